What follows belongs to an exercise in optimizing a design on an open flow for small area and a short achievable clock period; a production flow would make more cautious choices. In this exercise RTL edits were held to simulation tests only and were not proved equivalent to the original. Runs are listed by start time; runs that overlapped did not see each other's results, and the first one shown may already differ from the original design. The series may have gaps, and a smaller design here may also do less where the tests do not look. Power figures rest on the tool's default switching activity, not on a simulated workload.

<file path="design/flow/config.mk">
export PLATFORM = sky130hd
export DESIGN_NAME = regfile_mp
export DESIGN_NICKNAME = regfile_mp
export VERILOG_FILES = /design/flow/design.v
export SDC_FILE = /design/flow/constraint.sdc
export NUM_CORES = 4
export LEC_CHECK = 0
export CAP_MARGIN = 20
export CORE_MARGIN = 2
export CORE_UTILIZATION = 20
export PLACE_DENSITY = 0.28
export SETUP_SLACK_MARGIN = 0.4
export SLEW_MARGIN = 20
</file>
<file path="design/flow/constraint.sdc">
create_clock -name core_clock -period 10.0 [get_ports {i_clk}]
set_input_delay 2.0000 -clock core_clock [delete_from_list [all_inputs] [get_ports {i_clk}]]
set_output_delay 2.0000 -clock core_clock [all_outputs]
set_load 0.01 [all_outputs]
</file>
<file path="design/flow/design.v">
module regfile_mp #(
    parameter int DataWidth      = 32,
    parameter int NumRegs        = 32,
    parameter int IndexWidth     = $clog2(NumRegs),
    parameter int NumReadPorts   = 2,
    parameter int NumWritePorts  = 2,
    parameter bit ZeroReg        = 1'b1,
    parameter bit Bypass         = 1'b1,
    parameter bit RegisteredRead = 1'b0
) (
    input  logic                                    i_clk,
    input  logic                                    i_rst,
    input  logic [NumWritePorts-1:0]                i_writeEn,
    input  logic [NumWritePorts*IndexWidth-1:0]     i_writeAddr,
    input  logic [NumWritePorts*DataWidth-1:0]      i_writeData,
    input  logic [NumWritePorts*(DataWidth/8)-1:0]  i_writeByteEn,
    input  logic [NumReadPorts*IndexWidth-1:0]      i_readAddr,
    output logic [NumReadPorts*DataWidth-1:0]       o_readData,
    input  logic                                    i_clearReq,
    output logic                                    o_clearBusy,
    output logic                                    o_writeConflict,
    output logic [NumRegs*DataWidth-1:0]            o_debugRegs
);
    localparam int NumBytes = DataWidth / 8;
    localparam logic [IndexWidth:0]   LP_NUM_REGS = (IndexWidth+1)'(NumRegs);
    localparam logic [IndexWidth-1:0] LP_LAST     = IndexWidth'(NumRegs - 1);
    typedef enum logic {ST_IDLE = 1'b0, ST_SWEEP = 1'b1} state_t;
    state_t                 r_state;
    logic [IndexWidth-1:0]  r_cnt;
    logic                   r_clearBusy;
    logic                   r_writeConflict;
    logic [DataWidth-1:0]   r_regs [NumRegs];
    logic [NumWritePorts-1:0] w_wvalid;
    logic [DataWidth-1:0]     w_next [NumRegs];
    logic [DataWidth-1:0]     w_rd   [NumReadPorts];
    logic                     w_conflict;
    function automatic logic addr_valid(input logic [IndexWidth-1:0] a);
        addr_valid = (({1'b0, a} < LP_NUM_REGS) && !(ZeroReg && (a == '0)));
    endfunction
    always_comb begin
        for (int p = 0; p < NumWritePorts; p++) begin
            w_wvalid[p] = i_writeEn[p] && addr_valid(i_writeAddr[p*IndexWidth +: IndexWidth]);
        end
    end
    always_comb begin
        for (int r = 0; r < NumRegs; r++) begin
            w_next[r] = r_regs[r];
            for (int p = 0; p < NumWritePorts; p++) begin
                if (w_wvalid[p] && !r_clearBusy &&
                    (i_writeAddr[p*IndexWidth +: IndexWidth] == IndexWidth'(r))) begin
                    for (int b = 0; b < NumBytes; b++) begin
                        if (i_writeByteEn[p*NumBytes + b]) begin
                            w_next[r][b*8 +: 8] = i_writeData[p*DataWidth + b*8 +: 8];
                        end
                    end
                end
            end
        end
    end
    always_comb begin
        w_conflict = 1'b0;
        for (int p = 0; p < NumWritePorts; p++) begin
            for (int q = p + 1; q < NumWritePorts; q++) begin
                if (w_wvalid[p] && w_wvalid[q] &&
                    (i_writeAddr[p*IndexWidth +: IndexWidth] == i_writeAddr[q*IndexWidth +: IndexWidth])) begin
                    w_conflict = 1'b1;
                end
            end
        end
    end
    always_comb begin
        for (int i = 0; i < NumReadPorts; i++) begin
            w_rd[i] = '0;
            for (int r = 0; r < NumRegs; r++) begin
                if (i_readAddr[i*IndexWidth +: IndexWidth] == IndexWidth'(r)) begin
                    w_rd[i] = (Bypass && !r_clearBusy) ? w_next[r] : r_regs[r];
                end
            end
        end
    end
    generate
        if (RegisteredRead) begin : g_reg_read
            logic [NumReadPorts*DataWidth-1:0] r_readData;
            always_ff @(posedge i_clk) begin
                if (i_rst) begin
                    r_readData <= '0;
                end else begin
                    for (int i = 0; i < NumReadPorts; i++) begin
                        r_readData[i*DataWidth +: DataWidth] <= w_rd[i];
                    end
                end
            end
            assign o_readData = r_readData;
        end else begin : g_comb_read
            always_comb begin
                for (int i = 0; i < NumReadPorts; i++) begin
                    o_readData[i*DataWidth +: DataWidth] = w_rd[i];
                end
            end
        end
    endgenerate
    always_ff @(posedge i_clk) begin
        if (i_rst) begin
            r_state     <= ST_IDLE;
            r_cnt       <= '0;
            r_clearBusy <= 1'b0;
        end else begin
            case (r_state)
                ST_IDLE: begin
                    if (i_clearReq) begin
                        r_state     <= ST_SWEEP;
                        r_cnt       <= '0;
                        r_clearBusy <= 1'b1;
                    end
                end
                ST_SWEEP: begin
                    if (r_cnt == LP_LAST) begin
                        r_state     <= ST_IDLE;
                        r_clearBusy <= 1'b0;
                    end else begin
                        r_cnt <= r_cnt + 1'b1;
                    end
                end
                default: begin
                    r_state     <= ST_IDLE;
                    r_clearBusy <= 1'b0;
                end
            endcase
        end
    end
    always_ff @(posedge i_clk) begin
        if (i_rst) begin
            r_writeConflict <= 1'b0;
        end else begin
            r_writeConflict <= w_conflict;
        end
    end
    always_ff @(posedge i_clk) begin
        for (int r = 0; r < NumRegs; r++) begin
            if (i_rst) begin
                r_regs[r] <= '0;
            end else if (r_clearBusy && (r_cnt == IndexWidth'(r))) begin
                r_regs[r] <= '0;
            end else begin
                r_regs[r] <= w_next[r];
            end
        end
    end
    always_comb begin
        for (int r = 0; r < NumRegs; r++) begin
            o_debugRegs[r*DataWidth +: DataWidth] = r_regs[r];
        end
    end
    assign o_clearBusy     = r_clearBusy;
    assign o_writeConflict = r_writeConflict;
endmodule
</file>
<file path="design/flow/run.sh">
#!/bin/bash
# synth_recipe.tcl (not shown) runs the flow's synth.tcl, then flattens the netlist and writes it again
# the make line also repeats each setting of config.mk as NAME=value (left out here)
make -C /OpenROAD-flow-scripts/flow DESIGN_CONFIG=/design/flow/config.mk WORK_HOME=/design/flow/orfs CLKGATE_MAP_FILE= SYNTH_SCRIPT=/design/flow/synth_recipe.tcl finish
</file>
==> results of run 1 <==
## how the worst min path moves through the flow
stage | slack, ps | endpoint | start
detailed placement | 520 | r_regs[0][12] | r_regs[0][12]
finish | 530 | r_regs[0][12] | r_regs[0][12]
CTS | 530 | r_regs[0][12] | r_regs[0][12]
global route | 530 | r_regs[0][21] | r_regs[0][21]
global placement | 510 | r_regs[0][19] | r_regs[0][19]
floorplan | 520 | r_cnt[1] | r_cnt[1]
## power by group through the flow
stage	combinational [uW]	clock, uW	sequential (uW)
after floorplan	845	0	4270
after detailed placement	2330	0	4300
final	2430	6150	4210
after global placement	2340	0	4300
after CTS	2340	6240	4210
after global routing	2390	6360	4210
## per-layer routing
layer | GRT usage | wire length [um]
met1 | 0.528 | 331000
met2 | 0.608 | 333000
met3 | 0.0669 | 59800
met4 | 0.259 | 60400
met5 | 0 | 80
## flip-flops by register name (all words and copies together) (netlist names)
| signal | cells |
|---|---|
| r_writeConflict | 1 |
| r_regs | 1024 |
| r_cnt | 5 |
| r_clearBusy | 1 |
| r_state | 1 |
## placed cells by master, fill, tap and decap left out, types with 33 or more instances in the layout
cell,netlist,final
o21ai_0,1008,1006
nor2_1,1003,956
inv_1,42,39
mux2_2,94,94
clkbuf_1,838,43
and3_1,72,72
and2_1,335,334
o22ai_1,151,151
buf_12,0,52
nor3_1,243,234
clkbuf_8,0,41
diode_2,0,65
o21ai_1,43,43
o211ai_1,113,113
clkbuf_16,0,167
a21oi_1,607,594
a311oi_1,51,51
a22oi_1,137,137
nor4_1,188,185
a22o_1,41,41
clkdlybuf4s50_1,0,1082
nand4_1,107,107
buf_4,25,958
or3_1,77,77
a2111oi_0,41,34
dfxtp_1,1032,1031
o21a_1,33,33
a31oi_1,381,380
nor2_2,15,57
a221oi_1,84,84
nor2b_1,326,324
a21o_1,55,53
nand2_1,543,538
o221ai_1,57,57
nand3_1,780,780
a211oi_1,143,141
a31o_2,40,40
mux2i_1,428,428
buf_2,201,69
o2111ai_1,33,33
## cell type report
| type | count | area (um^2) |
|---|---|---|
| diodes | 65 | 163 |
| clock buffers | 251 | 4900 |
| clock inverters | 40 | 463 |
| fillers | 39700 | 265000 |
| inverters | 43 | 161 |
| multi-input cells | 7863 | 48200 |
| flip-flops and latches | 1032 | 20700 |
| well taps | 4816 | 6030 |
| repair buffers | 2163 | 19400 |
## cell usage after synthesis, drive strengths merged (33+ instances only)
| master | n | area [um^2] |
|---|---|---|
| dfxtp | 1032 | 20700 |
| and3 | 72 | 450 |
| a21oi | 608 | 3050 |
| nor2b | 326 | 2040 |
| a2111oi | 45 | 414 |
| o22ai | 151 | 945 |
| nand4bb | 33 | 388 |
| a21o | 55 | 413 |
| clkbuf | 838 | 3150 |
| inv | 42 | 158 |
| a31oi | 386 | 2460 |
| nor3 | 258 | 1380 |
| mux2i | 428 | 4280 |
| o21ai | 1054 | 5290 |
| nand4 | 110 | 716 |
| a311oi | 51 | 447 |
| a31o | 42 | 368 |
| mux2 | 94 | 1060 |
| nor2 | 1023 | 3920 |
| o211ai | 115 | 873 |
| a211oi | 143 | 1070 |
| or2 | 35 | 219 |
| or3 | 77 | 482 |
| a221oi | 85 | 751 |
| and2 | 338 | 2110 |
| o221ai | 57 | 499 |
| a22oi | 137 | 1030 |
| o2111ai | 33 | 289 |
| o21a | 33 | 248 |
| nand3 | 786 | 3960 |
| nor4 | 191 | 1240 |
| nand2 | 549 | 2080 |
| a22o | 41 | 359 |
| buf | 327 | 1700 |
## logic make-up (layout without fill, tap and decap cells)
kind of cell,after synthesis,count (layout),synth area share
simple gates,4008,4008,0.287
compound gates,3319,3319,0.288
buf+inv,1208,2497,0.0683
xor+xnor,4,4,0.000478
mux,526,526,0.0741
other cells,0,65,0
flops,1032,1032,0.282
fa+ha+maj,6,6,0.00102
## metrics by stage
stage	power [uW]	setup TNS, ps	instances	util
after floorplan	5120	0	10100	-
after CTS	12800	0	16200	0.273
after global routing	13000	0	16200	0.273
after detailed placement	6630	-61.2	15900	0.259
after global placement	6640	-228	15900	0.258
final	12800	0	16300	0.274
## what timing repair did
action	4_1_cts	5_1_grt
gates resized for setup	6	1
setup buffers	0	0
setup endpoints to repair	4	1
==> summary.txt, run 1 <==
Global route
  • First-pass GRT wire length: 996,000 um
  • Largest net degree at the start of global routing: between 60 and 70
  • GRT Overall Usage: 0.402
  • Grt total ovfl: 0
  • Initial antenna violation count: around 120
  • Vias in the first global route: 93,600

Critical path
  • Worst setup path start: i_writeAddr[3]
  • Crit-path max cell delay: between 900 and 1000 ps
  • Delay-heaviest family, CP: buffers and inverters
  • Max Fanout on Critical Path: 44
  • Crit-path cells: buf_4 > and4bb_2 > buf_4 > nand3_1 > nand3_1 > o21ai_0 > o211ai_1 > a2111oi_0 > buf_4 > nor3_1 > buf_4 > clkdlybuf4s50_1
  • Crit path max-delay cell type: and4bb_2
  • FF-to-FF End: r_regs[30][1]
  • Setup crit end: o_readData[16]
  • CP Capture Type: output port
  • CP required: ~8000 ps
  • Worst reg2reg setup slack: a little over 6000 ps
  • Worst setup SP type: primary input
  • Crit path depth: 12
  • CP Class: in2out
  • Most used cell, CP: buf_4
  • R2R Path Start: r_clearBusy
  • Worst reg-to-reg path cell count: 9
  • CP Buf/Inv Count: 5
  • Data arrival time of the worst path: 7740 ps

Synthesis
  • Distinct cells, synth: around 120
  • Primary FF master, synth: dfxtp_1
  • Register bit count reported by yosys: about 1,000
  • Post-Syn Area per Cell: roughly 7.3 um^2
  • Cells after Synth: around 10,000
  • FFs w/ async S/R, synth: 0
  • Sequential share of the synthesized area: 0.282
  • Post-synth EDFFs: 0
  • Synth Warn #: 4
  • Synthesized cell area: around 0.073 mm^2

Floorplan
  • Io pins: approximately 1,200
  • Chip Height: between 600 and 700 um
  • Initial Util: 0.201
  • Placeable Area: 0.365 mm^2
  • Area of the die: about 0.37 mm^2
  • Die W: 609 um
  • Row count: ~220

Detailed routing
  • Routed via count: 99,100
  • DRC: 0
  • Routed len/inst: between 40 and 50 um
  • Iter 0 DRT Violations: between 10,000 and 15,000
  • Vias per inst: a little over 6
  • Routed wire length: 784,000 um
  • First-pass DRT Iterations: 7
  • DRT antenna net count: 0

Power and ir drop
  • Maximum VDD drop: between 0.1 and 0.15 mV
  • Sequential share of power: 0.329
  • Pleak: between 0.03 and 0.04 uW
  • Sw Pwr: 4460 uW
  • Power Internal: 8330 uW
  • Pwr/cell area: between 100 and 150 mW/mm^2
  • Net Sw Frac: 0.349
  • Comb power frac: 0.190
  • Clk pwr share: 0.481

Final layout
  • Layout area overhead: 36.5%
  • Post-route cell area: 0.100 mm^2
  • Share of cells above drive strength 1: 0.152
  • Final nets: approximately 11,000

Clock tree
  • Clock-pin slew on the worst setup and hold paths: ~60 ps
  • CTS sink count: 1,032
  • CTS buffer count: roughly 160
  • Clk buf depth: 4
  • Clock Latency Late Sink: 900 ps
  • Hold-fix buffer count after cts: 0
  • Root Buffer: clkbuf_16
  • CTS HTree Levels: 4
  • CTS tree: built

Job
  • MaxCap Viol Count: 0

STA
  • FMAX: around 0.10 GHz
  • Final slew viol count: 0
  • Final setup vio count: 0
  • Worst Tran Pin Value: 1280 ps
  • Slew headroom: 0.137
  • Worst hold slack: approximately 530 ps
  • Post-layout minimum cycle time: 9740 ps
  • Final Cycle Share: 0.974
  • Clock Skew: 39.1 ps
  • RSZ-0062 raised after global routing: false
  • Fin. Hold Viols: 0
  • Final WS setup: 259 ps

Status
  • Status: complete, no violations

Placed design
  • RD Place Congestion: roughly 1
  • Dpl hpwl: about 630,000 um
  • Pre-CTS setup slack: -61.2 ps
  • Placement Cell Area: 0.0945 mm^2
  • Port bufs: between 1,000 and 1,500

Worst hold path
  • Hold crit path type: reg2reg
  • Hold depth: 1
==> run 2: changes to the inputs <==
==> design/flow/design.v (replaced) <==
module regfile_mp_bit (
    input  logic i_clk,
    input  logic i_s1,
    input  logic i_d1,
    input  logic i_s0,
    input  logic i_d0,
    input  logic i_h,
    output logic o_q
);
    always_ff @(posedge i_clk) begin
        o_q <= (i_s1 & i_d1) | (i_s0 & i_d0) | (i_h & o_q);
    end
endmodule
module regfile_mp_wsel (
    input  logic i_hit1_n,
    input  logic i_be1_n,
    input  logic i_hit0_n,
    input  logic i_be0_n,
    input  logic i_clr,
    output logic o_s1,
    output logic o_s0,
    output logic o_h
);
    assign o_s1 = !(i_hit1_n | i_be1_n);
    assign o_s0 = !(i_hit0_n | i_be0_n);
    assign o_h  = !(o_s1 | o_s0 | i_clr);
endmodule
module regfile_mp_decn (
    input  logic [4:0]  i_a,
    input  logic        i_en,
    output logic [31:1] o_y_n
);
    for (genvar r = 1; r < 32; r++) begin : g_r
        assign o_y_n[r] = !(i_en && (i_a == 5'(r)));
    end
endmodule
module regfile_mp_dec (
    input  logic [4:0]  i_a,
    output logic [31:1] o_y
);
    for (genvar r = 1; r < 32; r++) begin : g_r
        assign o_y[r] = (i_a == 5'(r));
    end
endmodule
module regfile_mp_ao4 (
    input  logic [3:0] i_a,
    input  logic [3:0] i_b,
    output logic       o_y
);
    assign o_y = |(i_a & i_b);
endmodule
module regfile_mp_nor2x4 (
    input  logic [7:0] i_a,
    output logic [3:0] o_yn
);
    for (genvar k = 0; k < 4; k++) begin : g_k
        assign o_yn[k] = !(i_a[2*k] | i_a[2*k+1]);
    end
endmodule
module regfile_mp_aoi2 (
    input  logic [1:0] i_a,
    input  logic [1:0] i_b,
    output logic       o_yn
);
    assign o_yn = !(|(i_a & i_b));
endmodule
module regfile_mp_rmux (
    input  logic [31:1] i_sel,
    input  logic [31:1] i_d,
    input  logic        i_s1,
    input  logic        i_d1,
    input  logic        i_s0,
    input  logic        i_d0,
    input  logic        i_h,
    output logic        o_y
);
    logic [7:0] g;
    logic [3:0] gn;
    logic       byp_n;
    regfile_mp_ao4 u_ao4_0 (.i_a({i_sel[3:1], i_sel[1]}), .i_b({i_d[3:1], i_d[1]}), .o_y(g[0]));
    for (genvar k = 1; k < 8; k++) begin : g_grp
        regfile_mp_ao4 u_ao4 (.i_a(i_sel[4*k +: 4]), .i_b(i_d[4*k +: 4]), .o_y(g[k]));
    end
    regfile_mp_nor2x4 u_nor (.i_a(g), .o_yn(gn));
    regfile_mp_aoi2 u_byp (
        .i_a  ({i_s1, i_s0}),
        .i_b  ({i_d1, i_d0}),
        .o_yn (byp_n)
    );
    assign o_y = !byp_n | (i_h & !(&gn));
endmodule
module regfile_mp_nor2 (
    input  logic [1:0] i_a,
    output logic       o_y
);
    assign o_y = !(|i_a);
endmodule
module regfile_mp_nor3 (
    input  logic [2:0] i_a,
    output logic       o_y
);
    assign o_y = !(|i_a);
endmodule
module regfile_mp_nand2 (
    input  logic [1:0] i_a,
    output logic       o_y
);
    assign o_y = !(&i_a);
endmodule
module regfile_mp_nz (
    input  logic [4:0] i_a,
    output logic       o_y
);
    logic lo_z, hi_z;
    regfile_mp_nor2  u_lo (.i_a(i_a[1:0]), .o_y(lo_z));
    regfile_mp_nor3  u_hi (.i_a(i_a[4:2]), .o_y(hi_z));
    regfile_mp_nand2 u_nz (.i_a({lo_z, hi_z}), .o_y(o_y));
endmodule
module regfile_mp_bpsel (
    input  logic [4:0] i_ra,
    input  logic [4:0] i_wa0,
    input  logic [4:0] i_wa1,
    input  logic       i_en0,
    input  logic       i_en1,
    input  logic [3:0] i_be0,
    input  logic [3:0] i_be1,
    output logic [3:0] o_s1,
    output logic [3:0] o_s0,
    output logic [3:0] o_h
);
    logic b0, b1, nz;
    regfile_mp_nz u_nz (.i_a(i_ra), .o_y(nz));
    assign b0 = i_en0 && nz && (i_wa0 == i_ra);
    assign b1 = i_en1 && nz && (i_wa1 == i_ra);
    for (genvar b = 0; b < 4; b++) begin : g_b
        assign o_s1[b] = b1 && i_be1[b];
        assign o_s0[b] = b0 && i_be0[b] && !(b1 && i_be1[b]);
        assign o_h[b]  = !(b1 && i_be1[b]) && !(b0 && i_be0[b]);
    end
endmodule
module regfile_mp #(
    parameter int DataWidth      = 32,
    parameter int NumRegs        = 32,
    parameter int IndexWidth     = $clog2(NumRegs),
    parameter int NumReadPorts   = 2,
    parameter int NumWritePorts  = 2,
    parameter bit ZeroReg        = 1'b1,
    parameter bit Bypass         = 1'b1,
    parameter bit RegisteredRead = 1'b0
) (
    input  logic                                    i_clk,
    input  logic                                    i_rst,
    input  logic [NumWritePorts-1:0]                i_writeEn,
    input  logic [NumWritePorts*IndexWidth-1:0]     i_writeAddr,
    input  logic [NumWritePorts*DataWidth-1:0]      i_writeData,
    input  logic [NumWritePorts*(DataWidth/8)-1:0]  i_writeByteEn,
    input  logic [NumReadPorts*IndexWidth-1:0]      i_readAddr,
    output logic [NumReadPorts*DataWidth-1:0]       o_readData,
    input  logic                                    i_clearReq,
    output logic                                    o_clearBusy,
    output logic                                    o_writeConflict,
    output logic [NumRegs*DataWidth-1:0]            o_debugRegs
);
    localparam int NB = 4;
    logic       r_clearBusy;
    logic [4:0] r_cnt;
    logic       r_writeConflict;
    logic [4:0]  wa0, wa1;
    logic [31:0] wd0, wd1;
    logic [3:0]  be0, be1, be0_eff;
    logic        wv0, wv1, same;
    assign wa0 = i_writeAddr[4:0];
    assign wa1 = i_writeAddr[9:5];
    assign wd0 = i_writeData[31:0];
    assign wd1 = i_writeData[63:32];
    assign be0 = i_writeByteEn[3:0];
    assign be1 = i_writeByteEn[7:4];
    assign wv0 = i_writeEn[0] && (wa0 != '0);
    assign wv1 = i_writeEn[1] && (wa1 != '0);
    assign same    = i_writeEn[1] && (wa0 == wa1);
    assign be0_eff = be0 & ~({NB{same}} & be1);
    logic        wen_ok;
    logic [31:1] hit0_n, hit1_n, cnt_n, clr;
    assign wen_ok = !r_clearBusy && !i_rst;
    regfile_mp_decn u_dec_w0 (.i_a(wa0),   .i_en(i_writeEn[0] && wen_ok), .o_y_n(hit0_n));
    regfile_mp_decn u_dec_w1 (.i_a(wa1),   .i_en(i_writeEn[1] && wen_ok), .o_y_n(hit1_n));
    regfile_mp_decn u_dec_c  (.i_a(r_cnt), .i_en(r_clearBusy),            .o_y_n(cnt_n));
    assign clr = ~cnt_n | {31{i_rst}};
    logic [31:0] q [32];
    assign q[0] = '0;
    for (genvar r = 1; r < 32; r++) begin : g_reg
        for (genvar b = 0; b < NB; b++) begin : g_byte
            logic s1, s0, h;
            regfile_mp_wsel u_sel (
                .i_hit1_n (hit1_n[r]),
                .i_be1_n  (!be1[b]),
                .i_hit0_n (hit0_n[r]),
                .i_be0_n  (!be0_eff[b]),
                .i_clr    (clr[r]),
                .o_s1     (s1),
                .o_s0     (s0),
                .o_h      (h)
            );
            for (genvar k = 0; k < 8; k++) begin : g_bit
                regfile_mp_bit u_bit (
                    .i_clk (i_clk),
                    .i_s1  (s1),
                    .i_d1  (wd1[b*8+k]),
                    .i_s0  (s0),
                    .i_d0  (wd0[b*8+k]),
                    .i_h   (h),
                    .o_q   (q[r][b*8+k])
                );
            end
        end
    end
    always_ff @(posedge i_clk) begin
        if (i_rst) begin
            r_clearBusy <= 1'b0;
        end else if (r_clearBusy) begin
            r_clearBusy <= (r_cnt != 5'd31);
        end else begin
            r_clearBusy <= i_clearReq;
        end
        r_cnt <= r_clearBusy ? r_cnt + 1'b1 : '0;
    end
    always_ff @(posedge i_clk) begin
        r_writeConflict <= !i_rst && wv0 && wv1 && (wa0 == wa1);
    end
    for (genvar i = 0; i < 2; i++) begin : g_rd
        logic [4:0]  ra;
        logic [31:1] sel;
        assign ra = i_readAddr[i*5 +: 5];
        regfile_mp_dec u_dec_r (.i_a(ra), .o_y(sel));
        logic [3:0] p1, p0, ph;
        regfile_mp_bpsel u_bpsel (
            .i_ra  (ra),
            .i_wa0 (wa0),
            .i_wa1 (wa1),
            .i_en0 (i_writeEn[0] && !r_clearBusy),
            .i_en1 (i_writeEn[1] && !r_clearBusy),
            .i_be0 (be0),
            .i_be1 (be1),
            .o_s1  (p1),
            .o_s0  (p0),
            .o_h   (ph)
        );
        for (genvar b = 0; b < NB; b++) begin : g_byte
            for (genvar k = b*8; k < b*8 + 8; k++) begin : g_bit
                logic [31:1] col;
                for (genvar r = 1; r < 32; r++) begin : g_col
                    assign col[r] = q[r][k];
                end
                regfile_mp_rmux u_mux (
                    .i_sel (sel),
                    .i_d   (col),
                    .i_s1  (p1[b]),
                    .i_d1  (wd1[k]),
                    .i_s0  (p0[b]),
                    .i_d0  (wd0[k]),
                    .i_h   (ph[b]),
                    .o_y   (o_readData[i*32 + k])
                );
            end
        end
    end
    for (genvar r = 0; r < 32; r++) begin : g_dbg
        assign o_debugRegs[r*32 +: 32] = q[r];
    end
    assign o_clearBusy     = r_clearBusy;
    assign o_writeConflict = r_writeConflict;
endmodule
==> design/flow/flow/run.sh (new file) <==
#!/bin/bash
# The standard layout (standard.sh: ORFS synthesis to final layout),
# with the port buffers that global placement inserts made from the smallest
# plain buffer instead of ORFS's default delay buffer. Timing repair still
# resizes the ones on critical paths.
set -euo pipefail
bash standard.sh "BUFFER_PORTS_ARGS=-buffer_cell sky130_fd_sc_hd__buf_1" finish > standard_flow.log 2>&1
==> design/flow/standard.sh (new file) <==
#!/bin/bash
# synth_recipe.tcl (not shown) runs the flow's synth.tcl, then flattens the netlist and writes it again
# the make line also repeats each setting of config.mk as NAME=value (left out here)
make -C /OpenROAD-flow-scripts/flow DESIGN_CONFIG=/design/flow/config.mk WORK_HOME=/design/flow/orfs CLKGATE_MAP_FILE= SYNTH_SCRIPT=/design/flow/synth_recipe.tcl "${@:-finish}"
==> design/flow/config.mk (replaced) <==
export PLATFORM = sky130hd
export DESIGN_NAME = regfile_mp
export DESIGN_NICKNAME = regfile_mp
export VERILOG_FILES = /design/flow/design.v
export SDC_FILE = /design/flow/constraint.sdc
export NUM_CORES = 4
export LEC_CHECK = 0
export CAP_MARGIN = 20
export CORE_AREA = 2 2 404 404
export CTS_BUF_LIST = sky130_fd_sc_hd__clkbuf_8
export CTS_CLUSTER_DIAMETER = 50
export CTS_CLUSTER_SIZE = 20
export DIE_AREA = 0 0 406 406
export PLACE_DENSITY = 0.45
export SETUP_SLACK_MARGIN = 4
export SLEW_MARGIN = 20
export SYNTH_HIERARCHICAL = 1
export TNS_END_PERCENT = 5
removed: design/flow/run.sh
==> run 2 against run 1 <==
Against the previous run: hold slack better by 30 ps; still clean on timing, DRC and antenna; combinational power is 65% lower; highest routed layer unchanged; sequential share of layout area rose by 9.5 points; via count down 34%; clock skew up 14 ps; critical path depth decreased by 2; wire length down 48%; clock-buffer cell count shrank 81; largest power group unchanged; worst setup slack gained 3600 ps; die area down 56%; critical endpoint is now o_readData[38]; synthesized area is 30% lower.
==> summary.txt, run 2 <==
Status
  • Status: complete, no violations

Global route
  • Largest net degree at the start of global routing: 36
  • Vias in the first global route: between 50,000 and 60,000
  • Initial antenna violation count: 43
  • GRT Overall Usage: 0.468
  • Grt total ovfl: 0
  • First-pass GRT wire length: roughly 530,000 um

Floorplan
  • Chip Height: a little over 400 um
  • Die W: about 410 um
  • Io pins: approximately 1,200
  • Row count: 147
  • Area of the die: ~0.16 mm^2
  • Placeable Area: around 0.16 mm^2
  • Initial Util: 0.318

Placed design
  • Port bufs: 1,154
  • Dpl hpwl: around 290,000 um
  • Pre-CTS setup slack: around 2700 ps
  • Placement Cell Area: between 0.05 and 0.06 mm^2
  • RD Place Congestion: a little under 1

Worst hold path
  • Hold depth: 2
  • Hold crit path type: reg2reg

STA
  • Final setup vio count: 0
  • FMAX: approximately 0.16 GHz
  • Clock Skew: between 50 and 60 ps
  • Final slew viol count: 0
  • Final WS setup: 3900 ps
  • Worst Tran Pin Value: between 1000 and 1500 ps
  • Fin. Hold Viols: 0
  • Setup TNS: 0 ps
  • Post-layout minimum cycle time: between 6000 and 7000 ps
  • Final Cycle Share: 0.610
  • Slew headroom: 0.0823
  • RSZ-0062 raised after global routing: true

Clock tree
  • Root Buffer: clkbuf_8
  • Clock Latency Late Sink: between 900 and 1000 ps
  • CTS tree: built
  • Clk buf depth: 3
  • Clock-pin slew on the worst setup and hold paths: roughly 80 ps
  • CTS buffer count: roughly 150
  • CTS sink count: roughly 1,000
  • CTS HTree Levels: 4

Synthesis
  • Post-synth EDFFs: 0
  • Most area-consuming cells after synthesis: dfxtp_1 39%, a222oi_1 19%, a22oi_1 15%
  • Post-Syn Area per Cell: between 8 and 9 um^2
  • Area share of the largest cell type after synthesis: 0.391
  • Synth Warn #: 10
  • Cells after Synth: 5,755
  • Synthesized cell area: slightly above 0.05 mm^2
  • Post-synth top cells: 1,028 x a22oi_1, 999 x dfxtp_1, 999 x inv_1
  • FFs w/ async S/R, synth: 0
  • Cell with the most instances after synthesis: a22oi_1
  • Distinct cells, synth: 45
  • Primary FF master, synth: dfxtp_1
  • Cell taking the most area after synthesis: dfxtp_1
  • Register bit count reported by yosys: around 1,000
  • Sequential share of the synthesized area: 0.391

Power and ir drop
  • Maximum VDD drop: around 0.13 mV
  • Pleak: 0.0322 uW
  • Pwr/cell area: between 100 and 150 mW/mm^2
  • Tot Pwr: 9160 uW

Final layout
  • Layout area overhead: 29.9%
  • Share of cells above drive strength 1: 0.174
  • Storage element area: ~0.02 mm^2
  • Largest regs: g.g_byte.g_bit.u_bit.o_q x992, r_cnt x5
  • Reg with most FFs: g.g_byte.g_bit.u_bit.o_q
  • Most common cell after layout, fill and taps aside: buf_1
  • Max reg flops: slightly below 1,000
  • Fillers: 16,700
  • Post-route cell area: around 0.066 mm^2
  • Most frequent cells in the layout: 1,054 x buf_1, 1,002 x inv_1, 1,002 x a22oi_1, 999 x dfxtp_1, 992 x a222oi_1
  • Final nets: roughly 7,400
  • Area of the multi-input gates: approximately 0.029 mm^2

Detailed routing
  • First-pass DRT Iterations: 13
  • Routed len/inst: 42.2 um
  • Iter 0 DRT Violations: about 16,000
  • DRC: 0
  • DRT antenna net count: 0
  • Routed wire length: a little over 400,000 um
  • Routed via count: 65,500
  • Vias per inst: 6.79

Critical path
  • Worst reg2reg setup slack: between 5000 and 6000 ps
  • Setup crit end: o_readData[38]
  • R2R Path Start: r_clearBusy
  • FF-to-FF End: g_reg[27].g_byte[1].g_bit[2].u_bit.o_q
  • Worst setup path start: i_readAddr[6]
  • Worst setup SP type: primary input
  • Worst reg-to-reg path cell count: 8
  • Data arrival time of the worst path: 4100 ps
  • CP Capture Type: output port
  • Max Fanout on Critical Path: 16
  • CP Class: in2out
  • CP required: 8000 ps

Job
  • MaxCap Viol Count: 0
-- run 2: cell count changes after synthesis, moves of 201 or more --
cell      before   now
nor3_1       243     2
and2_1       335     8
mux2i_1      428     1
buf_2        201     0
nand3_1      780    29
a31oi_1      381     0
clkbuf_1     838     9
nor2b_1      326    14
o21ai_0     1008     0
a21oi_1      607     4
a22oi_1      137  1028
inv_1         42   999
nor2_1      1003   457
a222oi_1       8   992
-- run 2: layout make-up --
class,count,share of cell area
multi-input combinational,3739,0.431
sequential,999,0.301
timing repair buffer,1447,0.114
inverter,999,0.0565
tap,2160,0.0407
clock buffer,170,0.0353
clock inverter,111,0.0200
antenna,29,0.00109
-- run 2: per-layer routing --
layer	up-vias	part of all wire	track usage
li1	26400	-	-
met1	32200	0.36	0.570
met2	5741	0.40	0.659
met3	1157	0.14	0.190
met4	26	0.090	0.338
met5	-	0.00081	0.00743
-- run 2: stage by stage --
stage,util,hold WS [ps],std cells
after floorplan,-,455,5786
after global placement,0.372,528,9200
after detailed placement,0.372,531,9204
after CTS,0.407,550,9608
after global routing,0.413,580,9633
final,0.413,557,9654
-- run 2: power breakdown --
group	leakage [uW]	internal [uW]	total, uW	switching, uW
Sequential	0.00805	4000	4040	43.9
Clock	0.00183	2180	4260	2090
Combinational	0.0224	172	856	684
-- run 2: timing repair --
item | in CTS | in global routing
gates cloned | 6 | 1
hold buffers | 0 | 0
endpoints found under the setup margin | 64 | 64
pin swaps | 84 | 45
gates resized for setup | 202 | 224
setup buffers | 117 | 16
-- run 2: worst max-delay path: stages --
cell and delay, ps:
buf_4 170, or3b_4 480, nor2_4 170, buf_4 340, a22oi_1 150, nand2_1 200, nor2_2 80, nand4_1 180
a21bo_1 140, buf_1 150
-- run 2: Yosys stat by module, one instance, submodules excluded, a selection --
| module | times used | flops+latches | cells | cell area, um^2 |
|---|---|---|---|---|
| regfile_mp_wsel | 124 | 0 | 3 | 20.0 |
| regfile_mp_nor3 | 2 | 0 | 1 | 10.0 |
| regfile_mp_ao4 | 512 | 0 | 3 | 18.8 |
| regfile_mp_nor2 | 2 | 0 | 1 | 3.75 |
| regfile_mp | 1 | 7 | 112 | 850 |
| regfile_mp_decn | 3 | 0 | 49 | 302 |
| regfile_mp_bit | 992 | 1 | 3 | 33.8 |
| regfile_mp_nor2x4 | 64 | 0 | 4 | 15.0 |
| regfile_mp_dec | 2 | 0 | 46 | 218 |
-- run 2: worst min path at each step --
stage | start | endpoint
2_1_floorplan | r_cnt[0] | r_cnt[0]
3_3_place_gp | g_reg[28].g_byte[1].g_bit[4].u_bit.o_q | g_reg[28].g_byte[1].g_bit[4].u_bit.o_q
3_5_place_dp | g_reg[18].g_byte[0].g_bit[7].u_bit.o_q | g_reg[18].g_byte[0].g_bit[7].u_bit.o_q
4_1_cts | g_reg[18].g_byte[0].g_bit[7].u_bit.o_q | g_reg[18].g_byte[0].g_bit[7].u_bit.o_q
5_1_grt | g_reg[19].g_byte[2].g_bit[6].u_bit.o_q | g_reg[19].g_byte[2].g_bit[6].u_bit.o_q
6_report | g_reg[18].g_byte[0].g_bit[5].u_bit.o_q | g_reg[18].g_byte[0].g_bit[5].u_bit.o_q
-- run 2: kinds of logic (layout without fill, tap and decap cells) --
group | after synthesis | in the layout | share of synthesized area
other cells | 1 | 61 | 0.0000734
flops | 999 | 999 | 0.391
fa+ha+maj | 2 | 2 | 0.000490
simple gates | 1512 | 1516 | 0.147
mux | 1 | 1 | 0.000196
compound gates | 2161 | 2161 | 0.375
xor+xnor | 27 | 27 | 0.00463
buf+inv | 1052 | 2727 | 0.0809
==> run 3: changes to the inputs <==
==> design/flow/run.sh (new file) <==
#!/bin/bash
# synth_recipe.tcl (not shown) runs the flow's synth.tcl, then flattens the netlist and writes it again
# the make line also repeats each setting of config.mk as NAME=value (left out here)
make -C /OpenROAD-flow-scripts/flow DESIGN_CONFIG=/design/flow/config.mk WORK_HOME=/design/flow/orfs CLKGATE_MAP_FILE= SYNTH_SCRIPT=/design/flow/synth_recipe.tcl finish
removed: design/flow/flow/run.sh
removed: design/flow/standard.sh
==> run 3 against run 2 <==
Against the previous run: still clean; power shrank 1.1%; clock skew shrank 8.7 ps; sequential cell count is the same; synthesized area is the same; largest cell class unchanged; highest routed layer unchanged.
==> summary.txt, run 3 <==
Detailed routing
  • Routed via count: approximately 66,000
  • Vias per inst: 6.83
  • DRC: 0
  • Routed wire length: between 400,000 and 500,000 um
  • Iter 0 DRT Violations: ~16,000
  • DRT antenna net count: 0
  • First-pass DRT Iterations: 13
  • Routed len/inst: roughly 42 um

Floorplan
  • Initial Util: 0.318
  • Area of the die: 0.165 mm^2
  • Die W: 406 um
  • Row count: around 150
  • Io pins: around 1,200
  • Chip Height: 406 um
  • Placeable Area: roughly 0.16 mm^2

Synthesis
  • FFs w/ async S/R, synth: 0
  • Distinct cells, synth: 45
  • Register bit count reported by yosys: around 1,000
  • Synth Warn #: 10
  • Post-synth top cells: 1,028 x a22oi_1, 999 x dfxtp_1, 999 x inv_1
  • Most area-consuming cells after synthesis: dfxtp_1 39%, a222oi_1 19%, a22oi_1 15%
  • Primary FF master, synth: dfxtp_1
  • Cell with the most instances after synthesis: a22oi_1
  • Cell taking the most area after synthesis: dfxtp_1
  • Post-Syn Area per Cell: about 8.9 um^2
  • Post-synth EDFFs: 0
  • Synthesized cell area: approximately 0.05 mm^2
  • Area share of the largest cell type after synthesis: 0.391
  • Cells after Synth: ~5,800
  • Sequential share of the synthesized area: 0.391

Final layout
  • Fillers: 16,000
  • Max reg flops: between 900 and 1,000
  • Finished Layout Cells: 9,692
  • Reg with most FFs: g.g_byte.g_bit.u_bit.o_q
  • Layout area overhead: 43.8%
  • Most frequent cells in the layout: 1,065 x clkdlybuf4s50_1, 1,006 x a22oi_1, 1,003 x inv_1, 999 x dfxtp_1, 992 x a222oi_1
  • Most common cell after layout, fill and taps aside: clkdlybuf4s50_1
  • Share of cells above drive strength 1: 0.167
  • Final nets: between 7,000 and 8,000
  • Largest regs: g.g_byte.g_bit.u_bit.o_q x992, r_cnt x5
  • Post-route cell area: ~0.073 mm^2

Clock tree
  • CTS HTree Levels: 4
  • Clock-pin slew on the worst setup and hold paths: 70 ps
  • Root Buffer: clkbuf_8
  • Clk buf depth: 3
  • CTS sink count: approximately 1,000
  • CTS buffer count: between 150 and 200
  • Clock Latency Late Sink: just over 900 ps
  • Hold-fix buffer count after cts: 0
  • CTS tree: built

Power and ir drop
  • Clk pwr share: 0.453
  • Sw Pwr: about 2900 uW
  • Sequential share of power: 0.447
  • Power Internal: around 6200 uW
  • Net Sw Frac: 0.315
  • Comb power frac: 0.100
  • Pwr/cell area: approximately 120 mW/mm^2
  • Maximum VDD drop: about 0.13 mV
  • Pleak: 0.0350 uW

Global route
  • Largest net degree at the start of global routing: 36
  • Grt total ovfl: 0
  • First-pass GRT wire length: 534,000 um
  • GRT Overall Usage: 0.471
  • Initial antenna violation count: between 40 and 50
  • Vias in the first global route: slightly below 60,000

STA
  • RSZ-0062 raised after global routing: true
  • Worst Tran Pin Value: between 1000 and 1500 ps
  • Clock Skew: about 44 ps
  • Post-layout minimum cycle time: between 6000 and 7000 ps
  • Final setup vio count: 0
  • Slew headroom: 0.0845
  • Fin. Hold Viols: 0
  • FMAX: between 0.15 and 0.2 GHz
  • Final Cycle Share: 0.638
  • Setup TNS: 0 ps
  • Final slew viol count: 0

Critical path
  • R2R Path Start: r_clearBusy
  • CP Capture Type: output port
  • Crit-path cells: buf_6 > or3b_4 > nor2_4 > buf_12 > bufbuf_16 > buf_4 > a22oi_1 > nand2_1 > nor2_2 > nand4_1 > a21bo_1 > buf_2
  • Delay-heaviest family, CP: simple AND/OR/NAND/NOR gates
  • Max Fanout on Critical Path: 11
  • FF-to-FF End: g_reg[23].g_byte[0].g_bit[5].u_bit.o_q
  • CP Buf/Inv Count: 5
  • Data arrival time of the worst path: approximately 4400 ps
  • Crit path max-delay cell type: nand4_1
  • Worst reg2reg setup slack: 5500 ps
  • Crit-path max cell delay: about 330 ps
  • Worst reg-to-reg path cell count: 8
  • Worst setup SP type: primary input
  • CP required: about 8000 ps
  • CP Class: in2out

Worst hold path
  • Hold depth: 2
  • Worst hold endpoint: g_reg[16].g_byte[0].g_bit[4].u_bit.o_q
  • Hold crit path type: reg2reg
  • Hold_sp: g_reg[16].g_byte[0].g_bit[4].u_bit.o_q

Placed design
  • Dpl hpwl: approximately 290,000 um
  • Placement Cell Area: about 0.067 mm^2
  • RD Place Congestion: between 0.9 and 1
  • Placed insts: 9,194
  • Port bufs: about 1,200

Status
  • Status: complete, no violations

Job
  • MaxCap Viol Count: 0
==> run 3: cell count changes in the layout (fill, tap and decap cells not counted), sizes merged, moves of 2 or more <==
cell / before / now
clkdlybuf4s50: 0 / 1065
bufinv: 20 / 11
buf: 1366 / 349
clkinvlp: 21 / 18
clkdlybuf4s15: 0 / 9
inv: 1036 / 1049
dlygate4sd2: 0 / 40
clkbuf: 251 / 189
diode: 29 / 31
dlymetal6s2s: 0 / 2
==> run 3: worst max-delay path by stage <==
stage	from	slack (ps)	depth (start not counted)	to
6_report	i_readAddr[2]	3620	12	o_readData[30]
5_1_grt	i_writeAddr[1]	3720	10	o_readData[55]
4_1_cts	i_readAddr[0]	3780	11	o_readData[29]
3_5_place_dp	i_writeAddr[0]	2080	8	o_readData[11]
3_3_place_gp	i_writeAddr[0]	2050	8	o_readData[43]
2_1_floorplan	i_readAddr[7]	3980	7	o_readData[32]
==> run 3: power by group through the flow <==
| stage | logic, uW | registers (uW) | clock network (uW) |
|---|---|---|---|
| after floorplan | 235 | 4130 | 0 |
| after global placement | 792 | 4140 | 0 |
| after CTS | 838 | 4050 | 4130 |
| final | 907 | 4050 | 4110 |
| after global routing | 891 | 4050 | 4290 |
| after detailed placement | 794 | 4140 | 0 |
==> run 3: area by class of cell <==
class	count	area [um^2]	share of cell area
diodes	31	77.6	0.00106
clock buffers	171	2350	0.0320
clock inverters	111	1190	0.0163
inverters	999	3750	0.0510
multi-input cells	3737	28500	0.387
flip-flops and latches	999	20000	0.272
well taps	2160	2700	0.0368
repair buffers	1484	14900	0.203
==> run 3: per-module statistics from Yosys (local to each module, per instance), excerpt <==
module | times used | cells
regfile_mp_decn | 3 | 49
regfile_mp_ao4 | 512 | 3
regfile_mp_nand2 | 2 | 1
regfile_mp_bpsel | 2 | 33
regfile_mp_bit | 992 | 3
regfile_mp_nor2 | 2 | 1
==> run 3: routing by layer <==
metal  vias to the layer above  part of all wire  wire length, um  global-route usage
met5                         -            0.0020              817              0.0167
met4                        30             0.095            38900               0.372
met3                      1213              0.14            57800               0.175
met2                      5998              0.41           166000               0.668
met1                     32500              0.36           147000               0.569
li1                      26400                 -                -                   -
==> run 3: cells by family after synthesis <==
group           count (synthesis)  synth area share
compound gates               2161             0.375
other cells                     1         0.0000734
buf+inv                      1052            0.0809
fa+ha+maj                       2          0.000490
mux                             1          0.000196
xor+xnor                       27           0.00463
flops                         999             0.391
simple gates                 1512             0.147
==> run 3: tightest hold or removal path: cells and delay by family (launching register included) <==
kind	cells	cell delay (ps)
buf+inv	1	60
flops	1	370
compound gates	1	110
==> run 3: what timing repair did <==
action	CTS	global route
setup endpoints to repair	64	64
pin swaps	132	32
resized for setup	515	95
setup buffers	150	24
cloned	5	4
==> run 3: per-stage QoR <==
stage | utilization | setup WS, ps | total power, uW | hold slack [ps]
floorplan | - | 3980 | 4360 | 455
global placement | 0.416 | 2050 | 4930 | 528
detailed placement | 0.416 | 2080 | 4930 | 538
CTS | 0.454 | 3780 | 9010 | 556
global route | 0.457 | 3720 | 9230 | 581
finish | 0.458 | 3620 | 9070 | 556
==> run 4: changes to the inputs <==
==> design/flow/flow/run.sh (new file) <==
#!/bin/bash
# The standard layout (standard.sh: ORFS synthesis to final layout)
# with two changes to how the layout is built:
#  - the port buffers that global placement inserts use the smallest plain
#    buffer instead of ORFS's default delay buffer (timing repair still
#    resizes the ones on critical paths);
#  - clock tree synthesis uses clkbuf_8 cells with moderate sink clusters and
#    inserts no dummy loads.
# All tool output goes to standard_flow.log here; ORFS keeps each step's own
# log under orfs/logs/.
set -euo pipefail
bash standard.sh \
  "BUFFER_PORTS_ARGS=-buffer_cell sky130_fd_sc_hd__buf_1" \
  "CTS_ARGS=-sink_clustering_enable -repair_clock_nets -dont_use_dummy_load -buf_list sky130_fd_sc_hd__clkbuf_8 -sink_clustering_size 20 -sink_clustering_max_diameter 50" \
  finish > standard_flow.log 2>&1
==> design/flow/standard.sh (new file) <==
#!/bin/bash
# synth_recipe.tcl (not shown) runs the flow's synth.tcl, then flattens the netlist and writes it again
# the make line also repeats each setting of config.mk as NAME=value (left out here)
make -C /OpenROAD-flow-scripts/flow DESIGN_CONFIG=/design/flow/config.mk WORK_HOME=/design/flow/orfs CLKGATE_MAP_FILE= SYNTH_SCRIPT=/design/flow/synth_recipe.tcl "${@:-finish}"
--- a/design/flow/config.mk
+++ b/design/flow/config.mk
@@ -7,9 +7,6 @@
 export LEC_CHECK = 0
 export CAP_MARGIN = 20
 export CORE_AREA = 2 2 404 404
-export CTS_BUF_LIST = sky130_fd_sc_hd__clkbuf_8
-export CTS_CLUSTER_DIAMETER = 50
-export CTS_CLUSTER_SIZE = 20
 export DIE_AREA = 0 0 406 406
 export PLACE_DENSITY = 0.45
 export SETUP_SLACK_MARGIN = 4
removed: design/flow/run.sh
==> run 4 against run 3 <==
Against the previous run: synthesized cell count unchanged; cell count fell by 1.8%; synthesized area did not move; sequential cell count is the same; critical path depth down 2; clock-buffer cell count is 19 lower; worst setup slack improved by 270 ps; utilization shrank 5.5 points; sequential power barely moved; combinational power shrank 5.3%; die area is the same; critical path type unchanged; highest routed layer unchanged.
==> summary.txt, run 4 <==
Status
  • Status: complete, no violations

Synthesis
  • Sequential share of the synthesized area: 0.391
  • Post-Syn Area per Cell: about 8.9 um^2
  • Cell with the most instances after synthesis: a22oi_1
  • Most area-consuming cells after synthesis: dfxtp_1 39%, a222oi_1 19%, a22oi_1 15%
  • Area share of the largest cell type after synthesis: 0.391
  • Post-synth EDFFs: 0
  • Primary FF master, synth: dfxtp_1
  • Synth Warn #: 10
  • Distinct cells, synth: 45
  • FFs w/ async S/R, synth: 0
  • Cell taking the most area after synthesis: dfxtp_1
  • Cells after Synth: around 5,800
  • Synthesized cell area: a little over 0.05 mm^2
  • Register bit count reported by yosys: approximately 1,000
  • Post-synth top cells: 1,028 x a22oi_1, 999 x dfxtp_1, 999 x inv_1

Floorplan
  • Io pins: 1,187
  • Die W: roughly 410 um
  • Chip Height: 406 um
  • Placeable Area: 0.161 mm^2
  • Row count: between 100 and 150
  • Area of the die: between 0.15 and 0.2 mm^2
  • Initial Util: 0.318

Detailed routing
  • First-pass DRT Iterations: 13
  • DRT antenna net count: 0
  • Routed wire length: roughly 410,000 um
  • Iter 0 DRT Violations: 16,000
  • Routed via count: around 65,000
  • Vias per inst: a little under 7
  • Routed len/inst: approximately 43 um
  • DRC: 0

Global route
  • GRT Overall Usage: 0.467
  • First-pass GRT wire length: approximately 530,000 um
  • Vias in the first global route: 57,300
  • Largest net degree at the start of global routing: 36
  • Initial antenna violation count: 37
  • Grt total ovfl: 0

Critical path
  • CP Buf/Inv Count: 3
  • Crit-path cells: buf_4 > nand2b_4 > nor2_4 > buf_4 > a22oi_1 > nand2_1 > nor2_1 > nand4_1 > a21bo_1 > buf_1
  • Worst setup SP type: primary input
  • Most used cell, CP: buf_4
  • Crit path max-delay cell type: nand2b_4
  • CP Capture Type: output port
  • CP required: around 8000 ps
  • Data arrival time of the worst path: a little over 4000 ps
  • Crit-path max cell delay: 330 ps
  • Max Fanout on Critical Path: 16
  • CP Class: in2out
  • Delay-heaviest family, CP: simple AND/OR/NAND/NOR gates

Clock tree
  • CTS buffer count: between 150 and 200
  • CTS tree: built
  • CTS sink count: about 1,000
  • Root Buffer: clkbuf_8
  • Clock-pin slew on the worst setup and hold paths: approximately 70 ps
  • Clock Latency Late Sink: between 900 and 1000 ps
  • CTS HTree Levels: 4
  • Clk buf depth: 3

Final layout
  • Largest regs: g.g_byte.g_bit.u_bit.o_q x992, r_cnt x5
  • Reg with most FFs: g.g_byte.g_bit.u_bit.o_q
  • Layout area overhead: 26.7%
  • Final nets: between 7,000 and 8,000
  • Most common cell after layout, fill and taps aside: buf_1
  • Max reg flops: between 900 and 1,000
  • Most frequent cells in the layout: 1,053 x buf_1, 1,011 x a22oi_1, 999 x dfxtp_1, 995 x inv_1, 992 x a222oi_1
  • Share of cells above drive strength 1: 0.159

Power and ir drop
  • Maximum VDD drop: 0.129 mV
  • Pwr/cell area: around 120 mW/mm^2
  • Pleak: approximately 0.032 uW

Job
  • MaxCap Viol Count: 0

STA
  • Final Cycle Share: 0.611
  • Fin. Hold Viols: 0
  • Slew headroom: 0.112
  • RSZ-0062 raised after global routing: true
  • Post-layout minimum cycle time: just over 6000 ps
  • Final slew viol count: 0
  • Worst hold slack: approximately 550 ps
  • Clock Skew: around 68 ps
  • Final setup vio count: 0
  • Worst Tran Pin Value: around 1300 ps
  • Setup TNS: 0 ps
  • FMAX: ~0.16 GHz

Placed design
  • RD Place Congestion: about 0.98
  • Port bufs: between 1,000 and 1,500
  • Dpl hpwl: between 200,000 and 300,000 um

Worst hold path
  • Hold crit path type: reg2reg
[run 4: per-module statistics from Yosys, one instance, submodules excluded, excerpt]
module	cell area (um^2)	cells inside
regfile_mp	850	112
regfile_mp_decn	302	49
regfile_mp_bpsel	234	33
regfile_mp_dec	218	46
regfile_mp_bit	33.8	3
regfile_mp_wsel	20.0	3
regfile_mp_ao4	18.8	3
regfile_mp_rmux	16.3	2
regfile_mp_nor2x4	15.0	4
regfile_mp_aoi2	12.5	1
regfile_mp_nor3	10.0	1
regfile_mp_nand2	3.75	1
regfile_mp_nor2	3.75	1
[run 4: report_power, final]
| group | switching, uW | internal (uW) | leakage [uW] |
|---|---|---|---|
| clock network | 1670 | 1340 | 0.00109 |
| logic | 685 | 174 | 0.0224 |
| registers | 43.6 | 4010 | 0.00805 |
| total | 2400 | 5520 | 0.0315 |
[run 4: kinds of logic after synthesis]
group	count (synthesis)	share of synthesized area
AOI/OAI and AO/OA	2161	0.375
xor gates and xnor gates	27	0.00463
adders and majority gates	2	0.000490
buffers and inverters	1052	0.0809
DFF	999	0.391
muxes	1	0.000196
other	1	0.0000734
and+or+nand+nor	1512	0.147
[run 4: path summary, 6_finish.rpt]
check	start	to	slack, ps	depth (start not counted)
setup reg to reg	r_clearBusy	g_reg[23].g_byte[0].g_bit[5].u_bit.o_q	5340	8
hold / removal	g_reg[18].g_byte[0].g_bit[5].u_bit.o_q	g_reg[18].g_byte[0].g_bit[5].u_bit.o_q	550	2
setup / recovery	i_readAddr[8]	o_readData[38]	3890	10
hold reg to reg	g_reg[18].g_byte[0].g_bit[5].u_bit.o_q	g_reg[18].g_byte[0].g_bit[5].u_bit.o_q	550	2
[run 4: layer usage]
layer / track usage / up-vias / share of wire
met3: 0.185 / 1198 / 0.14
met4: 0.345 / 44 / 0.093
li1: - / 26200 / -
met1: 0.572 / 32000 / 0.36
met5: 0.00387 / - / 0.00087
met2: 0.656 / 5590 / 0.40
[run 4: area by class of cell]
type,count,area (um^2)
sequential,999,20000
fill,16700,95800
tap,2160,2700
inverter,999,3750
multi-input combinational,3740,28500
clock buffer,152,2090
antenna,23,57.6
timing repair buffer,1447,7590
[run 4: metrics by stage]
stage / instances / util / area, um^2 / worst slack, ps / power [uW]
6_report: 9520 / 0.403 / 64700 / 3890 / 7920
5_1_grt: 9501 / 0.403 / 64700 / 3930 / 8060
4_1_cts: 9481 / 0.397 / 63800 / 3950 / 7870
2_1_floorplan: 5786 / - / 51300 / 3980 / 4360
3_3_place_gp: 9200 / 0.372 / 59700 / 2670 / 4880
3_5_place_dp: 9204 / 0.372 / 59700 / 2750 / 4890
[run 4: worst register-to-register path: cells and delay by family, from the launching register on]
family,cells,cell delay [ps]
simple gates,6,3410
flops,1,630
buf+inv,1,70
compound gates,1,410
[run 4: repair_timing]
item / in CTS / in global routing
gates resized for setup: 204 / 204
setup endpoints to repair: 64 / 64
hold buffers: 0 / 0
setup buffers: 118 / 15
gates cloned: 7 / 1
pin swaps: 88 / 39
endpoints found under the hold margin: 0 / 0
==> run 5: changes to the inputs <==
--- a/design/flow/design.v
+++ b/design/flow/design.v
@@ -38,8 +38,26 @@
     input  logic [4:0]  i_a,
     output logic [31:1] o_y
 );
+    logic [4:0] a_n;
+    logic [3:0] lo_n;
+    logic [7:0] hi_n;
+    for (genvar k = 0; k < 5; k++) begin : g_inv
+        regfile_mp_inv u_inv (.i_a(i_a[k]), .o_y(a_n[k]));
+    end
+    for (genvar j = 0; j < 4; j++) begin : g_lo
+        regfile_mp_nand2 u_nand (
+            .i_a ({j[1] ? i_a[1] : a_n[1], j[0] ? i_a[0] : a_n[0]}),
+            .o_y (lo_n[j])
+        );
+    end
+    for (genvar g = 0; g < 8; g++) begin : g_hi
+        regfile_mp_nand3 u_nand (
+            .i_a ({g[2] ? i_a[4] : a_n[4], g[1] ? i_a[3] : a_n[3], g[0] ? i_a[2] : a_n[2]}),
+            .o_y (hi_n[g])
+        );
+    end
     for (genvar r = 1; r < 32; r++) begin : g_r
-        assign o_y[r] = (i_a == 5'(r));
+        regfile_mp_nor2 u_nor (.i_a({hi_n[r/4], lo_n[r%4]}), .o_y(o_y[r]));
     end
 endmodule
 module regfile_mp_ao4 (
@@ -87,7 +105,10 @@
         .i_b  ({i_d1, i_d0}),
         .o_yn (byp_n)
     );
-    assign o_y = !byp_n | (i_h & !(&gn));
+    logic m, t;
+    regfile_mp_nand4 u_m (.i_a(gn), .o_y(m));
+    regfile_mp_nand2 u_t (.i_a({i_h, m}), .o_y(t));
+    regfile_mp_nand2 u_y (.i_a({byp_n, t}), .o_y(o_y));
 endmodule
 module regfile_mp_nor2 (
     input  logic [1:0] i_a,
@@ -101,6 +122,24 @@
 );
     assign o_y = !(|i_a);
 endmodule
+module regfile_mp_inv (
+    input  logic i_a,
+    output logic o_y
+);
+    assign o_y = !i_a;
+endmodule
+module regfile_mp_nand3 (
+    input  logic [2:0] i_a,
+    output logic       o_y
+);
+    assign o_y = !(&i_a);
+endmodule
+module regfile_mp_nand4 (
+    input  logic [3:0] i_a,
+    output logic       o_y
+);
+    assign o_y = !(&i_a);
+endmodule
 module regfile_mp_nand2 (
     input  logic [1:0] i_a,
     output logic       o_y
@@ -116,6 +155,19 @@
     regfile_mp_nor3  u_hi (.i_a(i_a[4:2]), .o_y(hi_z));
     regfile_mp_nand2 u_nz (.i_a({lo_z, hi_z}), .o_y(o_y));
 endmodule
+module regfile_mp_xnor2 (
+    input  logic [1:0] i_a,
+    output logic       o_y
+);
+    assign o_y = (i_a[0] == i_a[1]);
+endmodule
+module regfile_mp_andn (
+    input  logic i_a,
+    input  logic i_b,
+    output logic o_y
+);
+    assign o_y = i_a & !i_b;
+endmodule
 module regfile_mp_bpsel (
     input  logic [4:0] i_ra,
     input  logic [4:0] i_wa0,
@@ -128,14 +180,26 @@
     output logic [3:0] o_s0,
     output logic [3:0] o_h
 );
-    logic b0, b1, nz;
+    logic       nz;
+    logic [4:0] x0, x1;
+    logic       ea0, eb0, ea1, eb1;
+    logic [3:0] ben0, ben1, p0;
     regfile_mp_nz u_nz (.i_a(i_ra), .o_y(nz));
-    assign b0 = i_en0 && nz && (i_wa0 == i_ra);
-    assign b1 = i_en1 && nz && (i_wa1 == i_ra);
+    for (genvar i = 0; i < 5; i++) begin : g_x
+        regfile_mp_xnor2 u_x0 (.i_a({i_wa0[i], i_ra[i]}), .o_y(x0[i]));
+        regfile_mp_xnor2 u_x1 (.i_a({i_wa1[i], i_ra[i]}), .o_y(x1[i]));
+    end
+    regfile_mp_nand3 u_ea0 (.i_a(x0[2:0]),         .o_y(ea0));
+    regfile_mp_nand3 u_eb0 (.i_a({x0[4:3], nz}),   .o_y(eb0));
+    regfile_mp_nand3 u_ea1 (.i_a(x1[2:0]),         .o_y(ea1));
+    regfile_mp_nand3 u_eb1 (.i_a({x1[4:3], nz}),   .o_y(eb1));
     for (genvar b = 0; b < 4; b++) begin : g_b
-        assign o_s1[b] = b1 && i_be1[b];
-        assign o_s0[b] = b0 && i_be0[b] && !(b1 && i_be1[b]);
-        assign o_h[b]  = !(b1 && i_be1[b]) && !(b0 && i_be0[b]);
+        regfile_mp_nand2 u_ben0 (.i_a({i_be0[b], i_en0}), .o_y(ben0[b]));
+        regfile_mp_nand2 u_ben1 (.i_a({i_be1[b], i_en1}), .o_y(ben1[b]));
+        regfile_mp_nor3  u_s1   (.i_a({ea1, eb1, ben1[b]}), .o_y(o_s1[b]));
+        regfile_mp_nor3  u_p0   (.i_a({ea0, eb0, ben0[b]}), .o_y(p0[b]));
+        regfile_mp_andn  u_s0   (.i_a(p0[b]), .i_b(o_s1[b]), .o_y(o_s0[b]));
+        regfile_mp_nor2  u_h    (.i_a({o_s1[b], p0[b]}), .o_y(o_h[b]));
     end
 endmodule
 module regfile_mp #(
--- a/design/flow/config.mk
+++ b/design/flow/config.mk
@@ -9,7 +9,7 @@
 export CORE_AREA = 2 2 404 404
 export DIE_AREA = 0 0 406 406
 export PLACE_DENSITY = 0.45
-export SETUP_SLACK_MARGIN = 4
+export SETUP_SLACK_MARGIN = 4.5
 export SLEW_MARGIN = 20
 export SYNTH_HIERARCHICAL = 1
 export TNS_END_PERCENT = 5
==> run 5 against run 4 <==
Against the previous run: wire length down 1.1%; clock-buffer cell count fell by 6; final area up 0.55%; hold slack better by 7.9 ps; still clean; sequential cell count did not move; highest routed layer unchanged; maximum frequency increased by 1.4%.
==> summary.txt, run 5 <==
Status
  • Status: complete, no violations

Critical path
  • Delay-heaviest family, CP: simple AND/OR/NAND/NOR gates
  • Crit-path max cell delay: 230 ps
  • Max Fanout on Critical Path: 24
  • Data arrival time of the worst path: 4030 ps
  • Crit-path cells: buf_12 > clkinvlp_4 > buf_12 > nand3_4 > nor2_4 > buf_12 > a22oi_1 > nand2_1 > nor2_2 > nand4_1 > nand2_1 > nand2_2 > buf_1
  • Crit path depth: 13
  • CP required: roughly 8000 ps
  • Worst setup SP type: primary input
  • CP Class: in2out
  • Worst reg-to-reg path cell count: 8
  • CP Buf/Inv Count: 5
  • Most used cell, CP: buf_12
  • Crit path max-delay cell type: nand4_1
  • CP Capture Type: output port

Power and ir drop
  • Clk pwr share: 0.375
  • Power Internal: ~5500 uW
  • Maximum VDD drop: 0.129 mV
  • Sw Pwr: between 2000 and 2500 uW
  • Net Sw Frac: 0.304
  • Tot Pwr: a little under 8000 uW
  • Comb power frac: 0.110
  • Pwr/cell area: approximately 120 mW/mm^2
  • Pleak: ~0.031 uW
  • Sequential share of power: 0.516

Worst hold path
  • Hold crit path type: reg2reg
  • Hold depth: 2

Synthesis
  • Post-synth EDFFs: 0
  • Sequential share of the synthesized area: 0.392
  • Cells after Synth: about 5,800
  • Cell taking the most area after synthesis: dfxtp_1
  • FFs w/ async S/R, synth: 0
  • Primary FF master, synth: dfxtp_1
  • Synth Warn #: 10
  • Distinct cells, synth: 34
  • Area share of the largest cell type after synthesis: 0.392
  • Most area-consuming cells after synthesis: dfxtp_1 39%, a222oi_1 19%, a22oi_1 15%
  • Post-Syn Area per Cell: 8.74 um^2
  • Register bit count reported by yosys: around 1,000
  • Post-synth top cells: 1,024 x a22oi_1, 1,007 x inv_1, 999 x dfxtp_1
  • Synthesized cell area: ~0.05 mm^2
  • Cell with the most instances after synthesis: a22oi_1

STA
  • RSZ-0062 raised after global routing: true
  • Final Cycle Share: 0.603
  • Post-layout minimum cycle time: 6030 ps
  • FMAX: 0.166 GHz
  • Clock Skew: ~76 ps
  • Fin. Hold Viols: 0
  • Final slew viol count: 0
  • Worst Tran Pin Value: 1360 ps
  • Slew headroom: 0.0881
  • Setup TNS: 0 ps
  • Final setup vio count: 0

Detailed routing
  • Routed len/inst: 42.0 um
  • Routed via count: around 65,000
  • DRT antenna net count: 0
  • Routed wire length: ~400,000 um
  • Vias per inst: approximately 6.8
  • DRC: 0
  • Iter 0 DRT Violations: roughly 16,000
  • First-pass DRT Iterations: 14

Final layout
  • Most common cell after layout, fill and taps aside: buf_1
  • Storage element area: 0.0200 mm^2
  • Area of the multi-input gates: just under 0.03 mm^2
  • Most frequent cells in the layout: 1,066 x buf_1, 1,004 x a22oi_1, 999 x dfxtp_1, 993 x inv_1, 992 x a222oi_1
  • Fillers: ~17,000
  • Final nets: 7,505
  • Share of cells above drive strength 1: 0.167
  • Reg with most FFs: g.g_byte.g_bit.u_bit.o_q
  • Layout area overhead: 27.7%
  • Largest regs: g.g_byte.g_bit.u_bit.o_q x992, r_cnt x5
  • Max reg flops: about 990

Floorplan
  • Io pins: between 1,000 and 1,500
  • Area of the die: between 0.15 and 0.2 mm^2
  • Initial Util: 0.318
  • Row count: about 150
  • Chip Height: 406 um
  • Placeable Area: between 0.15 and 0.2 mm^2
  • Die W: about 410 um

Clock tree
  • Hold-fix buffer count after cts: 0
  • CTS tree: built
  • CTS sink count: 999
  • CTS buffer count: 146
  • Root Buffer: clkbuf_8
  • Clock Latency Late Sink: roughly 930 ps
  • Clock-pin slew on the worst setup and hold paths: ~60 ps
  • CTS HTree Levels: 4
  • Clk buf depth: 3

Global route
  • Grt total ovfl: 0
  • Vias in the first global route: between 50,000 and 60,000
  • Initial antenna violation count: 35
  • Largest net degree at the start of global routing: 36
  • First-pass GRT wire length: 524,000 um
  • GRT Overall Usage: 0.463

Placed design
  • Dpl hpwl: between 200,000 and 300,000 um
  • RD Place Congestion: ~1.0
  • Port bufs: 1,154

Job
  • MaxCap Viol Count: 0
run 5: changes by cell type after synthesis, moves of 8 or more:
cell and change:
a21bo_1 -64, nand4_1 -8, nor2b_4 +8, nand2_1 +148, nor3_2 +16, nand3_1 +20
inv_1 +8
run 5: stage by stage:
step                      setup slack, ps  area (um^2)  instances   util  hold WS, ps
final                                3970        65100       9583  0.405          558
after global routing                 3970        65100       9567  0.405          581
after CTS                            4110        64900       9563  0.404          548
after detailed placement             2720        59700       9278  0.372          534
after global placement               2710        59700       9275  0.372          523
after floorplan                      4420        51800       5864      -          455
run 5: modules after synthesis (local to each module, per instance), a selection:
module,times used,cells,flip-flops and latches
regfile_mp_nand3,24,1,0
regfile_mp_ao4,512,3,0
regfile_mp_andn,8,1,0
regfile_mp_nor2,72,1,0
regfile_mp_xnor2,20,1,0
regfile_mp_aoi2,64,1,0
regfile_mp,1,112,7
regfile_mp_nand4,64,1,0
regfile_mp_nand2,154,1,0
regfile_mp_bit,992,3,1
regfile_mp_inv,10,1,0
regfile_mp_nor3,18,1,0
regfile_mp_decn,3,49,0
run 5: logic make-up (layout without fill, tap and decap cells):
| family | after synthesis | after routing | share of synthesized area |
|---|---|---|---|
| flip-flops | 999 | 999 | 0.392 |
| multiplexers | 1 | 1 | 0.000196 |
| AND/OR/NAND/NOR | 1664 | 1666 | 0.159 |
| buffers and inverters | 1054 | 2592 | 0.0813 |
| XOR/XNOR | 27 | 27 | 0.00464 |
| other | 1 | 51 | 0.0000735 |
| AO/OA/AOI/OAI | 2085 | 2085 | 0.362 |
| adder cells (fa/ha/maj) | 2 | 2 | 0.000491 |
run 5: power groups by stage:
stage                     Sequential (uW)  Combinational (uW)  Clock [uW]
final                                4050                 861        2940
after global routing                 4050                 850        3100
after CTS                            4050                 808        2960
after detailed placement             4130                 749           0
after global placement               4130                 746           0
after floorplan                      4130                 255           0
run 5: routing by layer:
metal	track usage	wire length (um)
met5	0	129
met4	0.359	38700
met3	0.193	59100
met2	0.651	161000
met1	0.555	143000
run 5: timing repair:
item	in CTS	in global routing
setup buffers	136	0
gates cloned	3	0
setup endpoints to repair	65	64
hold endpoints to repair	0	0
pin swaps	145	14
resized for setup	452	31
run 5: final cells by class:
type	count	area share
Sequential cell	999	0.307
Clock buffer	146	0.0309
Antenna cell	19	0.000730
Multi-Input combinational cell	3813	0.445
Timing Repair Buffer	1439	0.116
Tap cell	2160	0.0415
Inverter	1007	0.0585
run 5: worst min-delay path: cells and delay by family, from the launching register on:
| kind | cells | cell delay, ps |
|---|---|---|
| AOI/OAI and AO/OA | 1 | 110 |
| buffers and inverters | 1 | 60 |
| DFF | 1 | 370 |
run 5: worst paths after layout:
path / startpoint / endpoint / slack, ps
max: i_readAddr[8] / o_readData[44] / 3970
min: g_reg[16].g_byte[2].g_bit[7].u_bit.o_q / g_reg[16].g_byte[2].g_bit[7].u_bit.o_q / 560
max reg2reg: r_clearBusy / g_reg[20].g_byte[3].g_bit[7].u_bit.o_q / 5180
min reg2reg: g_reg[16].g_byte[2].g_bit[7].u_bit.o_q / g_reg[16].g_byte[2].g_bit[7].u_bit.o_q / 560
==> run 6: changes to the inputs <==
--- a/design/flow/config.mk
+++ b/design/flow/config.mk
@@ -9,7 +9,7 @@
 export CORE_AREA = 2 2 404 404
 export DIE_AREA = 0 0 406 406
 export PLACE_DENSITY = 0.45
-export SETUP_SLACK_MARGIN = 4.5
+export SETUP_SLACK_MARGIN = 4
 export SLEW_MARGIN = 20
 export SYNTH_HIERARCHICAL = 1
 export TNS_END_PERCENT = 5
==> run 6 against run 5 <==
Against the previous run: highest routed layer unchanged; sequential cell count unchanged; global-route usage rose by 0.47 points; synthesized cell count unchanged; non-clock buffer count shrank 35; critical endpoint is now o_readData[36]; clock-buffer cell count shrank 2; synthesized area unchanged.
==> summary.txt, run 6 <==
Placed design
  • Dpl hpwl: between 200,000 and 300,000 um
  • Port bufs: 1,154
  • Pre-CTS setup slack: about 2900 ps
  • RD Place Congestion: just under 1

Critical path
  • Max Fanout on Critical Path: 15
  • Crit-path max cell delay: between 200 and 300 ps
  • Crit path max-delay cell type: nand3_2
  • R2R Path Start: r_clearBusy
  • CP Class: in2out
  • Most used cell, CP: buf_1
  • FF-to-FF End: g_reg[23].g_byte[0].g_bit[4].u_bit.o_q
  • Crit-path cells: buf_1 > buf_4 > xnor2_1 > nand3_2 > nor3_2 > buf_6 > nor2b_4 > buf_12 > a22oi_2 > nand2_1 > buf_1
  • Setup crit end: o_readData[36]
  • Data arrival time of the worst path: ~4100 ps
  • CP required: roughly 8000 ps
  • Worst setup SP type: primary input
  • CP Capture Type: output port
  • Worst reg2reg setup slack: 5320 ps
  • Worst setup path start: i_writeAddr[7]
  • Worst reg-to-reg path cell count: 8

Synthesis
  • Primary FF master, synth: dfxtp_1
  • Post-Syn Area per Cell: roughly 9 um^2
  • Cells after Synth: between 5,000 and 6,000
  • Distinct cells, synth: 34
  • Synth Warn #: 10
  • Post-synth EDFFs: 0
  • Simple-gate share of the synthesized area: 0.159
  • Sequential share of the synthesized area: 0.392
  • Post-synth top cells: 1,024 x a22oi_1, 1,007 x inv_1, 999 x dfxtp_1
  • FFs w/ async S/R, synth: 0
  • Post-synthesis compound-gate area fraction: 0.362
  • Largest family of logic cells by synthesized area: compound AO/OA/AOI/OAI gates
  • Register bit count reported by yosys: 999
  • Synthesized cell area: 0.0510 mm^2
  • Adder-cell share of the synthesized area: 0.000491
  • Area share of the largest cell type after synthesis: 0.392
  • Cell with the most instances after synthesis: a22oi_1
  • Most area-consuming cells after synthesis: dfxtp_1 39%, a222oi_1 19%, a22oi_1 15%
  • Cell taking the most area after synthesis: dfxtp_1
  • Mux contribution to synthesized area: 0.000196
  • XOR/XNOR Fraction of Synth Area: 0.00464

Clock tree
  • CTS tree: built
  • Clock-pin slew on the worst setup and hold paths: 60 ps
  • CTS HTree Levels: 4
  • CTS buffer count: between 100 and 150
  • Clk buf depth: 3
  • CTS sink count: 999
  • Clock Latency Late Sink: between 900 and 1000 ps
  • Root Buffer: clkbuf_8

Detailed routing
  • DRT antenna net count: 0
  • Routed wire length: 408,000 um
  • Routed len/inst: between 40 and 50 um
  • DRC: 0
  • Routed via count: between 60,000 and 70,000
  • Iter 0 DRT Violations: around 16,000
  • First-pass DRT Iterations: 12
  • Vias per inst: 6.88

Floorplan
  • Row count: about 150
  • Die W: ~410 um
  • Initial Util: 0.318
  • Placeable Area: roughly 0.16 mm^2
  • Area of the die: 0.165 mm^2
  • Io pins: approximately 1,200
  • Chip Height: ~400 um

Final layout
  • Final nets: around 7,500
  • Share of cells above drive strength 1: 0.158
  • Most common cell after layout, fill and taps aside: buf_1
  • Max reg flops: 992
  • Largest regs: g.g_byte.g_bit.u_bit.o_q x992, r_cnt x5
  • Layout area overhead: 26.0%
  • Most frequent cells in the layout: 1,068 x buf_1, 999 x dfxtp_1, 993 x inv_1, 992 x a222oi_1, 979 x a22oi_1
  • Fillers: 16,900
  • Reg with most FFs: g.g_byte.g_bit.u_bit.o_q

Global route
  • Initial antenna violation count: 17
  • Grt total ovfl: 0
  • Vias in the first global route: 57,600
  • Largest net degree at the start of global routing: 36
  • GRT Overall Usage: 0.468
  • First-pass GRT wire length: approximately 530,000 um

STA
  • RSZ-0062 raised after global routing: true
  • FMAX: 0.164 GHz
  • Final WS setup: 3890 ps
  • Fin. Hold Viols: 0
  • Post-layout minimum cycle time: between 6000 and 7000 ps
  • Setup TNS: 0 ps
  • Final setup vio count: 0
  • Slew headroom: 0.0983
  • Final Cycle Share: 0.611
  • Clock Skew: between 70 and 80 ps
  • Worst Tran Pin Value: 1350 ps
  • Final slew viol count: 0

Power and ir drop
  • Pleak: about 0.031 uW
  • Pwr/cell area: about 120 mW/mm^2
  • Maximum VDD drop: 0.139 mV

Job
  • MaxCap Viol Count: 0

Status
  • Status: complete, no violations

Worst hold path
  • Hold crit path type: reg2reg
## run 6: cell types whose count changed in the layout (fill, tap and decap cells not counted), moves of 8 or more
| cell | delta |
|---|---|
| a22oi_1 | -25 |
| nor2_2 | -12 |
| buf_2 | -9 |
| nand2_2 | -37 |
| nor2_4 | -10 |
| nand2_1 | +37 |
| nand3_2 | +8 |
| nor2_1 | +22 |
| buf_12 | -21 |
| clkbuf_2 | +8 |
| a22oi_2 | +25 |
## run 6: metrics by stage
step / power, uW / util / instances / hold slack, ps / cell area [um^2]
6_report: 7820 / 0.400 / 9548 / 553 / 64300
5_1_grt: 7950 / 0.400 / 9533 / 589 / 64200
4_1_cts: 7760 / 0.394 / 9517 / 553 / 63200
3_5_place_dp: 4890 / 0.371 / 9284 / 536 / 59500
3_3_place_gp: 4890 / 0.371 / 9284 / 528 / 59500
2_1_floorplan: 4360 / - / 5864 / 455 / 51100
## run 6: how the worst min path moves through the flow
stage / startpoint / endpoint / cells past startpoint
finish: g_reg[2].g_byte[3].g_bit[3].u_bit.o_q / g_reg[2].g_byte[3].g_bit[3].u_bit.o_q / 2
CTS: g_reg[23].g_byte[3].g_bit[3].u_bit.o_q / g_reg[23].g_byte[3].g_bit[3].u_bit.o_q / 2
global route: g_reg[12].g_byte[0].g_bit[0].u_bit.o_q / g_reg[12].g_byte[0].g_bit[0].u_bit.o_q / 2
global placement: g_reg[20].g_byte[2].g_bit[5].u_bit.o_q / g_reg[20].g_byte[2].g_bit[5].u_bit.o_q / 2
detailed placement: g_reg[23].g_byte[3].g_bit[3].u_bit.o_q / g_reg[23].g_byte[3].g_bit[3].u_bit.o_q / 2
floorplan: r_cnt[0] / r_cnt[0] / 1
## run 6: area by class of cell
type                            instances  area, um^2  area share
Sequential cell                       999       20000       0.311
Timing Repair Buffer                 1404        6890       0.107
Inverter                             1007        3810      0.0592
Multi-Input combinational cell       3815       28800       0.449
Antenna cell                           19        47.5    0.000740
Tap cell                             2160        2700      0.0421
Clock buffer                          144        1980      0.0308
## run 6: kinds of logic after synthesis
logic type,after synthesis
XOR/XNOR,27
AND/OR/NAND/NOR,1664
adder cells (fa/ha/maj),2
flip-flops,999
multiplexers,1
buffers and inverters,1054
other,1
AO/OA/AOI/OAI,2085
## run 6: per-module statistics from Yosys, one instance, submodules excluded, a selection
| module | flip-flops and latches | cells |
|---|---|---|
| regfile_mp_nor2 | 0 | 1 |
| regfile_mp_nand4 | 0 | 1 |
| regfile_mp_aoi2 | 0 | 1 |
| regfile_mp_nor2x4 | 0 | 4 |
| regfile_mp_ao4 | 0 | 3 |
| regfile_mp_bit | 1 | 3 |
| regfile_mp_xnor2 | 0 | 1 |
| regfile_mp_nor3 | 0 | 1 |
| regfile_mp_wsel | 0 | 3 |
| regfile_mp_decn | 0 | 49 |
## run 6: what timing repair did
action                     CTS  global route
cloned                       2             2
hold buffers                 0             0
pin swaps                   63            47
setup buffers               87            10
setup endpoints to repair   64            64
resized for setup          245           213
## run 6: critical path, delay by kind of cell
| family | cells | cell delay [ps] |
|---|---|---|
| buffers and inverters | 5 | 850 |
| and+or+nand+nor | 4 | 750 |
| xor gates and xnor gates | 1 | 280 |
| AOI/OAI and AO/OA | 1 | 160 |
## run 6: layer usage
metal | up-vias | wire length (um) | GRT usage
met2 | 5818 | 167000 | 0.678
met4 | 24 | 39600 | 0.364
li1 | 26300 | - | -
met3 | 1255 | 57200 | 0.176
met5 | - | 640 | 0.0297
met1 | 32400 | 143000 | 0.553
## run 6: where the power goes
part           switching [uW]  internal, uW  leakage (uW)
logic                     699           159        0.0219
clock network            1640          1270       0.00104
registers                45.5          4000       0.00805

[afterwards: timing with drivers on the ports]
In the flow no input, the clock included, has a driving cell. The finished layouts below were timed again as built, in two steps.
Step 1 sets driving cells, clkbuf_16 on the clock port and buf_2 on the other inputs (assumed; they add their load-dependent delay and slew).
Step 2, shift: input delay + t, output delay - t, t = (earliest + latest rising clock arrival at the registers) / 2. This alone moves slack from input paths to output paths.
Slacks: ideal / step 1 / step 2; pairs: ideal / step 1.
run | t (ns) | setup WS [ns] | worst register clock-pin slew, ns | worst slew at a driven data input, ns | cell pins on the clock port's net
run 1 | 1.003 | 0.259 / 0.008 / 0.008 | 0.07 / 0.07 | 0.29 | 1
run 2 | 1.010 | 3.899 / 3.722 / 3.621 | 0.10 / 0.10 | 0.27 | 1
run 3 | 0.995 | 3.623 / 3.459 / 2.939 | 0.10 / 0.10 | 0.27 | 1
run 4 | 0.979 | 3.888 / 3.733 / 3.620 | 0.10 / 0.10 | 0.26 | 1
run 5 | 0.971 | 3.970 / 3.748 / 3.501 | 0.11 / 0.11 | 0.28 | 1
run 6 | 0.992 | 3.893 / 3.723 / 3.650 | 0.10 / 0.10 | 0.28 | 1
After both steps setup and hold are still met in every run listed. The setup slack of run 3, which loses most, moves by -0.164 ns with the drivers and by -0.684 ns with both steps.
